This is an optimization exercise on Yosys and OpenROAD, whose aim is small area, not a production implementation.
Only simulation tests tie the RTL to the original design; equivalence was not proved.
Runs are listed by start time; runs that overlapped did not see each other's results, and the first one shown may already differ from the original design.
The series may have gaps, and a smaller design here may also do less where the tests do not look.
Power is estimated from default activity; no workload was simulated.

===== design/flow/design.v =====
package pifo_multi_port_core_pkg;
  localparam int unsigned POLICY_TAIL_DROP = 0;
  localparam int unsigned POLICY_PUSH_OUT  = 1;
  localparam int unsigned DEF_RANK_WIDTH = 19;
  localparam int unsigned DEF_PTR_WIDTH  = 12;
endpackage
import pifo_multi_port_core_pkg::*;
module pifo_sel4 (
  input  logic ns_h, ns_n, ns_p, ns_w,
  input  logic x_h, x_n, x_p, x_w,
  output logic y
);
  assign y = (ns_h | x_h) & (ns_n | x_n) & (ns_p | x_p) & (ns_w | x_w);
endmodule
module pifo_sel3 (
  input  logic ns_a, ns_b, ns_c,
  input  logic x_a, x_b, x_c,
  output logic y
);
  assign y = (ns_a | x_a) & (ns_b | x_b) & (ns_c | x_c);
endmodule
module pifo_le #(
  parameter int unsigned W = 19
) (
  input  logic [W-1:0] a,
  input  logic [W-1:0] nb,
  output logic         le
);
  logic gt;
  always_comb begin
    gt = 1'b0;
    for (int k = 0; k < W; k++)
      gt = (a[k] & nb[k]) | ((a[k] | nb[k]) & gt);
  end
  assign le = ~gt;
endmodule
module pifo_sorted_array
#(
  parameter int unsigned DEPTH       = 16,
  parameter int unsigned RANK_WIDTH  = 19,
  parameter int unsigned PTR_WIDTH   = 12,
  parameter int unsigned CNT_W       = $clog2(DEPTH + 1)
) (
  input  logic                  clk,
  input  logic                  rst,
  input  logic                  i_push,
  input  logic                  i_pop,
  input  logic [RANK_WIDTH-1:0] i_rank,
  input  logic [RANK_WIDTH-1:0] i_rank_n,    
  input  logic [PTR_WIDTH-1:0]  i_ptr,
  output logic                  o_head_valid,
  output logic [RANK_WIDTH-1:0] o_head_rank,
  output logic [PTR_WIDTH-1:0]  o_head_ptr,
  output logic [CNT_W-1:0]      o_occupancy,
  output logic                  o_drop_c
);
  localparam int unsigned EW = RANK_WIDTH + PTR_WIDTH;
  logic [CNT_W-1:0]            r_cnt;
  logic [DEPTH-1:0][EW-1:0]    r_ent;    
  logic [DEPTH-1:0][EW-1:0]    w_ent;
  logic [DEPTH-1:0]            w_valid, w_le, w_g;
  logic                        w_pop, w_ins, w_full, w_up, w_dn;
  logic [DEPTH-1:0]            w_nh, w_nn, w_np, w_nw;
  logic [EW-1:0]               w_new;
  logic [CNT_W-1:0]            w_cnt_n;
  always_comb begin
    for (int i = 0; i < DEPTH; i++) begin
      logic gt;
      gt = 1'b0;
      for (int k = 0; k < CNT_W; k++)
        gt = ((i >> k) & 1) ? (r_cnt[k] & gt) : (r_cnt[k] | gt);
      w_valid[i] = gt;
    end
  end
  for (genvar i = 0; i < DEPTH; i++) begin : g_cmp
    pifo_le #(.W(RANK_WIDTH)) u_le (
      .a(r_ent[i][EW-1 -: RANK_WIDTH]), .nb(i_rank_n), .le(w_le[i])
    );
  end
  always_comb begin
    w_g    = w_valid & w_le;           
    w_full = w_valid[DEPTH-1];
    w_pop  = i_pop & w_valid[0];
    w_ins  = i_push & (~w_full | w_pop);
    o_drop_c = i_push & w_full & ~w_pop;
    w_new  = {i_rank, i_ptr};
  end
  for (genvar i = 0; i < DEPTH; i++) begin : g_sel
    logic g_prev, g_cur, g_next, sn, sw, sp;
    assign g_prev = (i == 0) ? 1'b1 : w_g[(i == 0) ? 0 : i-1];
    assign g_cur  = w_g[i];
    assign g_next = (i == DEPTH-1) ? 1'b0 : w_g[(i == DEPTH-1) ? i : i+1];
    assign sn = (i == DEPTH-1) ? 1'b0 : (w_pop & (~w_ins | g_next));
    assign sw = w_ins & (w_pop ? (~g_next & ((i == 0) | g_cur)) : (~g_cur & g_prev));
    assign sp = (i == 0) ? 1'b0 : (w_ins & ~w_pop & ~g_cur & ~g_prev);
    assign w_nn[i] = ~sn;
    assign w_nw[i] = ~sw;
    assign w_np[i] = ~sp;
    assign w_nh[i] = sn | sw | sp;
  end
  for (genvar i = 0; i < DEPTH; i++) begin : g_ent
    for (genvar b = 0; b < EW; b++) begin : g_bit
      if (i == 0) begin : g_first
        pifo_sel3 u_sel (
          .ns_a(w_nh[i]), .ns_b(w_nn[i]), .ns_c(w_nw[i]),
          .x_a(r_ent[i][b]), .x_b(r_ent[i+1][b]), .x_c(w_new[b]),
          .y(w_ent[i][b])
        );
      end else if (i == DEPTH-1) begin : g_last
        pifo_sel3 u_sel (
          .ns_a(w_nh[i]), .ns_b(w_np[i]), .ns_c(w_nw[i]),
          .x_a(r_ent[i][b]), .x_b(r_ent[i-1][b]), .x_c(w_new[b]),
          .y(w_ent[i][b])
        );
      end else begin : g_mid
        pifo_sel4 u_sel (
          .ns_h(w_nh[i]), .ns_n(w_nn[i]), .ns_p(w_np[i]), .ns_w(w_nw[i]),
          .x_h(r_ent[i][b]), .x_n(r_ent[i+1][b]), .x_p(r_ent[i-1][b]), .x_w(w_new[b]),
          .y(w_ent[i][b])
        );
      end
    end
  end
  always_ff @(posedge clk) r_ent <= w_ent;
  always_comb begin
    logic carry, borrow;
    w_up  = w_ins & ~w_pop;
    w_dn  = w_pop & ~w_ins;
    carry = 1'b1;
    borrow = 1'b1;
    for (int k = 0; k < CNT_W; k++) begin
      w_cnt_n[k] = r_cnt[k] ^ ((w_up & carry) | (w_dn & borrow));
      carry  = carry & r_cnt[k];
      borrow = borrow & ~r_cnt[k];
    end
  end
  always_ff @(posedge clk or posedge rst) begin
    if (rst) r_cnt <= '0;
    else     r_cnt <= w_cnt_n;
  end
  assign o_head_valid = w_valid[0];
  assign o_head_rank  = r_ent[0][EW-1 -: RANK_WIDTH];
  assign o_head_ptr   = r_ent[0][PTR_WIDTH-1:0];
  assign o_occupancy  = r_cnt;
endmodule
import pifo_multi_port_core_pkg::*;
module pifo_multi_port_core
#(
  parameter int unsigned NUM_PORTS   = 5,
  parameter int unsigned DEPTH       = 16,
  parameter int unsigned RANK_WIDTH  = 19,
  parameter int unsigned PTR_WIDTH   = 12,
  parameter int unsigned FULL_POLICY = POLICY_TAIL_DROP,
  parameter int unsigned PORT_W      = $clog2(NUM_PORTS),
  parameter int unsigned CNT_W       = $clog2(DEPTH + 1)
) (
  input  logic                            axis_aclk,
  input  logic                            axis_reset,
  input  logic                            push_en,
  input  logic [PORT_W-1:0]               push_port,
  input  logic [RANK_WIDTH-1:0]           push_rank,
  input  logic [PTR_WIDTH-1:0]            push_ptr,
  input  logic [NUM_PORTS-1:0]            pop_req,
  output logic [NUM_PORTS-1:0]            head_valid,
  output logic [NUM_PORTS*RANK_WIDTH-1:0] head_rank,
  output logic [NUM_PORTS*PTR_WIDTH-1:0]  head_ptr,
  output logic [NUM_PORTS*CNT_W-1:0]      occupancy,
  output logic                            drop_valid,
  output logic [PTR_WIDTH-1:0]            drop_ptr,
  output logic [31:0]                     drop_count
);
  logic [NUM_PORTS-1:0] w_port_drop;
  logic [RANK_WIDTH-1:0] w_rank_n;
  assign w_rank_n = ~push_rank;
  logic                 w_drop;
  logic                 r_drop_valid;
  logic [PTR_WIDTH-1:0] r_drop_ptr;
  logic [31:0]          r_drop_count;
  for (genvar p = 0; p < NUM_PORTS; p++) begin : g_port
    logic w_push;
    assign w_push = push_en && (push_port == PORT_W'(p));
    pifo_sorted_array #(
      .DEPTH(DEPTH), .RANK_WIDTH(RANK_WIDTH), .PTR_WIDTH(PTR_WIDTH), .CNT_W(CNT_W)
    ) u_array (
      .clk(axis_aclk), .rst(axis_reset),
      .i_push(w_push), .i_pop(pop_req[p]),
      .i_rank(push_rank), .i_rank_n(w_rank_n), .i_ptr(push_ptr),
      .o_head_valid(head_valid[p]),
      .o_head_rank(head_rank[p*RANK_WIDTH +: RANK_WIDTH]),
      .o_head_ptr(head_ptr[p*PTR_WIDTH +: PTR_WIDTH]),
      .o_occupancy(occupancy[p*CNT_W +: CNT_W]),
      .o_drop_c(w_port_drop[p])
    );
  end
  assign w_drop = (push_en && (32'(push_port) >= NUM_PORTS)) || (|w_port_drop);
  always_ff @(posedge axis_aclk or posedge axis_reset) begin
    if (axis_reset) begin
      r_drop_valid <= 1'b0;
      r_drop_count <= '0;
    end else begin
      r_drop_valid <= w_drop;
      if (w_drop && (r_drop_count != 32'hFFFF_FFFF)) r_drop_count <= r_drop_count + 32'd1;
    end
  end
  always_ff @(posedge axis_aclk) r_drop_ptr <= push_ptr;
  assign drop_valid = r_drop_valid;
  assign drop_ptr   = r_drop_ptr;
  assign drop_count = r_drop_count;
endmodule

===== design/flow/run.sh =====
#!/bin/bash
# synth_recipe.tcl (not shown) runs the flow's synth.tcl, then flattens the netlist and writes it again
# the make line also repeats each setting of config.mk as NAME=value (left out here)
make -C /OpenROAD-flow-scripts/flow DESIGN_CONFIG=/design/flow/config.mk WORK_HOME=/design/flow/orfs CLKGATE_MAP_FILE= SYNTH_SCRIPT=/design/flow/synth_recipe.tcl finish

===== design/flow/config.mk =====
export PLATFORM = sky130hd
export DESIGN_NAME = pifo_multi_port_core
export DESIGN_NICKNAME = pifo_multi_port_core
export VERILOG_FILES = /design/flow/design.v
export SDC_FILE = /design/flow/constraint.sdc
export NUM_CORES = 4
export LEC_CHECK = 0
export CAP_MARGIN = 20
export CORE_MARGIN = 2
export CORE_UTILIZATION = 40
export SLEW_MARGIN = 20
export SYNTH_HIERARCHICAL = 1
export SYNTH_MINIMUM_KEEP_SIZE = 0

===== design/flow/constraint.sdc =====
create_clock -name core_clock -period 5.0 [get_ports {axis_aclk}]
set_input_delay 1.0000 -clock core_clock [delete_from_list [all_inputs] [get_ports {axis_aclk}]]
set_output_delay 1.0000 -clock core_clock [all_outputs]
set_load 0.01 [all_outputs]

==> impl_metrics.env, run 1 <==
export IMPL_holdCritPathClass="in2async"
export IMPL_synthFlopType="dfxtp_1"
export IMPL_intPower_uw=56400
export IMPL_first_global_vias=119000
export IMPL_gr_usage_all_layers=0.291
export IMPL_routed_wire_length_per_instance_microns=23.6
export IMPL_die_h_microns=551
export IMPL_worstPathRequired_ns=5.78
export IMPL_gp_routability_congestion=0.899
export IMPL_cts_htree_levels=5
export IMPL_cts_max_path_buffers=4
export IMPL_detail_route_wirelength_microns=464000
export IMPL_antenna_found_initial=7
export IMPL_post_synth_num_cell_types=79
export IMPL_post_cts_setup_buffers=0
export IMPL_critPathMostFrequentCell="buf_4"
export IMPL_crit_path_setup_slack_layout_ns=0.716
export IMPL_endpoints_failing_hold=0
export IMPL_clk_insertion_delay_late_ns=0.92
export IMPL_worst_clock_skew_ns=0.0431
export IMPL_dp_worst_setup_slack_ns=-0.0531
export IMPL_startpoint="push_rank[14]"
export IMPL_crit_path_max_fanout=26
export IMPL_clock_sink_count=2550
export IMPL_netlist_top_cell_by_area="dfxtp_1"
export IMPL_yosys_warnings=9
export IMPL_path_cells="buf_4, clkinvlp_4, buf_12, buf_4, nor2_1, nor3_1, o2111ai_1, a31oi_1, a2111oi_2, or3_1, o21a_1, o21ai_2, o211ai_1, buf_4, o22ai_1, nor2_1"
export IMPL_power_frac_clock=0.234
export IMPL_timing_final_crit_share=0.857
export IMPL_r2r_start="g_port[2].u_array.r_ent[244]"
export IMPL_vdd_ir_drop_worst_mv=0.285
export IMPL_critical_path_endpoint_type="flip-flop"
export IMPL_postSynthRegisterBits=2550
export IMPL_initial_core_util=0.402
export IMPL_p_r_area_growth_vs_syn_pct=19.9
export IMPL_drt_first_iter_violations=13200
export IMPL_first_pass_iters=9
export IMPL_syn_area_sq_um=120000
export IMPL_n_fill_cell=29600
export IMPL_cts_reportedPaths_clkPinSlew_ns=0.06
export IMPL_report_final_slew_viol_count=0
export IMPL_die_width_microns=551
export IMPL_path_class="in2reg"
export IMPL_cellPowerDensity_nw_per_um2=651
export IMPL_standard_cell_rows=200
export IMPL_footprint_of_the_flip_flops_and_latches_sq_um=51300
export IMPL_seq_power_share=0.446
export IMPL_setup_violations_final=0
export IMPL_synth_largest_type_area_fraction=0.417
export IMPL_fin_hold_ws_ns=0.391
export IMPL_globalRoute_totalOverflow=0
export IMPL_grt_start_max_net_pins=91
export IMPL_p_leak_uw=0.0495
export IMPL_maxSlewHeadroom=0.239
export IMPL_tightestPinTransition_ns=1.14
export IMPL_design_final_nets=15500
export IMPL_async_flop_share=0.0227
export IMPL_outcome="complete, no violations"
export IMPL_critical_path_max_stage_delay_ns=0.72
export IMPL_avgSynthCellArea_sq_um=8.26
export IMPL_fmaxAchievable_mhz=233
export IMPL_critical_path_startpoint_type="input port"
export IMPL_layout_drive_gt1_share=0.114
export IMPL_core_area_sq_um=297000
export IMPL_cts_inserted_buffers=295
export IMPL_yosys_cell_count_top_type="o22ai_1"
export IMPL_detailedPlacementHpwl_microns=326000
export IMPL_viasPerCell=6.52
export IMPL_post_route_drc_count=0
export IMPL_num_vias=128000
export IMPL_cts_tree="done"
export IMPL_setup_repair_after_global_routing_missed_its_margin="no"
export IMPL_root_buffer="clkbuf_16"
export IMPL_cts_repair_resized=0
export IMPL_placement_io_buffers=271
export IMPL_post_synth_main_area_contributors="dfxtp_1 (42%), o22ai_1 (26%), nor2_1 (10%)"
export IMPL_power_share_switching=0.397
export IMPL_grt_first_pass_wirelength_microns=719000
export IMPL_count_of_flip_flops_with_a_built_in_enable_after_synthesis=0
export IMPL_worst_path_max_delay_cell="o21ai_2"
export IMPL_postCtsHoldBufs=0
export IMPL_synth_seq_area_share=0.429
export IMPL_finalWorstPathRequiredPeriod_ns=4.28
export IMPL_net_switching_power_uw=37000
export IMPL_combined_area_of_the_multi_input_logic_cells_sq_um=67900
export IMPL_syn_inst=14500
export IMPL_setup_tns_ns=0
export IMPL_die_area_sq_um=303000
export IMPL_io_pin_count=272
export IMPL_p_comb_frac=0.320
export IMPL_worst_endpoint_arrival_ns=5.06
export IMPL_number_of_max_capacitance_violations_reported=0
export IMPL_post_synth_most_frequent_cells="o22ai_1 (5050), nor2_1 (3312), dfxtp_1 (2492), nor3_1 (434), nand2_1 (380)"
export IMPL_post_route_antenna_net_violation_count=0
-- state kept, by name, summed over array words and instances, names as in the netlist --
register	cells
r_drop_ptr	12
g_port.u_array.r_ent	2480
r_drop_count	32
g_port.u_array.r_cnt	25
r_drop_valid	1
-- power by group through the flow --
stage	registers (uW)	clock network [uW]	logic, uW
floorplan	37800	0	22200
global placement	41600	0	29000
detailed placement	41700	0	29500
CTS	41300	22100	29700
global route	43100	23000	33000
finish	41700	21800	29900
-- per-module statistics from Yosys, one instance, submodules excluded, a selection --
module | flops+latches | cells | cell area [sq um]
pifo_multi_port_core | 45 | 194 | 2050
pifo_sel3 | 0 | 3 | 13.8
pifo_sel4 | 0 | 3 | 16.3
-- final cells by class --
| class | instances | area share |
|---|---|---|
| inverter | 76 | 0.00249 |
| clock buffer | 427 | 0.0600 |
| multi-input combinational | 11600 | 0.473 |
| clock inverter | 89 | 0.00691 |
| tap | 3939 | 0.0344 |
| sequential | 2550 | 0.358 |
| antenna | 9 | 0.000157 |
| timing repair buffer | 936 | 0.0652 |
-- cell usage in the layout (no fill, tap or decap), types with 85 or more instances in the layout --
master	count
buf_4	556
a21oi_1	283
o21a_1	95
clkbuf_16	303
clkdlybuf4s50_1	239
a31oi_1	325
dfxtp_1	2492
o21ai_0	111
nor2_1	3302
buf_12	137
o22ai_1	5050
and2_4	85
nor3_1	433
nand2_1	365
o211ai_1	131
and2_1	95
-- critical path: cells and delay by family --
family | cells | cell delay, ns
compound gates | 7 | 2.04
buf+inv | 5 | 1.02
simple gates | 4 | 0.87
-- through the flow --
stage | total power (uW) | instance area (sq um) | util | instances
after floorplan | 60000 | 121000 | - | 14500
after detailed placement | 71200 | 134000 | 0.450 | 19100
final | 93400 | 143000 | 0.483 | 19600
after global routing | 99000 | 143000 | 0.482 | 19600
after CTS | 93100 | 143000 | 0.482 | 19600
after global placement | 70600 | 134000 | 0.450 | 19100
-- per-layer routing --
metal  wire length (microns)  vias up  GRT usage
met1                  215000    61200      0.425
met2                  193000     5243      0.428
met5                      38        -          0
met4                   16900        6      0.103
met3                   38600      709     0.0473
li1                        -    60700          -
-- worst paths after layout --
path                                           endpoint  slack, ns  cells after the start
setup reg to reg           g_port[2].u_array.r_ent[210]       1.19                     12
max in group asynchronous              r_drop_count[26]       4.08                      4
setup / recovery           g_port[2].u_array.r_ent[210]       0.72                     16
min in group core_clock    g_port[1].u_array.r_ent[473]       0.47                      2
hold / removal               g_port[2].u_array.r_cnt[2]       0.39                      3
hold reg to reg            g_port[1].u_array.r_ent[473]       0.47                      2
-- cell families after synthesis --
family / synth area share
AND/OR/NAND/NOR: 0.167
multiplexers: 0.00334
buffers and inverters: 0.0175
adder cells (fa/ha/maj): 0.00868
flip-flops: 0.429
AO/OA/AOI/OAI: 0.370
XOR/XNOR: 0.00388
==> inputs of run 2 (changes only) <==
--- a/design/flow/design.v
+++ b/design/flow/design.v
@@ -20,2 +20,9 @@
   assign y = (ns_a | x_a) & (ns_b | x_b) & (ns_c | x_c);
+endmodule
+module pifo_mux5 (
+  input  logic [4:0] s,
+  input  logic [4:0] x,
+  output logic       y
+);
+  assign y = |(s & x);
 endmodule
@@ -48,3 +55,2 @@
   input  logic [RANK_WIDTH-1:0] i_rank,
-  input  logic [RANK_WIDTH-1:0] i_rank_n,    
   input  logic [PTR_WIDTH-1:0]  i_ptr,
@@ -54,3 +60,5 @@
   output logic [CNT_W-1:0]      o_occupancy,
-  output logic                  o_drop_c
+  output logic                  o_drop_c,
+  output logic [DEPTH-1:0][RANK_WIDTH-1:0] o_ranks,    
+  input  logic [DEPTH-1:0]      i_le       
 );
@@ -74,7 +82,6 @@
   end
-  for (genvar i = 0; i < DEPTH; i++) begin : g_cmp
-    pifo_le #(.W(RANK_WIDTH)) u_le (
-      .a(r_ent[i][EW-1 -: RANK_WIDTH]), .nb(i_rank_n), .le(w_le[i])
-    );
-  end
+  for (genvar i = 0; i < DEPTH; i++) begin : g_rank
+    assign o_ranks[i] = r_ent[i][EW-1 -: RANK_WIDTH];
+  end
+  assign w_le = i_le;
   always_comb begin
@@ -173,3 +180,20 @@
   logic [RANK_WIDTH-1:0] w_rank_n;
+  logic [NUM_PORTS-1:0] w_psel;
+  logic [NUM_PORTS-1:0][DEPTH-1:0][RANK_WIDTH-1:0] w_ranks;
+  logic [DEPTH-1:0]     w_le;
   assign w_rank_n = ~push_rank;
+  for (genvar p = 0; p < NUM_PORTS; p++) begin : g_psel
+    assign w_psel[p] = (push_port == PORT_W'(p));
+  end
+  for (genvar i = 0; i < DEPTH; i++) begin : g_cmp
+    logic [RANK_WIDTH-1:0] w_r;
+    for (genvar b = 0; b < RANK_WIDTH; b++) begin : g_bit
+      logic [NUM_PORTS-1:0] w_x;
+      for (genvar p = 0; p < NUM_PORTS; p++) begin : g_p
+        assign w_x[p] = w_ranks[p][i][b];
+      end
+      pifo_mux5 u_mux (.s(w_psel), .x(w_x), .y(w_r[b]));
+    end
+    pifo_le #(.W(RANK_WIDTH)) u_le (.a(w_r), .nb(w_rank_n), .le(w_le[i]));
+  end
   logic                 w_drop;
@@ -186,3 +210,3 @@
       .i_push(w_push), .i_pop(pop_req[p]),
-      .i_rank(push_rank), .i_rank_n(w_rank_n), .i_ptr(push_ptr),
+      .i_rank(push_rank), .i_ptr(push_ptr),
       .o_head_valid(head_valid[p]),
@@ -191,3 +215,4 @@
       .o_occupancy(occupancy[p*CNT_W +: CNT_W]),
-      .o_drop_c(w_port_drop[p])
+      .o_drop_c(w_port_drop[p]),
+      .o_ranks(w_ranks[p]), .i_le(w_le)
     );
--- a/design/flow/config.mk
+++ b/design/flow/config.mk
@@ -10,2 +10,4 @@
 export CORE_UTILIZATION = 40
+export CTS_CLUSTER_DIAMETER = 80
+export CTS_CLUSTER_SIZE = 20
 export SLEW_MARGIN = 20
==> run 2 against run 1 <==
Against the previous run:
- the layout now fails its checks (negative setup slack)
- non-clock buffer count rose by 817
- core utilization fell by 2.9 points
- via count fell by 0.29%
- critical path depth rose by 6
- sequential share of layout area rose by 1.6 points
- first-iteration DRC count rose by 65%
- clock power fell by 33%
- highest routed layer unchanged
- register-to-register slack got worse by 0.91 ns
- area after synthesis rose by 1.7%
- maximum frequency fell by 17%
==> impl_metrics.env, run 2 <==
export IMPL_drt_first_iter_violations=21800
export IMPL_yosys_cell_count_top_type="o22ai_1"
export IMPL_critical_path_startpoint_type="input port"
export IMPL_first_global_vias=114000
export IMPL_endpoints_failing_hold=0
export IMPL_placement_cell_area_sq_um=132000
export IMPL_placement_io_buffers=271
export IMPL_maxSlewHeadroom=0.146
export IMPL_num_vias=127000
export IMPL_p_r_area_growth_vs_syn_pct=13.0
export IMPL_die_area_sq_um=309000
export IMPL_detailedPlacementHpwl_microns=437000
export IMPL_yosys_warnings=9
export IMPL_number_of_placed_instances_with_taps_included=18300
export IMPL_most_common_cell_after_layout_fill_and_taps_aside="o22ai_1"
export IMPL_post_synth_most_frequent_cells="o22ai_1 (4730), nor2_1 (2921), dfxtp_1 (2492), buf_4 (1695), nand2_1 (430)"
export IMPL_cts_reportedPaths_clkPinSlew_ns=0.09
export IMPL_routed_wire_length_per_instance_microns=32.2
export IMPL_biggestRegsByFlops="g_port.u_array.r_ent (2480), r_drop_count (32), g_port.u_array.r_cnt (25)"
export IMPL_crit_path_setup_slack_layout_ns=-0.163
export IMPL_cts_inserted_buffers=172
export IMPL_postCtsHoldBufs=0
export IMPL_synth_largest_type_area_fraction=0.410
export IMPL_grt_first_pass_wirelength_microns=847000
export IMPL_post_route_drc_count=0
export IMPL_gr_usage_all_layers=0.367
export IMPL_design_final_nets=14600
export IMPL_synth_seq_area_share=0.422
export IMPL_post_synth_num_cell_types=77
export IMPL_worstPathRequired_ns=5.77
export IMPL_standard_cell_rows=202
export IMPL_finalNonFillerCells=18600
export IMPL_layout_drive_gt1_share=0.143
export IMPL_core_area_sq_um=303000
export IMPL_tightestPinTransition_ns=1.28
export IMPL_holdCritPathClass="reg2reg"
export IMPL_crit_path_max_fanout=15
export IMPL_viasPerCell=6.87
export IMPL_setup_violations_final=33
export IMPL_syn_inst=14400
export IMPL_number_of_max_capacitance_violations_reported=0
export IMPL_detail_route_wirelength_microns=598000
export IMPL_outcome="complete, but fails checks"
export IMPL_power_uw=87100
export IMPL_clk_insertion_delay_late_ns=0.94
export IMPL_io_pin_count=272
export IMPL_antenna_found_initial=8
export IMPL_grt_start_max_net_pins=82
export IMPL_timing_final_crit_share=1.03
export IMPL_path_class="in2reg"
export IMPL_cts_tree="done"
export IMPL_netlist_top_cell_by_area="dfxtp_1"
export IMPL_check_failures="negative setup slack"
export IMPL_post_route_antenna_net_violation_count=0
export IMPL_root_buffer="clkbuf_16"
export IMPL_clock_sink_count=2550
export IMPL_stdcell_area_sq_um=137000
export IMPL_cts_max_path_buffers=4
export IMPL_cellPowerDensity_nw_per_um2=634
export IMPL_first_pass_iters=12
export IMPL_finalWorstPathRequiredPeriod_ns=5.16
export IMPL_worst_clock_skew_ns=0.101
export IMPL_layout_cells_most_common_list="o22ai_1 (4723), nor2_1 (2909), dfxtp_1 (2492)"
export IMPL_postSynthRegisterBits=2550
export IMPL_initial_core_util=0.402
export IMPL_p_leak_uw=0.0498
export IMPL_synthFlopType="dfxtp_1"
export IMPL_gp_routability_congestion=1.03
export IMPL_avgSynthCellArea_sq_um=8.47
export IMPL_count_of_flip_flops_with_a_built_in_enable_after_synthesis=0
export IMPL_syn_area_sq_um=122000
export IMPL_number_of_flip_flops_under_the_largest_register_name=2480
export IMPL_worst_endpoint_arrival_ns=5.94
export IMPL_post_synth_main_area_contributors="dfxtp_1 (41%), o22ai_1 (24%), buf_4 (10%)"
export IMPL_die_width_microns=555
export IMPL_die_h_microns=555
export IMPL_fmaxAchievable_mhz=194
export IMPL_report_final_slew_viol_count=0
export IMPL_vdd_ir_drop_worst_mv=0.330
export IMPL_critical_path_endpoint_type="flip-flop"
export IMPL_globalRoute_totalOverflow=0
export IMPL_async_flop_share=0.0227
export IMPL_cts_htree_levels=4
export IMPL_top_register="g_port.u_array.r_ent"
-- run 2: cell types whose count changed after synthesis, moves of 195 or more --
cell,previous run,this run
nor3_1,434,112
a21oi_1,283,88
o22ai_1,5050,4730
a222oi_1,80,320
a22oi_1,80,320
nor2_1,3312,2921
buf_4,176,1695
a31oi_1,330,75
-- run 2: kinds of logic after synthesis --
logic type,after synthesis,synth area share
buffers and inverters,1862,0.111
flip-flops,2550,0.422
adder cells (fa/ha/maj),27,0.00261
multiplexers,38,0.00329
XOR/XNOR,54,0.00389
AND/OR/NAND/NOR,3878,0.131
AO/OA/AOI/OAI,5947,0.327
-- run 2: area by class of cell --
type,count,area [sq um]
Timing Repair Buffer,1753,17900
Fill cell,30300,165000
Multi-Input combinational cell,9945,57800
Antenna cell,12,30.0
Clock buffer,189,4460
Inverter,75,282
Tap cell,3978,4980
Sequential cell,2550,51300
Clock inverter,50,643
-- run 2: path summary, 6_finish.rpt --
kind	slack (ns)	depth (start not counted)	end	start
max	-0.16	22	g_port[2].u_array.r_ent[445]	push_port[0]
min reg2reg	0.48	2	g_port[0].u_array.r_ent[382]	g_port[0].u_array.r_ent[413]
max in group asynchronous	3.89	4	r_drop_count[4]	axis_reset
min	0.48	2	g_port[0].u_array.r_ent[382]	g_port[0].u_array.r_ent[413]
min in group asynchronous	0.59	3	g_port[2].u_array.r_cnt[2]	axis_reset
max reg2reg	0.28	19	g_port[2].u_array.r_ent[445]	g_port[0].u_array.r_ent[426]
-- run 2: power breakdown --
group / switching [uW] / internal, uW / leakage [uW]
registers: 13500 / 29500 / 0.0215
logic: 15900 / 13500 / 0.0258
clock network: 7950 / 6750 / 0.00249
total: 37400 / 49700 / 0.0498
-- run 2: per-stage QoR --
step,utilization,hold slack [ns],TNS (ns),worst slack (ns)
3_5_place_dp,0.435,0.472,-2311.60,-1.23
3_3_place_gp,0.435,0.465,-2325.37,-1.26
4_1_cts,0.453,0.491,-0.00191,-0.00176
2_1_floorplan,-,0.456,-,-5.49
6_report,0.454,0.482,-3.52,-0.163
5_1_grt,0.454,0.510,-0.139,-0.0218
-- run 2: layer usage --
metal  global-route usage  wire length (microns)
met1                0.528                 250000
met2                0.486                 229000
met3               0.0621                  68700
met4                0.264                  50300
met5                    0                     13
-- run 2: per-module statistics from Yosys, one instance, submodules excluded, excerpt --
module,cells inside,area [sq um],copies in the design,flops+latches
pifo_multi_port_core,199,2120,1,45
pifo_mux5,3,21.3,304,0
pifo_sel4,3,16.3,2170,0
pifo_sel3,3,13.8,310,0
-- run 2: timing repair --
item | in CTS | in global routing
gates cloned | 7 | 5
gates resized for setup | 26 | 36
hold endpoints to repair | 0 | 0
setup buffers | 13 | 14
pin swaps | 18 | 42
endpoints found under the setup margin | 1129 | 1816
-- run 2: critical path: stages --
cell and delay [ns]:
clkbuf_2 0.10, buf_12 0.14, and3b_4 0.30, buf_4 0.23
buf_4 0.14, a222oi_1 0.94, buf_4 0.24, nand2_1 0.07
o22ai_1 0.12, nor3_1 0.09, o21ai_1 0.22, a31oi_1 0.15
a2111oi_2 0.26, or3_4 0.20, buf_12 0.18, nand2_1 0.10
nand3_1 0.14, nor3_1 0.08, or4b_4 0.67, clkbuf_16 0.25
o22ai_1 0.17, nor2_1 0.07
==> inputs of run 3 (changes only) <==
--- a/design/flow/design.v
+++ b/design/flow/design.v
@@ -7,2 +7,31 @@
 import pifo_multi_port_core_pkg::*;
+module pifo_ctl #(
+  parameter int unsigned POS = 1
+) (
+  input  logic a, b, c,
+  input  logic v_p, v_c, v_n,
+  input  logic le_p, le_c, le_n,
+  output logic ns_h, ns_n, ns_p, ns_w
+);
+  logic g_p, g_c, g_n;
+  assign g_p = v_p & le_p;
+  assign g_c = v_c & le_c;
+  assign g_n = v_n & le_n;
+  if (POS == 0) begin : g_first
+    assign ns_h = c | a | (b & ~g_c);
+    assign ns_n = ~(c | (a & g_n));
+    assign ns_p = 1'b1;
+    assign ns_w = ~((a & ~g_n) | (b & ~g_c));
+  end else if (POS == 2) begin : g_last
+    assign ns_h = (a & g_c) | (b & ~g_c);
+    assign ns_n = 1'b1;
+    assign ns_p = ~(b & ~g_p);
+    assign ns_w = ~((a & g_c) | (b & g_p & ~g_c));
+  end else begin : g_mid
+    assign ns_h = c | (a & g_c) | (b & ~g_c);
+    assign ns_n = ~(c | (a & g_n));
+    assign ns_p = ~(b & ~g_p);
+    assign ns_w = ~((a & g_c & ~g_n) | (b & g_p & ~g_c));
+  end
+endmodule
 module pifo_sel4 (
@@ -20,9 +49,2 @@
   assign y = (ns_a | x_a) & (ns_b | x_b) & (ns_c | x_c);
-endmodule
-module pifo_mux5 (
-  input  logic [4:0] s,
-  input  logic [4:0] x,
-  output logic       y
-);
-  assign y = |(s & x);
 endmodule
@@ -55,2 +77,3 @@
   input  logic [RANK_WIDTH-1:0] i_rank,
+  input  logic [RANK_WIDTH-1:0] i_rank_n,    
   input  logic [PTR_WIDTH-1:0]  i_ptr,
@@ -60,5 +83,3 @@
   output logic [CNT_W-1:0]      o_occupancy,
-  output logic                  o_drop_c,
-  output logic [DEPTH-1:0][RANK_WIDTH-1:0] o_ranks,    
-  input  logic [DEPTH-1:0]      i_le       
+  output logic                  o_drop_c
 );
@@ -68,3 +89,3 @@
   logic [DEPTH-1:0][EW-1:0]    w_ent;
-  logic [DEPTH-1:0]            w_valid, w_le, w_g;
+  logic [DEPTH-1:0]            w_valid, w_le;
   logic                        w_pop, w_ins, w_full, w_up, w_dn;
@@ -82,8 +103,8 @@
   end
-  for (genvar i = 0; i < DEPTH; i++) begin : g_rank
-    assign o_ranks[i] = r_ent[i][EW-1 -: RANK_WIDTH];
-  end
-  assign w_le = i_le;
-  always_comb begin
-    w_g    = w_valid & w_le;           
+  for (genvar i = 0; i < DEPTH; i++) begin : g_cmp
+    pifo_le #(.W(RANK_WIDTH)) u_le (
+      .a(r_ent[i][EW-1 -: RANK_WIDTH]), .nb(i_rank_n), .le(w_le[i])
+    );
+  end
+  always_comb begin
     w_full = w_valid[DEPTH-1];
@@ -94,14 +115,13 @@
   end
+  logic w_a, w_b, w_c;
+  assign w_a = w_ins & w_pop;       
+  assign w_b = w_ins & ~w_pop;      
+  assign w_c = w_pop & ~w_ins;      
   for (genvar i = 0; i < DEPTH; i++) begin : g_sel
-    logic g_prev, g_cur, g_next, sn, sw, sp;
-    assign g_prev = (i == 0) ? 1'b1 : w_g[(i == 0) ? 0 : i-1];
-    assign g_cur  = w_g[i];
-    assign g_next = (i == DEPTH-1) ? 1'b0 : w_g[(i == DEPTH-1) ? i : i+1];
-    assign sn = (i == DEPTH-1) ? 1'b0 : (w_pop & (~w_ins | g_next));
-    assign sw = w_ins & (w_pop ? (~g_next & ((i == 0) | g_cur)) : (~g_cur & g_prev));
-    assign sp = (i == 0) ? 1'b0 : (w_ins & ~w_pop & ~g_cur & ~g_prev);
-    assign w_nn[i] = ~sn;
-    assign w_nw[i] = ~sw;
-    assign w_np[i] = ~sp;
-    assign w_nh[i] = sn | sw | sp;
+    pifo_ctl #(.POS((i == 0) ? 0 : (i == DEPTH-1) ? 2 : 1)) u_ctl (
+      .a(w_a), .b(w_b), .c(w_c),
+      .v_p(w_valid[(i == 0) ? 0 : i-1]), .v_c(w_valid[i]), .v_n(w_valid[(i == DEPTH-1) ? i : i+1]),
+      .le_p(w_le[(i == 0) ? 0 : i-1]), .le_c(w_le[i]), .le_n(w_le[(i == DEPTH-1) ? i : i+1]),
+      .ns_h(w_nh[i]), .ns_n(w_nn[i]), .ns_p(w_np[i]), .ns_w(w_nw[i])
+    );
   end
@@ -180,20 +200,3 @@
   logic [RANK_WIDTH-1:0] w_rank_n;
-  logic [NUM_PORTS-1:0] w_psel;
-  logic [NUM_PORTS-1:0][DEPTH-1:0][RANK_WIDTH-1:0] w_ranks;
-  logic [DEPTH-1:0]     w_le;
   assign w_rank_n = ~push_rank;
-  for (genvar p = 0; p < NUM_PORTS; p++) begin : g_psel
-    assign w_psel[p] = (push_port == PORT_W'(p));
-  end
-  for (genvar i = 0; i < DEPTH; i++) begin : g_cmp
-    logic [RANK_WIDTH-1:0] w_r;
-    for (genvar b = 0; b < RANK_WIDTH; b++) begin : g_bit
-      logic [NUM_PORTS-1:0] w_x;
-      for (genvar p = 0; p < NUM_PORTS; p++) begin : g_p
-        assign w_x[p] = w_ranks[p][i][b];
-      end
-      pifo_mux5 u_mux (.s(w_psel), .x(w_x), .y(w_r[b]));
-    end
-    pifo_le #(.W(RANK_WIDTH)) u_le (.a(w_r), .nb(w_rank_n), .le(w_le[i]));
-  end
   logic                 w_drop;
@@ -210,3 +213,3 @@
       .i_push(w_push), .i_pop(pop_req[p]),
-      .i_rank(push_rank), .i_ptr(push_ptr),
+      .i_rank(push_rank), .i_rank_n(w_rank_n), .i_ptr(push_ptr),
       .o_head_valid(head_valid[p]),
@@ -215,4 +218,3 @@
       .o_occupancy(occupancy[p*CNT_W +: CNT_W]),
-      .o_drop_c(w_port_drop[p]),
-      .o_ranks(w_ranks[p]), .i_le(w_le)
+      .o_drop_c(w_port_drop[p])
     );
==> design/flow/flow/run.sh (new file) <==
#!/bin/bash
# Standard ORFS layout (standard.sh, standard synthesis), with these changes:
#  - global placement is not timing driven, and the buffers Yosys/ABC inserted are
#    removed at floorplan instead (REMOVE_ABC_BUFFERS);
#  - clock tree: no dummy loads; clustering as in config.mk.
set -euo pipefail
bash standard.sh synth > synth_make.log 2>&1
bash standard.sh \
  GPL_TIMING_DRIVEN=0 REMOVE_ABC_BUFFERS=1 \
  "CTS_ARGS=-sink_clustering_enable -repair_clock_nets -sink_clustering_size 20 -sink_clustering_max_diameter 80 -dont_use_dummy_load" \
  finish > layout_make.log 2>&1
==> design/flow/standard.sh (new file) <==
#!/bin/bash
# synth_recipe.tcl (not shown) runs the flow's synth.tcl, then flattens the netlist and writes it again
# the make line also repeats each setting of config.mk as NAME=value (left out here)
make -C /OpenROAD-flow-scripts/flow DESIGN_CONFIG=/design/flow/config.mk WORK_HOME=/design/flow/orfs CLKGATE_MAP_FILE= SYNTH_SCRIPT=/design/flow/synth_recipe.tcl "${@:-finish}"
--- a/design/flow/config.mk
+++ b/design/flow/config.mk
@@ -7,3 +7,3 @@
 export LEC_CHECK = 0
-export CAP_MARGIN = 20
+export CAP_MARGIN = 0
 export CORE_MARGIN = 2
@@ -12,3 +12,4 @@
 export CTS_CLUSTER_SIZE = 20
-export SLEW_MARGIN = 20
+export SETUP_SLACK_MARGIN = 0.3
+export SLEW_MARGIN = 0
 export SYNTH_HIERARCHICAL = 1
removed: design/flow/run.sh
==> run 3 against run 2 <==
Against the previous run:
- the run now finishes clean
- total power is 6.5% lower
- area after synthesis is 2.4% lower
- maximum frequency rose by 6.3%
- sequential share of layout area increased by 0.77 points
- routed wire length decreased by 26%
==> impl_metrics.env, run 3 <==
export IMPL_outcome="complete, no violations"
export IMPL_combined_area_of_the_multi_input_logic_cells_sq_um=67900
export IMPL_die_area_sq_um=301000
export IMPL_cellPowerDensity_nw_per_um2=605
export IMPL_design_final_nets=14900
export IMPL_die_h_microns=549
export IMPL_finalWorstPathRequiredPeriod_ns=4.86
export IMPL_drt_first_iter_violations=12000
export IMPL_p_r_area_growth_vs_syn_pct=13.5
export IMPL_root_buffer="clkbuf_16"
export IMPL_fmaxAchievable_mhz=206
export IMPL_antenna_found_initial=16
export IMPL_tightestPinTransition_ns=1.41
export IMPL_cts_reportedPaths_clkPinSlew_ns=0.08
export IMPL_p_leak_uw=0.0444
export IMPL_routed_wire_length_per_instance_microns=23.4
export IMPL_maxSlewHeadroom=0.0563
export IMPL_standard_cell_rows=200
export IMPL_n_fill_cell=29900
export IMPL_report_final_slew_viol_count=0
export IMPL_first_pass_iters=10
export IMPL_io_pin_count=272
export IMPL_vdd_ir_drop_worst_mv=0.257
export IMPL_placement_io_buffers=271
export IMPL_viasPerCell=6.60
export IMPL_setup_repair_after_global_routing_missed_its_margin="yes"
export IMPL_timing_final_crit_share=0.972
export IMPL_setup_violations_final=0
export IMPL_post_route_antenna_net_violation_count=0
export IMPL_avgSynthCellArea_sq_um=8.25
export IMPL_crit_path_max_fanout=98
export IMPL_gp_routability_congestion=0.857
export IMPL_num_vias=124000
export IMPL_postLayoutCoreUtil=0.455
export IMPL_power_uw=81500
export IMPL_gr_usage_all_layers=0.276
export IMPL_worst_clock_skew_ns=0.0674
export IMPL_cts_tree="done"
export IMPL_detailedPlacementHpwl_microns=299000
export IMPL_number_of_max_capacitance_violations_reported=0
export IMPL_layout_cells_most_common_list="o22ai_1 (5049), nor2_1 (3302), dfxtp_1 (2492)"
export IMPL_grt_use_met3=0.0352
export IMPL_stdcell_area_sq_um=135000
export IMPL_grt_first_pass_wirelength_microns=687000
export IMPL_layout_drive_gt1_share=0.0745
export IMPL_clk_insertion_delay_late_ns=0.89
export IMPL_cts_inserted_buffers=165
export IMPL_footprint_of_the_flip_flops_and_latches_sq_um=51300
export IMPL_postCtsHoldBufs=0
export IMPL_post_route_drc_count=0
export IMPL_yosys_warnings=9
export IMPL_biggestRegsByFlops="g_port.u_array.r_ent (2480), r_drop_count (32), g_port.u_array.r_cnt (25)"
export IMPL_first_global_vias=115000
export IMPL_cts_max_path_buffers=4
export IMPL_worstPathRequired_ns=5.74
export IMPL_grt_start_max_net_pins=146
export IMPL_endpoints_failing_hold=0
export IMPL_syn_inst=14400
export IMPL_syn_area_sq_um=119000
export IMPL_die_width_microns=549
export IMPL_initial_core_util=0.401
export IMPL_number_of_flip_flops_under_the_largest_register_name=2480
export IMPL_globalRoute_totalOverflow=0
export IMPL_placement_cell_area_sq_um=130000
export IMPL_cts_htree_levels=4
export IMPL_detail_route_wirelength_microns=440000
export IMPL_path_class="in2reg"
export IMPL_use_met1=0.397
export IMPL_core_area_sq_um=296000
export IMPL_critical_path_endpoint_type="flip-flop"
export IMPL_global_route_peak_usage_layer="met2"
export IMPL_most_common_cell_after_layout_fill_and_taps_aside="o22ai_1"
export IMPL_clock_sink_count=2550
export IMPL_worst_endpoint_arrival_ns=5.60
export IMPL_globalRouteMet2Util=0.424
export IMPL_finalNonFillerCells=18800
export IMPL_fin_hold_ws_ns=0.483
export IMPL_top_register="g_port.u_array.r_ent"
export IMPL_critical_path_startpoint_type="input port"
export IMPL_holdCritPathClass="reg2reg"
export IMPL_number_of_placed_instances_with_taps_included=18600
run 3: cell types whose count changed in the layout (fill, tap and decap cells not counted), sizes merged, moves of 283 or more:
| cell | before | now |
|---|---|---|
| nor2 | 2921 | 3302 |
| a31oi | 75 | 396 |
| o22ai | 4730 | 5050 |
| nor3 | 123 | 406 |
| buf | 1506 | 220 |
run 3: worst paths after layout:
kind,startpoint,endpoint,slack (ns),cells after the start
worst max-delay path,push_rank[14],g_port[2].u_array.r_ent[255],0.14,13
min in group asynchronous,axis_reset,g_port[1].u_array.r_cnt[0],1.42,2
max in group asynchronous,axis_reset,r_drop_count[11],2.75,2
worst min register to register,g_port[2].u_array.r_ent[472],g_port[2].u_array.r_ent[472],0.48,2
worst min-delay path,g_port[2].u_array.r_ent[472],g_port[2].u_array.r_ent[472],0.48,2
worst max register to register,g_port[2].u_array.r_cnt[4],g_port[2].u_array.r_ent[255],0.68,8
run 3: worst max-delay path, cell delays in order:
cell	delay, ns
buf_6	0.36
buf_16	0.28
clkinv_16	0.38
bufbuf_16	0.50
a31oi_1	0.24
nor3_1	0.07
a221o_1	0.29
a2111oi_2	0.20
or3_1	0.34
a21boi_0	0.20
or3_2	0.82
o22ai_1	0.41
nor2_1	0.08
run 3: per-layer routing:
| layer | share of wire | wire (microns) |
|---|---|---|
| met4 | 0.034 | 14800 |
| met1 | 0.46 | 204000 |
| met5 | 0.000030 | 13 |
| met2 | 0.43 | 190000 |
| met3 | 0.071 | 31100 |
run 3: final cells by class:
type,instances,area share
Clock buffer,165,0.0307
Inverter,45,0.00272
Timing Repair Buffer,462,0.0448
Tap cell,3939,0.0366
Antenna cell,14,0.000260
Multi-Input combinational cell,11600,0.504
Sequential cell,2550,0.381
run 3: what timing repair did:
item / 4_1_cts / 5_1_grt
pin swaps: 0 / 5
setup endpoints to repair: 2322 / 2449
cloned: 2 / 1
setup buffers: 0 / 2
gates resized for setup: 76 / 122
run 3: report_power, final:
group	switching, uW	internal, uW
sequential	11700	29400
clock	7130	5870
combinational	14600	12700
total	33400	48100
run 3: stage by stage:
stage               setup TNS (ns)  setup WS, ns
floorplan                 -6890.46         -2.82
global placement                 -        -14.31
detailed placement        -1929.29         -1.29
CTS                              0         0.271
global route                     0         0.179
finish                           0         0.142
==> inputs of run 4 (changes only) <==
--- a/design/flow/design.v
+++ b/design/flow/design.v
@@ -50,2 +50,19 @@
 endmodule
+module pifo_dec5 (
+  input  logic [2:0] port,
+  output logic [4:0] s
+);
+  assign s[0] = ~port[2] & ~port[1] & ~port[0];
+  assign s[1] = ~port[1] & port[0];
+  assign s[2] = port[1] & ~port[0];
+  assign s[3] = port[1] & port[0];
+  assign s[4] = port[2] & ~port[1] & ~port[0];
+endmodule
+module pifo_mux5 (
+  input  logic [4:0] s,
+  input  logic [4:0] x,
+  output logic       y
+);
+  assign y = |(s & x);
+endmodule
 module pifo_le #(
@@ -77,3 +94,2 @@
   input  logic [RANK_WIDTH-1:0] i_rank,
-  input  logic [RANK_WIDTH-1:0] i_rank_n,    
   input  logic [PTR_WIDTH-1:0]  i_ptr,
@@ -83,3 +99,5 @@
   output logic [CNT_W-1:0]      o_occupancy,
-  output logic                  o_drop_c
+  output logic                  o_drop_c,
+  output logic [DEPTH-1:0][RANK_WIDTH-1:0] o_ranks,    
+  input  logic [DEPTH-1:0]      i_le       
 );
@@ -103,7 +121,6 @@
   end
-  for (genvar i = 0; i < DEPTH; i++) begin : g_cmp
-    pifo_le #(.W(RANK_WIDTH)) u_le (
-      .a(r_ent[i][EW-1 -: RANK_WIDTH]), .nb(i_rank_n), .le(w_le[i])
-    );
-  end
+  for (genvar i = 0; i < DEPTH; i++) begin : g_rank
+    assign o_ranks[i] = r_ent[i][EW-1 -: RANK_WIDTH];
+  end
+  assign w_le = i_le;
   always_comb begin
@@ -200,3 +217,18 @@
   logic [RANK_WIDTH-1:0] w_rank_n;
+  logic [NUM_PORTS-1:0][DEPTH-1:0][RANK_WIDTH-1:0] w_ranks;
+  logic [DEPTH-1:0]     w_le;
   assign w_rank_n = ~push_rank;
+  for (genvar i = 0; i < DEPTH; i++) begin : g_cmp
+    logic [RANK_WIDTH-1:0] w_r;
+    logic [NUM_PORTS-1:0]  w_s;
+    pifo_dec5 u_dec (.port(push_port), .s(w_s));
+    for (genvar b = 0; b < RANK_WIDTH; b++) begin : g_bit
+      logic [NUM_PORTS-1:0] w_x;
+      for (genvar p = 0; p < NUM_PORTS; p++) begin : g_p
+        assign w_x[p] = w_ranks[p][i][b];
+      end
+      pifo_mux5 u_mux (.s(w_s), .x(w_x), .y(w_r[b]));
+    end
+    pifo_le #(.W(RANK_WIDTH)) u_le (.a(w_r), .nb(w_rank_n), .le(w_le[i]));
+  end
   logic                 w_drop;
@@ -213,3 +245,3 @@
       .i_push(w_push), .i_pop(pop_req[p]),
-      .i_rank(push_rank), .i_rank_n(w_rank_n), .i_ptr(push_ptr),
+      .i_rank(push_rank), .i_ptr(push_ptr),
       .o_head_valid(head_valid[p]),
@@ -218,3 +250,4 @@
       .o_occupancy(occupancy[p*CNT_W +: CNT_W]),
-      .o_drop_c(w_port_drop[p])
+      .o_drop_c(w_port_drop[p]),
+      .o_ranks(w_ranks[p]), .i_le(w_le)
     );
==> run 4 against run 3 <==
Against the previous run:
- the layout now fails its checks (max-slew violations, negative setup slack)
- area after synthesis rose by 2.1%
- clock skew up 0.064 ns
- combinational power increased by 16%
- total power up 9.4%
- global-route usage grew 6.3 points
- via count barely moved
- critical path depth up 6
- cell area is 0.11% lower
==> impl_metrics.env, run 4 <==
export IMPL_outcome="complete, but fails checks"
export IMPL_check_failures="max-slew violations, negative setup slack"
export IMPL_critical_path_startpoint_type="input port"
export IMPL_layout_drive_gt1_share=0.121
export IMPL_io_pin_count=272
export IMPL_most_common_cell_after_layout_fill_and_taps_aside="o22ai_1"
export IMPL_critical_path_top_delay_family="compound AO/OA/AOI/OAI gates"
export IMPL_path_cells="buf_16, buf_16, nor3_4, a222oi_1, nand2_1, a222oi_1, buf_4, a31oi_1, a2111oi_2, or3_4, buf_6, clkbuf_16, a21boi_4, a32oi_4, buf_12, buf_8, clkbuf_16, o22ai_1, nor2_1"
export IMPL_die_h_microns=555
export IMPL_first_global_vias=108000
export IMPL_cellPowerDensity_nw_per_um2=663
export IMPL_fmaxAchievable_mhz=196
export IMPL_cts_reportedPaths_clkPinSlew_ns=0.08
export IMPL_fin_hold_ws_ns=0.397
export IMPL_crit_path_setup_slack_layout_ns=-0.0982
export IMPL_detailedPlacementHpwl_microns=386000
export IMPL_cts_inserted_buffers=166
export IMPL_top_register="g_port.u_array.r_ent"
export IMPL_yosys_warnings=9
export IMPL_p_leak_uw=0.0460
export IMPL_die_area_sq_um=308000
export IMPL_gr_usage_all_layers=0.339
export IMPL_setup_tns_ns=-4.24
export IMPL_setup_violations_final=127
export IMPL_root_buffer="clkbuf_16"
export IMPL_standard_cell_rows=202
export IMPL_vdd_ir_drop_worst_mv=0.278
export IMPL_first_pass_iters=12
export IMPL_timing_final_crit_share=1.02
export IMPL_viasPerCell=6.99
export IMPL_postLayoutCoreUtil=0.445
export IMPL_syn_area_sq_um=121000
export IMPL_worst_clock_skew_ns=0.132
export IMPL_gp_routability_congestion=0.992
export IMPL_stdcell_area_sq_um=135000
export IMPL_post_route_antenna_net_violation_count=0
export IMPL_grt_start_max_net_pins=57
export IMPL_r2r_start="g_port[4].u_array.r_cnt[4]"
export IMPL_hold_depth=1
export IMPL_clock_sink_count=2550
export IMPL_worst_endpoint_arrival_ns=5.99
export IMPL_rr_worst_depth=9
export IMPL_route_met3_wl_microns=67200
export IMPL_num_vias=124000
export IMPL_dp_worst_setup_slack_ns=-2.35
export IMPL_routed_wire_length_per_instance_microns=32.2
export IMPL_design_final_nets=13800
export IMPL_clk_insertion_delay_late_ns=0.97
export IMPL_cts_htree_levels=4
export IMPL_cts_tree="done"
export IMPL_top_layer="met5"
export IMPL_die_width_microns=555
export IMPL_grt_first_pass_wirelength_microns=792000
export IMPL_placement_io_buffers=271
export IMPL_crit_path_max_fanout=7
export IMPL_number_of_flip_flops_under_the_largest_register_name=2480
export IMPL_detail_route_wirelength_microns=571000
export IMPL_regToRegSetupSlack_ns=0.08
export IMPL_antenna_found_initial=11
export IMPL_core_area_sq_um=302000
export IMPL_finalWorstPathRequiredPeriod_ns=5.10
export IMPL_worstPathRequired_ns=5.89
export IMPL_syn_inst=14300
export IMPL_drt_first_iter_violations=22300
export IMPL_worstPathBufferInverterCount=8
export IMPL_tightestPinTransition_ns=1.65
export IMPL_initial_core_util=0.401
export IMPL_dr_wl_met2_microns=226000
export IMPL_cts_max_path_buffers=4
export IMPL_biggestRegsByFlops="g_port.u_array.r_ent (2480), r_drop_count (32), g_port.u_array.r_cnt (25)"
export IMPL_path_class="in2reg"
export IMPL_worst_path_max_delay_cell="a222oi_1"
export IMPL_source_of_the_worst_hold_timing_path="push_ptr[6]"
export IMPL_post_route_drc_count=0
export IMPL_placement_cell_area_sq_um=122000
export IMPL_n_fill_cell=29900
export IMPL_timing_rr_end="g_port[4].u_array.r_ent[417]"
export IMPL_met1_length_microns=231000
export IMPL_holdCritPathClass="in2reg"
export IMPL_globalRoute_totalOverflow=0
export IMPL_p_r_area_growth_vs_syn_pct=11.0
export IMPL_layout_cells_most_common_list="o22ai_1 (4548), nor2_1 (2915), dfxtp_1 (2492)"
export IMPL_avgSynthCellArea_sq_um=8.46
export IMPL_setup_repair_after_global_routing_missed_its_margin="yes"
export IMPL_number_of_max_capacitance_violations_reported=0
export IMPL_report_final_slew_viol_count=4
export IMPL_critical_path_max_stage_delay_ns=1.35
export IMPL_critical_path_endpoint_type="flip-flop"
export IMPL_endpoints_failing_hold=0
export IMPL_maxSlewHeadroom=-0.0973
export IMPL_min_to="r_drop_ptr[6]"
run 4: per-stage QoR:
step | power, uW | cells
after global placement | 68900 | 16900
after global routing | 92400 | 17700
after detailed placement | 70700 | 17100
after CTS | 85400 | 17500
after floorplan | 55500 | 12600
final | 89100 | 17700
run 4: layout make-up:
cell class | count | area (sq um) | area share
well taps | 3978 | 4980 | 0.0370
multi-input cells | 10100 | 62700 | 0.466
inverters | 45 | 191 | 0.00142
diodes | 16 | 40.0 | 0.000298
repair buffers | 856 | 11100 | 0.0825
flip-flops and latches | 2550 | 51300 | 0.382
clock buffers | 166 | 4150 | 0.0309
repair inverters | 1 | 7.51 | 0.0000558
run 4: worst max-delay path by stage:
stage | slack (ns) | to | startpoint | depth (start not counted)
4_1_cts | 0.13 | g_port[4].u_array.r_ent[219] | push_port[1] | 16
3_3_place_gp | -9.24 | g_port[4].u_array.r_ent[439] | push_port[0] | 14
5_1_grt | 0.04 | g_port[3].u_array.r_ent[460] | push_port[1] | 20
6_report | -0.1 | g_port[3].u_array.r_ent[457] | push_port[1] | 19
2_1_floorplan | -0.61 | g_port[0].u_array.r_ent[434] | push_port[0] | 13
3_5_place_dp | -2.35 | g_port[2].u_array.r_ent[413] | push_port[0] | 15
run 4: power breakdown:
group	switching (uW)	internal, uW	leakage, uW
Sequential	13700	30600	0.0215
Combinational	18100	13500	0.0224
Clock	7300	5900	0.00205
Total	39100	50000	0.0460
run 4: metal layers:
metal	vias up	global-route usage
met5	-	0
met4	4	0.226
met3	1462	0.0587
met2	9543	0.468
met1	59000	0.480
li1	53900	-
run 4: repair_timing:
action / 4_1_cts / 5_1_grt
hold buffers: 0 / 0
pin swaps: 167 / 132
setup endpoints to repair: 2480 / 2480
setup buffers: 219 / 113
gates cloned: 59 / 50
resized for setup: 396 / 366
==> inputs of run 5 (changes only) <==
--- a/design/flow/design.v
+++ b/design/flow/design.v
@@ -7,2 +7,9 @@
 import pifo_multi_port_core_pkg::*;
+module pifo_g (
+  input  logic v, le,
+  output logic g, ng
+);
+  assign ng = ~(v & le);
+  assign g  = ~ng;
+endmodule
 module pifo_ctl #(
@@ -11,25 +18,21 @@
   input  logic a, b, c,
-  input  logic v_p, v_c, v_n,
-  input  logic le_p, le_c, le_n,
+  input  logic g_p, g_c, g_n,
+  input  logic ng_p, ng_c, ng_n,
   output logic ns_h, ns_n, ns_p, ns_w
 );
-  logic g_p, g_c, g_n;
-  assign g_p = v_p & le_p;
-  assign g_c = v_c & le_c;
-  assign g_n = v_n & le_n;
   if (POS == 0) begin : g_first
-    assign ns_h = c | a | (b & ~g_c);
+    assign ns_h = c | a | (b & ng_c);
     assign ns_n = ~(c | (a & g_n));
     assign ns_p = 1'b1;
-    assign ns_w = ~((a & ~g_n) | (b & ~g_c));
+    assign ns_w = ~((a & ng_n) | (b & ng_c));
   end else if (POS == 2) begin : g_last
-    assign ns_h = (a & g_c) | (b & ~g_c);
+    assign ns_h = (a & g_c) | (b & ng_c);
     assign ns_n = 1'b1;
-    assign ns_p = ~(b & ~g_p);
-    assign ns_w = ~((a & g_c) | (b & g_p & ~g_c));
+    assign ns_p = ~(b & ng_p);
+    assign ns_w = ~((a & g_c) | (b & g_p & ng_c));
   end else begin : g_mid
-    assign ns_h = c | (a & g_c) | (b & ~g_c);
+    assign ns_h = c | (a & g_c) | (b & ng_c);
     assign ns_n = ~(c | (a & g_n));
-    assign ns_p = ~(b & ~g_p);
-    assign ns_w = ~((a & g_c & ~g_n) | (b & g_p & ~g_c));
+    assign ns_p = ~(b & ng_p);
+    assign ns_w = ~((a & g_c & ng_n) | (b & g_p & ng_c));
   end
@@ -49,19 +52,2 @@
   assign y = (ns_a | x_a) & (ns_b | x_b) & (ns_c | x_c);
-endmodule
-module pifo_dec5 (
-  input  logic [2:0] port,
-  output logic [4:0] s
-);
-  assign s[0] = ~port[2] & ~port[1] & ~port[0];
-  assign s[1] = ~port[1] & port[0];
-  assign s[2] = port[1] & ~port[0];
-  assign s[3] = port[1] & port[0];
-  assign s[4] = port[2] & ~port[1] & ~port[0];
-endmodule
-module pifo_mux5 (
-  input  logic [4:0] s,
-  input  logic [4:0] x,
-  output logic       y
-);
-  assign y = |(s & x);
 endmodule
@@ -94,2 +80,3 @@
   input  logic [RANK_WIDTH-1:0] i_rank,
+  input  logic [RANK_WIDTH-1:0] i_rank_n,    
   input  logic [PTR_WIDTH-1:0]  i_ptr,
@@ -99,5 +86,3 @@
   output logic [CNT_W-1:0]      o_occupancy,
-  output logic                  o_drop_c,
-  output logic [DEPTH-1:0][RANK_WIDTH-1:0] o_ranks,    
-  input  logic [DEPTH-1:0]      i_le       
+  output logic                  o_drop_c
 );
@@ -107,3 +92,3 @@
   logic [DEPTH-1:0][EW-1:0]    w_ent;
-  logic [DEPTH-1:0]            w_valid, w_le;
+  logic [DEPTH-1:0]            w_valid, w_le, w_g, w_ng;
   logic                        w_pop, w_ins, w_full, w_up, w_dn;
@@ -121,6 +106,7 @@
   end
-  for (genvar i = 0; i < DEPTH; i++) begin : g_rank
-    assign o_ranks[i] = r_ent[i][EW-1 -: RANK_WIDTH];
-  end
-  assign w_le = i_le;
+  for (genvar i = 0; i < DEPTH; i++) begin : g_cmp
+    pifo_le #(.W(RANK_WIDTH)) u_le (
+      .a(r_ent[i][EW-1 -: RANK_WIDTH]), .nb(i_rank_n), .le(w_le[i])
+    );
+  end
   always_comb begin
@@ -136,2 +122,5 @@
   assign w_c = w_pop & ~w_ins;      
+  for (genvar i = 0; i < DEPTH; i++) begin : g_gv
+    pifo_g u_g (.v(w_valid[i]), .le(w_le[i]), .g(w_g[i]), .ng(w_ng[i]));
+  end
   for (genvar i = 0; i < DEPTH; i++) begin : g_sel
@@ -139,4 +128,4 @@
       .a(w_a), .b(w_b), .c(w_c),
-      .v_p(w_valid[(i == 0) ? 0 : i-1]), .v_c(w_valid[i]), .v_n(w_valid[(i == DEPTH-1) ? i : i+1]),
-      .le_p(w_le[(i == 0) ? 0 : i-1]), .le_c(w_le[i]), .le_n(w_le[(i == DEPTH-1) ? i : i+1]),
+      .g_p(w_g[(i == 0) ? 0 : i-1]), .g_c(w_g[i]), .g_n(w_g[(i == DEPTH-1) ? i : i+1]),
+      .ng_p(w_ng[(i == 0) ? 0 : i-1]), .ng_c(w_ng[i]), .ng_n(w_ng[(i == DEPTH-1) ? i : i+1]),
       .ns_h(w_nh[i]), .ns_n(w_nn[i]), .ns_p(w_np[i]), .ns_w(w_nw[i])
@@ -217,18 +206,3 @@
   logic [RANK_WIDTH-1:0] w_rank_n;
-  logic [NUM_PORTS-1:0][DEPTH-1:0][RANK_WIDTH-1:0] w_ranks;
-  logic [DEPTH-1:0]     w_le;
   assign w_rank_n = ~push_rank;
-  for (genvar i = 0; i < DEPTH; i++) begin : g_cmp
-    logic [RANK_WIDTH-1:0] w_r;
-    logic [NUM_PORTS-1:0]  w_s;
-    pifo_dec5 u_dec (.port(push_port), .s(w_s));
-    for (genvar b = 0; b < RANK_WIDTH; b++) begin : g_bit
-      logic [NUM_PORTS-1:0] w_x;
-      for (genvar p = 0; p < NUM_PORTS; p++) begin : g_p
-        assign w_x[p] = w_ranks[p][i][b];
-      end
-      pifo_mux5 u_mux (.s(w_s), .x(w_x), .y(w_r[b]));
-    end
-    pifo_le #(.W(RANK_WIDTH)) u_le (.a(w_r), .nb(w_rank_n), .le(w_le[i]));
-  end
   logic                 w_drop;
@@ -245,3 +219,3 @@
       .i_push(w_push), .i_pop(pop_req[p]),
-      .i_rank(push_rank), .i_ptr(push_ptr),
+      .i_rank(push_rank), .i_rank_n(w_rank_n), .i_ptr(push_ptr),
       .o_head_valid(head_valid[p]),
@@ -250,4 +224,3 @@
       .o_occupancy(occupancy[p*CNT_W +: CNT_W]),
-      .o_drop_c(w_port_drop[p]),
-      .o_ranks(w_ranks[p]), .i_le(w_le)
+      .o_drop_c(w_port_drop[p])
     );
--- a/design/flow/flow/run.sh
+++ b/design/flow/flow/run.sh
@@ -4,2 +4,3 @@
 #    removed at floorplan instead (REMOVE_ABC_BUFFERS);
+#  - every input and output port still gets its own buffer, a buf_2;
 #  - clock tree: no dummy loads; clustering as in config.mk.
@@ -9,2 +10,3 @@
   GPL_TIMING_DRIVEN=0 REMOVE_ABC_BUFFERS=1 \
+  "BUFFER_PORTS_ARGS=-buffer_cell sky130_fd_sc_hd__buf_2" \
   "CTS_ARGS=-sink_clustering_enable -repair_clock_nets -sink_clustering_size 20 -sink_clustering_max_diameter 80 -dont_use_dummy_load" \
--- a/design/flow/config.mk
+++ b/design/flow/config.mk
@@ -7,9 +7,10 @@
 export LEC_CHECK = 0
-export CAP_MARGIN = 0
+export CAP_MARGIN = 10
 export CORE_MARGIN = 2
-export CORE_UTILIZATION = 40
+export CORE_UTILIZATION = 50
 export CTS_CLUSTER_DIAMETER = 80
 export CTS_CLUSTER_SIZE = 20
-export SETUP_SLACK_MARGIN = 0.3
-export SLEW_MARGIN = 0
+export PLACE_DENSITY = 0.65
+export SETUP_SLACK_MARGIN = 0.45
+export SLEW_MARGIN = 10
 export SYNTH_HIERARCHICAL = 1
==> run 5 against run 4 <==
Against the previous run:
- now clean on timing, DRC and antenna
- routed wire length decreased by 18%
- die area fell by 22%
- combinational power is about 10% lower
- critical path type unchanged
- largest cell class unchanged
==> impl_metrics.env, run 5 <==
export IMPL_layout_drive_gt1_share=0.0937
export IMPL_antenna_found_initial=4
export IMPL_cts_reportedPaths_clkPinSlew_ns=0.08
export IMPL_biggestRegsByFlops="g_port.u_array.r_ent (2480), r_drop_count (32), g_port.u_array.r_cnt (25)"
export IMPL_crit_path_max_fanout=142
export IMPL_die_width_microns=490
export IMPL_die_area_sq_um=240000
export IMPL_endpoints_failing_hold=0
export IMPL_clock_sink_count=2550
export IMPL_regToRegSetupSlack_ns=0.76
export IMPL_syn_inst=14300
export IMPL_first_pass_iters=11
export IMPL_worst_clock_skew_ns=0.0539
export IMPL_placement_io_buffers=271
export IMPL_path_class="in2reg"
export IMPL_net_switching_power_uw=35500
export IMPL_dp_worst_setup_slack_ns=-0.728
export IMPL_initial_core_util=0.502
export IMPL_gr_usage_all_layers=0.355
export IMPL_number_of_max_capacitance_violations_reported=0
export IMPL_grt_first_pass_wirelength_microns=696000
export IMPL_worst_endpoint_arrival_ns=5.35
export IMPL_most_common_cell_after_layout_fill_and_taps_aside="o22ai_1"
export IMPL_n_fill_cell=21700
export IMPL_p_leak_uw=0.0446
export IMPL_layout_cells_most_common_list="o22ai_1 (5048), nor2_1 (3298), dfxtp_1 (2492)"
export IMPL_outcome="complete, no violations"
export IMPL_root_buffer="clkbuf_16"
export IMPL_post_route_drc_count=0
export IMPL_placement_cell_area_sq_um=127000
export IMPL_globalRoute_totalOverflow=0
export IMPL_gp_routability_congestion=0.897
export IMPL_maxSlewHeadroom=0.0272
export IMPL_power_uw=83800
export IMPL_stdcell_area_sq_um=133000
export IMPL_intPower_uw=48300
export IMPL_setup_repair_after_global_routing_missed_its_margin="yes"
export IMPL_syn_area_sq_um=118000
export IMPL_setup_violations_final=0
export IMPL_startpoint="push_rank[6]"
export IMPL_holdCritPathClass="in2async"
export IMPL_critical_path_startpoint_type="input port"
export IMPL_crit_path_setup_slack_layout_ns=0.354
export IMPL_post_route_antenna_net_violation_count=0
export IMPL_vdd_ir_drop_worst_mv=0.393
export IMPL_report_final_slew_viol_count=0
export IMPL_die_h_microns=490
export IMPL_tightestPinTransition_ns=1.45
export IMPL_fin_hold_ws_ns=0.476
export IMPL_fmaxAchievable_mhz=215
export IMPL_timing_final_crit_share=0.929
export IMPL_clk_insertion_delay_late_ns=0.84
export IMPL_number_of_flip_flops_under_the_largest_register_name=2480
export IMPL_first_global_vias=117000
export IMPL_viasPerCell=7.21
export IMPL_cts_tree="done"
export IMPL_worstPathRequired_ns=5.70
export IMPL_top_register="g_port.u_array.r_ent"
export IMPL_num_vias=129000
export IMPL_detail_route_wirelength_microns=469000
export IMPL_cts_inserted_buffers=153
export IMPL_avgSynthCellArea_sq_um=8.25
export IMPL_detailedPlacementHpwl_microns=308000
export IMPL_design_final_nets=14900
export IMPL_r2r_start="g_port[2].u_array.r_cnt[4]"
export IMPL_power_share_switching=0.424
export IMPL_seq_power_share=0.516
export IMPL_cts_max_path_buffers=3
export IMPL_core_area_sq_um=235000
export IMPL_finalWorstPathRequiredPeriod_ns=4.65
export IMPL_yosys_warnings=9
export IMPL_critical_path_endpoint_type="flip-flop"
export IMPL_io_pin_count=272
export IMPL_cts_htree_levels=4
export IMPL_cellPowerDensity_nw_per_um2=632
export IMPL_grt_start_max_net_pins=143
export IMPL_p_r_area_growth_vs_syn_pct=12.2
export IMPL_standard_cell_rows=178
export IMPL_power_frac_clock=0.147
export IMPL_p_comb_frac=0.338
export IMPL_routed_wire_length_per_instance_microns=26.1
export IMPL_drt_first_iter_violations=17900
## run 5: final timing paths
| kind | endpoint | cells after the start |
|---|---|---|
| hold reg to reg | g_port[1].u_array.r_ent[471] | 2 |
| setup reg to reg | g_port[2].u_array.r_ent[87] | 8 |
| max in group asynchronous | r_drop_count[1] | 2 |
| setup / recovery | g_port[1].u_array.r_ent[78] | 12 |
| min in group core_clock | g_port[1].u_array.r_ent[471] | 2 |
| hold / removal | g_port[4].u_array.r_cnt[0] | 2 |
## run 5: worst max-delay path: stages
cell and delay [ns]:
buf_6 0.19, inv_8 0.70, buf_16 0.43, a31oi_1 0.18, o221a_2 0.32, a31oi_1 0.28
a2111oi_2 0.08, or3_1 0.41, and2_1 0.25, a221o_2 0.67, o22ai_1 0.45, nor2_1 0.10
## run 5: power groups by stage
stage	clock network [uW]	registers, uW	logic (uW)
after floorplan	0	38100	19200
after global placement	0	41600	25100
after detailed placement	0	43000	27200
after CTS	12400	42500	27400
after global routing	13100	44500	30900
final	12300	43200	28300
## run 5: timing repair
| action | CTS | global route |
|---|---|---|
| setup endpoints to repair | 1094 | 2370 |
| pin swaps | 0 | 2 |
| setup buffers | 1 | 13 |
| gates resized for setup | 58 | 146 |
| gates cloned | 2 | 20 |
| hold buffers | 0 | 0 |
## run 5: metal layers
| layer | GRT usage | routed length [microns] | vias to the layer above |
|---|---|---|---|
| li1 | - | - | 58700 |
| met1 | 0.548 | 207000 | 61200 |
| met2 | 0.469 | 179000 | 8449 |
| met3 | 0.0818 | 64000 | 1011 |
| met4 | 0.133 | 19500 | 0 |
| met5 | 0 | 0 | - |
## run 5: cell type report
type,instances,area [sq um],share of cell area
Tap cell,3150,3940,0.0297
Multi-Input combinational cell,11600,67400,0.509
Timing Repair Buffer,491,5660,0.0427
Sequential cell,2550,51300,0.387
Antenna cell,6,15.0,0.000113
Inverter,42,369,0.00278
Clock buffer,153,3830,0.0289
## run 5: metrics by stage
step	utilization	cells	setup TNS, ns
5_1_grt	0.564	17900	0
2_1_floorplan	-	14100	-7187.24
3_5_place_dp	0.542	17700	-965.16
6_report	0.564	17900	0
3_3_place_gp	0.519	17600	-
4_1_cts	0.559	17900	0
==> inputs of run 6 (changes only) <==
--- a/design/flow/config.mk
+++ b/design/flow/config.mk
@@ -7,3 +7,3 @@
 export LEC_CHECK = 0
-export CAP_MARGIN = 10
+export CAP_MARGIN = 20
 export CORE_MARGIN = 2
@@ -13,4 +13,4 @@
 export PLACE_DENSITY = 0.65
-export SETUP_SLACK_MARGIN = 0.45
-export SLEW_MARGIN = 10
+export SETUP_SLACK_MARGIN = 0.3
+export SLEW_MARGIN = 20
 export SYNTH_HIERARCHICAL = 1
==> run 6 against run 5 <==
Against the previous run:
- maximum frequency decreased by 4.3%
- critical path depth increased by 3
- first-iteration DRC count increased by 1.1%
- synthesized cell count unchanged
- worst hold slack got worse by 0.015 ns
- routed wire length decreased by 0.69%
- largest power group unchanged
==> impl_metrics.env, run 6 <==
export IMPL_post_route_drc_count=0
export IMPL_dp_worst_setup_slack_ns=-0.736
export IMPL_routed_wire_length_per_instance_microns=26.0
export IMPL_p_r_area_growth_vs_syn_pct=12.7
export IMPL_path_class="in2reg"
export IMPL_timing_final_crit_share=0.971
export IMPL_antenna_found_initial=4
export IMPL_clk_insertion_delay_late_ns=0.84
export IMPL_root_buffer="clkbuf_16"
export IMPL_syn_area_sq_um=118000
export IMPL_die_width_microns=490
export IMPL_globalRoute_totalOverflow=0
export IMPL_finalWorstPathRequiredPeriod_ns=4.86
export IMPL_tightestPinTransition_ns=1.18
export IMPL_standard_cell_rows=178
export IMPL_r2r_start="g_port[3].u_array.r_cnt[4]"
export IMPL_first_pass_iters=10
export IMPL_maxSlewHeadroom=0.217
export IMPL_worst_endpoint_arrival_ns=5.61
export IMPL_cts_tree="done"
export IMPL_avgSynthCellArea_sq_um=8.25
export IMPL_top_register="g_port.u_array.r_ent"
export IMPL_fin_hold_ws_ns=0.462
export IMPL_critical_path_endpoint_type="flip-flop"
export IMPL_cts_inserted_buffers=155
export IMPL_cellPowerDensity_nw_per_um2=621
export IMPL_viasPerCell=7.24
export IMPL_number_of_flip_flops_under_the_largest_register_name=2480
export IMPL_setup_repair_after_global_routing_missed_its_margin="yes"
export IMPL_cts_reportedPaths_clkPinSlew_ns=0.08
export IMPL_io_pin_count=272
export IMPL_regToRegSetupSlack_ns=0.76
export IMPL_report_final_slew_viol_count=0
export IMPL_holdCritPathClass="in2async"
export IMPL_die_area_sq_um=240000
export IMPL_worst_clock_skew_ns=0.0633
export IMPL_fmaxAchievable_mhz=206
export IMPL_number_of_max_capacitance_violations_reported=0
export IMPL_placement_io_buffers=271
export IMPL_design_final_nets=14800
export IMPL_postCtsHoldBufs=0
export IMPL_setup_violations_final=0
export IMPL_most_common_cell_after_layout_fill_and_taps_aside="o22ai_1"
export IMPL_detail_route_wirelength_microns=466000
export IMPL_gr_usage_all_layers=0.354
export IMPL_grt_start_max_net_pins=106
export IMPL_layout_drive_gt1_share=0.0919
export IMPL_p_leak_uw=0.0445
export IMPL_grt_first_pass_wirelength_microns=696000
export IMPL_detailedPlacementHpwl_microns=310000
export IMPL_rr_worst_depth=7
export IMPL_gp_routability_congestion=0.897
export IMPL_first_global_vias=117000
export IMPL_layout_cells_most_common_list="o22ai_1 (5049), nor2_1 (3298), dfxtp_1 (2492)"
export IMPL_timing_rr_end="g_port[3].u_array.r_ent[405]"
export IMPL_post_route_antenna_net_violation_count=0
export IMPL_biggestRegsByFlops="g_port.u_array.r_ent (2480), r_drop_count (32), g_port.u_array.r_cnt (25)"
export IMPL_cts_htree_levels=4
export IMPL_syn_inst=14300
export IMPL_drt_first_iter_violations=18100
export IMPL_clock_sink_count=2550
export IMPL_die_h_microns=490
export IMPL_crit_path_max_fanout=65
export IMPL_critical_path_startpoint_type="input port"
export IMPL_crit_path_setup_slack_layout_ns=0.143
export IMPL_initial_core_util=0.502
export IMPL_endpoints_failing_hold=0
export IMPL_core_area_sq_um=235000
export IMPL_vdd_ir_drop_worst_mv=0.403
export IMPL_cts_max_path_buffers=3
export IMPL_outcome="complete, no violations"
export IMPL_num_vias=130000
export IMPL_yosys_warnings=9
export IMPL_worstPathRequired_ns=5.76
## run 6: changes by cell type in the layout (fill, tap and decap cells not counted), sizes merged
cell    delta
diode      -2
buf       -64
a21oi      +3
clkbuf     -3
a31oi     +25
## run 6: area by class of cell
class                           instances  area, sq um
Fill cell                           21500       102000
Multi-Input combinational cell      11600        68500
Sequential cell                      2550        51300
Timing Repair Buffer                  422         5120
Tap cell                             3150         3940
Clock buffer                          155         3880
Inverter                               42          330
Antenna cell                            4         10.0
## run 6: metal layers
layer	part of all wire	GRT usage	wire length (microns)	vias up
met4	0.035	0.120	16300	4
met3	0.13	0.0808	60600	921
li1	-	-	-	58700
met5	0.000064	0	30	-
met1	0.44	0.550	206000	61600
met2	0.39	0.471	183000	8454
## run 6: what timing repair did
action / 4_1_cts / 5_1_grt
pin swaps: 0 / 5
endpoints found under the setup margin: 52 / 1750
setup buffers: 0 / 10
cloned: 0 / 42
gates resized for setup: 7 / 119
## run 6: worst max-delay path by stage
stage / slack, ns / startpoint / cells after the start / endpoint
after floorplan: -2.92 / push_rank[6] / 11 / g_port[0].u_array.r_ent[217]
after global placement: -9.58 / push_rank[10] / 13 / g_port[4].u_array.r_ent[458]
after detailed placement: -0.74 / push_rank[7] / 14 / g_port[1].u_array.r_ent[70]
after CTS: 0.22 / push_rank[7] / 15 / g_port[1].u_array.r_ent[378]
after global routing: 0.15 / push_rank[3] / 16 / g_port[3].u_array.r_ent[4]
final: 0.14 / push_rank[12] / 15 / g_port[3].u_array.r_ent[141]
## run 6: metrics by stage
step | utilization | instances | power, uW | TNS, ns | cell area, sq um
finish | 0.566 | 17900 | 82700 | 0 | 133000
global route | 0.566 | 17900 | 87200 | 0 | 133000
CTS | 0.560 | 17800 | 81100 | 0 | 132000
detailed placement | 0.544 | 17700 | 69000 | -918.11 | 128000
global placement | 0.519 | 17600 | 66700 | - | 122000
floorplan | - | 14100 | 57300 | -7187.24 | 117000
## run 6: report_power, final
group | total, uW | internal [uW] | leakage, uW | switching [uW]
logic | 27900 | 12500 | 0.0210 | 15400
registers | 42400 | 29700 | 0.0215 | 12800
clock network | 12400 | 5500 | 0.00191 | 6850
## run 6: worst max-delay path, cell delays in order
cell	delay (ns)
buf_6	0.34
buf_16	0.40
inv_8	0.20
buf_16	0.30
buf_16	0.22
and2_4	0.28
maj3_2	0.29
a221o_1	0.35
a2111oi_2	0.23
or3_1	0.17
nand2_1	0.19
and3_2	0.34
a31oi_2	0.72
o22ai_1	0.16
nor2_1	0.12
==> inputs of run 7 (changes only) <==
--- a/design/flow/flow/run.sh
+++ b/design/flow/flow/run.sh
@@ -11,3 +11,3 @@
   "BUFFER_PORTS_ARGS=-buffer_cell sky130_fd_sc_hd__buf_2" \
-  "CTS_ARGS=-sink_clustering_enable -repair_clock_nets -sink_clustering_size 20 -sink_clustering_max_diameter 80 -dont_use_dummy_load" \
+  "CTS_ARGS=-sink_clustering_enable -repair_clock_nets -sink_clustering_size 25 -sink_clustering_max_diameter 90 -dont_use_dummy_load" \
   finish > layout_make.log 2>&1
--- a/design/flow/config.mk
+++ b/design/flow/config.mk
@@ -7,10 +7,10 @@
 export LEC_CHECK = 0
-export CAP_MARGIN = 20
+export CAP_MARGIN = 10
 export CORE_MARGIN = 2
 export CORE_UTILIZATION = 50
-export CTS_CLUSTER_DIAMETER = 80
-export CTS_CLUSTER_SIZE = 20
+export CTS_CLUSTER_DIAMETER = 90
+export CTS_CLUSTER_SIZE = 25
 export PLACE_DENSITY = 0.65
 export SETUP_SLACK_MARGIN = 0.3
-export SLEW_MARGIN = 20
+export SLEW_MARGIN = 10
 export SYNTH_HIERARCHICAL = 1
==> run 7 against run 6 <==
Against the previous run:
- sequential share of layout area rose by 0.43 points
- via count shrank 0.74%
- largest cell class unchanged
- area after synthesis unchanged
- global-route usage down 0.062 points
- clock-buffer cell count decreased by 18
- die area did not move
- still clean on timing, DRC and antenna
==> impl_metrics.env, run 7 <==
export IMPL_holdCritPathClass="in2async"
export IMPL_p_leak_uw=0.0442
export IMPL_cellPowerDensity_nw_per_um2=629
export IMPL_fmaxAchievable_mhz=209
export IMPL_standard_cell_rows=178
export IMPL_number_of_max_capacitance_violations_reported=0
export IMPL_die_h_microns=490
export IMPL_maxSlewHeadroom=0.0490
export IMPL_finalNonFillerCells=17900
export IMPL_num_vias=129000
export IMPL_routed_wire_length_per_instance_microns=25.6
export IMPL_setup_violations_final=0
export IMPL_r2r_start="g_port[1].u_array.r_cnt[4]"
export IMPL_biggestRegsByFlops="g_port.u_array.r_ent (2480), r_drop_count (32), g_port.u_array.r_cnt (25)"
export IMPL_cts_htree_levels=4
export IMPL_antenna_found_initial=5
export IMPL_crit_path_max_fanout=82
export IMPL_design_final_nets=14800
export IMPL_finalWorstPathRequiredPeriod_ns=4.79
export IMPL_placement_io_buffers=271
export IMPL_first_global_vias=117000
export IMPL_crit_path_setup_slack_layout_ns=0.211
export IMPL_globalRoute_totalOverflow=0
export IMPL_most_common_cell_after_layout_fill_and_taps_aside="o22ai_1"
export IMPL_globalRouteMet2Util=0.466
export IMPL_path_class="in2reg"
export IMPL_drt_first_iter_violations=17700
export IMPL_grt_first_pass_wirelength_microns=694000
export IMPL_cts_reportedPaths_clkPinSlew_ns=0.10
export IMPL_root_buffer="clkbuf_16"
export IMPL_clock_sink_count=2550
export IMPL_detailedPlacementHpwl_microns=308000
export IMPL_timing_rr_end="g_port[1].u_array.r_ent[295]"
export IMPL_detail_route_wirelength_microns=458000
export IMPL_initial_core_util=0.502
export IMPL_core_area_sq_um=235000
export IMPL_critical_path_startpoint_type="input port"
export IMPL_report_final_slew_viol_count=0
export IMPL_rr_worst_depth=8
export IMPL_placement_cell_area_sq_um=127000
export IMPL_regToRegSetupSlack_ns=0.72
export IMPL_post_route_drc_count=0
export IMPL_cts_max_path_buffers=3
export IMPL_startpoint="push_rank[7]"
export IMPL_setup_repair_after_global_routing_missed_its_margin="yes"
export IMPL_first_pass_iters=9
export IMPL_layout_drive_gt1_share=0.0895
export IMPL_p_r_area_growth_vs_syn_pct=11.4
export IMPL_die_width_microns=490
export IMPL_cts_tree="done"
export IMPL_worst_clock_skew_ns=0.0410
export IMPL_layout_cells_most_common_list="o22ai_1 (5050), nor2_1 (3298), dfxtp_1 (2492)"
export IMPL_vdd_ir_drop_worst_mv=0.350
export IMPL_syn_area_sq_um=118000
export IMPL_endpoints_failing_hold=0
export IMPL_viasPerCell=7.19
export IMPL_global_route_peak_usage_layer="met1"
export IMPL_cts_inserted_buffers=137
export IMPL_critical_path_endpoint_type="flip-flop"
export IMPL_post_route_antenna_net_violation_count=0
export IMPL_tightestPinTransition_ns=1.42
export IMPL_avgSynthCellArea_sq_um=8.25
export IMPL_gp_routability_congestion=0.897
export IMPL_grt_use_met3=0.0827
export IMPL_dp_worst_setup_slack_ns=-0.728
export IMPL_stdcell_area_sq_um=132000
export IMPL_timing_final_crit_share=0.958
export IMPL_gr_usage_all_layers=0.354
export IMPL_io_pin_count=272
export IMPL_number_of_flip_flops_under_the_largest_register_name=2480
export IMPL_use_met1=0.546
export IMPL_number_of_placed_instances_with_taps_included=17700
export IMPL_grt_start_max_net_pins=143
export IMPL_yosys_warnings=9
export IMPL_worst_endpoint_arrival_ns=5.50
export IMPL_top_register="g_port.u_array.r_ent"
export IMPL_clk_insertion_delay_late_ns=0.83
export IMPL_die_area_sq_um=240000
export IMPL_worstPathRequired_ns=5.72
export IMPL_syn_inst=14300
export IMPL_outcome="complete, no violations"
run 7: worst max-delay path, stage by stage:
cell and delay [ns]:
buf_6 0.20, buf_16 0.26, inv_16 0.34, buf_16 0.30
clkbuf_16 0.43, a21oi_1 0.07, o221a_2 0.30, a31oi_1 0.24
a2111oi_2 0.08, or3_1 0.40, and2_1 0.25, a221o_2 0.66
o22ai_1 0.52, nor2_1 0.10
run 7: per-layer routing:
metal / part of all wire / vias to the layer above
met4: 0.039 / 2
met2: 0.38 / 8116
met5: 0.000024 / -
met1: 0.45 / 61000
met3: 0.13 / 855
li1: - / 58700
run 7: timing repair:
item,4_1_cts,5_1_grt
gates cloned,0,8
pin swaps,0,2
hold buffers,0,0
setup buffers,0,11
endpoints found under the setup margin,187,1958
resized for setup,18,110
run 7: layout make-up:
| type | count | area, sq um |
|---|---|---|
| sequential | 2550 | 51300 |
| tap | 3150 | 3940 |
| multi-input combinational | 11500 | 67100 |
| fill | 21800 | 104000 |
| antenna | 7 | 17.5 |
| clock buffer | 137 | 3430 |
| timing repair buffer | 483 | 5480 |
| inverter | 42 | 322 |
run 7: how the worst max path moves through the flow:
stage                     cells past startpoint  slack (ns)                      endpoint
after floorplan                              11       -2.92  g_port[0].u_array.r_ent[217]
after global placement                       13       -9.58  g_port[4].u_array.r_ent[458]
after detailed placement                     14       -0.73  g_port[1].u_array.r_ent[455]
after CTS                                    15        0.30  g_port[1].u_array.r_ent[402]
after global routing                         16        0.08  g_port[2].u_array.r_ent[381]
final                                        14        0.21   g_port[1].u_array.r_ent[89]
run 7: stage by stage:
stage	hold slack (ns)	TNS (ns)	utilization	total power, uW
after floorplan	0.456	-7187.24	-	57300
after global placement	0.464	-	0.519	66700
after detailed placement	0.473	-965.16	0.542	70100
after CTS	0.416	0	0.556	81500
after global routing	0.465	0	0.560	87600
final	0.482	0	0.560	82800
run 7: power breakdown:
part	internal [uW]	switching [uW]	total [uW]
Clock	4900	6660	11600
Sequential	30000	13200	43200
Combinational	12800	15300	28100
Total	47700	35100	82800

## afterwards: timing with drivers on the ports
No port has a modelled driver above. Below, the same layouts with a new extraction and two added sets of constraints.
Step 1 sets driving cells, clkbuf_16 on the clock port and buf_2 on the other inputs (assumed; they add their load-dependent delay and slew).
Step 2, shift: input delay + t, output delay - t, t = (earliest + latest rising clock arrival at the registers) / 2. This alone moves slack from input paths to output paths.
a / b / c = ideal / step 1 / step 2; a / b = the first two.
run | t, ns | slack for setup (ns) | hold WS [ns]
run 1 | 0.990 | 0.716 / 0.760 / -0.230 | 0.391 / 0.314 / 0.469
run 2 | 0.994 | -0.163 / -0.241 / -1.235 | 0.482 / 0.482 / 0.482
run 3 | 0.951 | 0.142 / 0.199 / -0.752 | 0.483 / 0.483 / 0.483
run 4 | 1.010 | -0.098 / -0.382 / -1.391 | 0.397 / 0.315 / 0.451
run 5 | 0.903 | 0.354 / 0.394 / -0.509 | 0.476 / 0.402 / 0.487
run 6 | 0.905 | 0.143 / 0.194 / -0.711 | 0.462 / 0.384 / 0.488
run 7 | 0.913 | 0.211 / 0.235 / -0.678 | 0.482 / 0.408 / 0.482
Met with ideal ports but missed after step 2: setup timing in 5 of these runs. For run 4, which loses most, drivers alone change the setup slack by -0.284 ns; drivers and shift together by -1.293 ns.
